From an optimization exercise on the open Yosys and OpenROAD flow, aimed at small area, a short achievable clock period and few clock cycles per item; shortcuts taken in it are not production practice. Only simulation tests tie the RTL to the original design; equivalence was not proved. The runs stand in the order in which they began. Some may have run side by side, so a run need not build on the results above it, and the first need not be the original design. Not every run is shown, and edits may drop behaviour that the tests do not exercise.

==> flow/design.v <==
package nfsa_pkg;
  localparam int unsigned NUM_SLOTS_DEF = 2048;
  localparam int unsigned WORD_W        = 32;
  localparam int unsigned BIT_W         = 5;
  localparam int unsigned SLOT_W        = 11;
  localparam int unsigned STATUS_W      = 2;
  localparam int unsigned COUNT_W       = 12;
  localparam logic OP_ALLOC = 1'b0;
  localparam logic OP_FREE  = 1'b1;
  localparam logic [STATUS_W-1:0] STAT_OK       = 2'd0;
  localparam logic [STATUS_W-1:0] STAT_FULL     = 2'd1;
  localparam logic [STATUS_W-1:0] STAT_NOT_USED = 2'd2;
  typedef struct packed {
    logic clear;
    logic accept;
    logic scan;
    logic free_chk;
  } ctl_t;
  typedef struct packed {
    logic clear_done;
    logic scan_done;
  } stat_t;
endpackage
module nfsa_ctrl (
  input  logic            clk,
  input  logic            rst_n,
  input  logic            start,
  input  logic            op,
  output logic            busy,
  output nfsa_pkg::ctl_t  ctl,
  input  nfsa_pkg::stat_t stat
);
  localparam logic OP_FREE = nfsa_pkg::OP_FREE;
  typedef enum logic [1:0] {
    S_CLEAR,
    S_IDLE,
    S_SCAN,
    S_FREE
  } state_t;
  state_t state_r;
  state_t state_nxt;
  logic   busy_r;
  always_comb begin
    ctl       = '0;
    state_nxt = state_r;
    case (state_r)
      S_CLEAR: begin
        ctl.clear = 1'b1;
        if (stat.clear_done) begin
          state_nxt = S_IDLE;
        end
      end
      S_IDLE: begin
        if (start) begin
          ctl.accept = 1'b1;
          state_nxt  = (op == OP_FREE) ? S_FREE : S_SCAN;
        end
      end
      S_SCAN: begin
        ctl.scan = 1'b1;
        if (stat.scan_done) begin
          state_nxt = S_IDLE;
        end
      end
      S_FREE: begin
        ctl.free_chk = 1'b1;
        state_nxt    = S_IDLE;
      end
      default: begin
        state_nxt = S_IDLE;
      end
    endcase
  end
  always_ff @(posedge clk) begin
    if (!rst_n) begin
      state_r <= S_CLEAR;
      busy_r  <= 1'b1;
    end else begin
      state_r <= state_nxt;
      busy_r  <= (state_nxt != S_IDLE);
    end
  end
  assign busy = busy_r;
endmodule
module nfsa_dp #(
  parameter int unsigned NUM_SLOTS = nfsa_pkg::NUM_SLOTS_DEF
) (
  input  logic                            clk,
  input  logic                            rst_n,
  input  nfsa_pkg::ctl_t                  ctl,
  output nfsa_pkg::stat_t                 stat,
  input  logic                            in_op,
  input  logic [nfsa_pkg::SLOT_W-1:0]     in_slot_index,
  output logic                            out_valid,
  output logic [nfsa_pkg::SLOT_W-1:0]     out_slot_out,
  output logic [nfsa_pkg::STATUS_W-1:0]   out_status,
  output logic [nfsa_pkg::COUNT_W-1:0]    out_slots_in_use
);
  localparam int unsigned WORD_W = nfsa_pkg::WORD_W;
  localparam int unsigned BIT_W = nfsa_pkg::BIT_W;
  localparam int unsigned SLOT_W = nfsa_pkg::SLOT_W;
  localparam int unsigned STATUS_W = nfsa_pkg::STATUS_W;
  localparam int unsigned COUNT_W = nfsa_pkg::COUNT_W;
  localparam logic OP_ALLOC = nfsa_pkg::OP_ALLOC;
  localparam logic [nfsa_pkg::STATUS_W-1:0] STAT_OK = nfsa_pkg::STAT_OK;
  localparam logic [nfsa_pkg::STATUS_W-1:0] STAT_FULL = nfsa_pkg::STAT_FULL;
  localparam logic [nfsa_pkg::STATUS_W-1:0] STAT_NOT_USED = nfsa_pkg::STAT_NOT_USED;
  localparam int unsigned NUM_WORDS = (NUM_SLOTS + WORD_W - 1) / WORD_W;
  localparam int unsigned AW        = (NUM_WORDS > 1) ? $clog2(NUM_WORDS) : 1;
  localparam int unsigned CCW       = $clog2(NUM_WORDS + 1);
  localparam int unsigned CW        = $clog2(NUM_SLOTS + 1);
  localparam int unsigned PW        = AW + BIT_W;
  localparam int unsigned TAIL      = NUM_SLOTS - (NUM_WORDS - 1) * WORD_W;
  localparam logic [WORD_W-1:0] TAIL_MASK = ~({WORD_W{1'b1}} >> (WORD_W - TAIL));
  localparam logic [AW-1:0]     LAST_WORD = AW'(NUM_WORDS - 1);
  localparam logic [CCW-1:0]    LAST_CNT  = CCW'(NUM_WORDS);
  function automatic logic [BIT_W-1:0] first_one(input logic [WORD_W-1:0] v);
    logic [BIT_W-1:0] r;
    r = '0;
    for (int i = WORD_W - 1; i >= 0; i--) begin
      if (v[i]) begin
        r = BIT_W'(i);
      end
    end
    first_one = r;
  endfunction
  logic [WORD_W-1:0] mem [0:NUM_WORDS-1];
  logic [WORD_W-1:0] rd_data_r;
  logic [AW-1:0]     rd_addr;
  logic              we;
  logic [AW-1:0]     wa;
  logic [WORD_W-1:0] wd;
  logic [AW-1:0]     clr_addr_r;
  logic [AW-1:0]     chk_addr_r;
  logic [CCW-1:0]    chk_cnt_r;
  logic [AW-1:0]     start_word_r;
  logic [AW-1:0]     start_word_nxt;
  logic [BIT_W-1:0]  start_bit_r;
  logic [BIT_W-1:0]  start_bit_nxt;
  logic [CW-1:0]     count_r;
  logic [CW-1:0]     count_nxt;
  logic [SLOT_W-1:0] idx_r;
  logic              idx_ok_r;
  logic              idx_ok;
  logic [AW-1:0]     idx_word;
  logic [WORD_W-1:0] low_mask;
  logic [WORD_W-1:0] eff;
  logic [WORD_W-1:0] free_vec;
  logic              hit;
  logic [BIT_W-1:0]  hit_bit;
  logic              scan_last;
  logic [BIT_W-1:0]  idx_bit;
  logic              free_set;
  logic                out_valid_r;
  logic                out_valid_nxt;
  logic [SLOT_W-1:0]   out_slot_r;
  logic [SLOT_W-1:0]   out_slot_nxt;
  logic [STATUS_W-1:0] out_status_r;
  logic [STATUS_W-1:0] out_status_nxt;
  logic [COUNT_W-1:0]  out_count_r;
  assign idx_ok   = (32'(in_slot_index) < NUM_SLOTS);
  assign idx_word = AW'(in_slot_index >> BIT_W);
  assign idx_bit  = idx_r[BIT_W-1:0];
  always_comb begin
    if (ctl.accept) begin
      if (in_op == OP_ALLOC) begin
        rd_addr = start_word_r;
      end else begin
        rd_addr = idx_ok ? idx_word : '0;
      end
    end else begin
      rd_addr = (chk_addr_r == LAST_WORD) ? '0 : chk_addr_r + AW'(1);
    end
  end
  assign low_mask  = (WORD_W'(1) << start_bit_r) - WORD_W'(1);
  assign eff       = rd_data_r
                   | ((chk_cnt_r == '0) ? low_mask : '0)
                   | ((chk_cnt_r == LAST_CNT) ? ~low_mask : '0)
                   | ((chk_addr_r == LAST_WORD) ? TAIL_MASK : '0);
  assign free_vec  = ~eff;
  assign hit       = |free_vec;
  assign hit_bit   = first_one(free_vec);
  assign scan_last = (chk_cnt_r == LAST_CNT);
  assign free_set  = idx_ok_r & rd_data_r[idx_bit];
  assign stat.clear_done = (clr_addr_r == LAST_WORD);
  assign stat.scan_done  = hit | scan_last;
  always_comb begin
    we             = 1'b0;
    wa             = chk_addr_r;
    wd             = rd_data_r;
    start_word_nxt = start_word_r;
    start_bit_nxt  = start_bit_r;
    count_nxt      = count_r;
    out_valid_nxt  = 1'b0;
    out_slot_nxt   = out_slot_r;
    out_status_nxt = out_status_r;
    if (ctl.clear) begin
      we = 1'b1;
      wa = clr_addr_r;
      wd = '0;
    end else if (ctl.scan) begin
      if (hit) begin
        we             = 1'b1;
        wd             = rd_data_r | (WORD_W'(1) << hit_bit);
        start_word_nxt = chk_addr_r;
        start_bit_nxt  = hit_bit;
        count_nxt      = count_r + CW'(1);
        out_valid_nxt  = 1'b1;
        out_slot_nxt   = SLOT_W'(PW'({chk_addr_r, hit_bit}));
        out_status_nxt = STAT_OK;
      end else if (scan_last) begin
        out_valid_nxt  = 1'b1;
        out_slot_nxt   = '0;
        out_status_nxt = STAT_FULL;
      end
    end else if (ctl.free_chk) begin
      out_valid_nxt = 1'b1;
      out_slot_nxt  = idx_r;
      if (free_set) begin
        we             = 1'b1;
        wd             = rd_data_r & ~(WORD_W'(1) << idx_bit);
        count_nxt      = count_r - CW'(1);
        out_status_nxt = STAT_OK;
      end else begin
        out_status_nxt = STAT_NOT_USED;
      end
    end
  end
  always_ff @(posedge clk) begin
    if (we) begin
      mem[wa] <= wd;
    end
    rd_data_r <= mem[rd_addr];
  end
  always_ff @(posedge clk) begin
    if (!rst_n) begin
      clr_addr_r   <= '0;
      start_word_r <= '0;
      start_bit_r  <= '0;
      count_r      <= '0;
      out_valid_r  <= 1'b0;
    end else begin
      if (ctl.clear) begin
        clr_addr_r <= clr_addr_r + AW'(1);
      end
      start_word_r <= start_word_nxt;
      start_bit_r  <= start_bit_nxt;
      count_r      <= count_nxt;
      out_valid_r  <= out_valid_nxt;
    end
  end
  always_ff @(posedge clk) begin
    chk_addr_r   <= rd_addr;
    out_slot_r   <= out_slot_nxt;
    out_status_r <= out_status_nxt;
    out_count_r  <= COUNT_W'(count_nxt);
    if (ctl.accept) begin
      chk_cnt_r <= '0;
      idx_r     <= in_slot_index;
      idx_ok_r  <= idx_ok;
    end else begin
      chk_cnt_r <= chk_cnt_r + CCW'(1);
    end
  end
  assign out_valid        = out_valid_r;
  assign out_slot_out     = out_slot_r;
  assign out_status       = out_status_r;
  assign out_slots_in_use = out_count_r;
endmodule
module next_fit_slot_allocator_top #(
  parameter int unsigned NUM_SLOTS = nfsa_pkg::NUM_SLOTS_DEF
) (
  input  logic                          clk,
  input  logic                          rst_n,
  input  logic                          start,
  output logic                          busy,
  input  logic                          in_op,
  input  logic [nfsa_pkg::SLOT_W-1:0]   in_slot_index,
  output logic                          out_valid,
  output logic [nfsa_pkg::SLOT_W-1:0]   out_slot_out,
  output logic [nfsa_pkg::STATUS_W-1:0] out_status,
  output logic [nfsa_pkg::COUNT_W-1:0]  out_slots_in_use
);
  nfsa_pkg::ctl_t  ctl;
  nfsa_pkg::stat_t stat;
  nfsa_ctrl u_ctrl (
    .clk   (clk),
    .rst_n (rst_n),
    .start (start),
    .op    (in_op),
    .busy  (busy),
    .ctl   (ctl),
    .stat  (stat)
  );
  nfsa_dp #(
    .NUM_SLOTS (NUM_SLOTS)
  ) u_dp (
    .clk              (clk),
    .rst_n            (rst_n),
    .ctl              (ctl),
    .stat             (stat),
    .in_op            (in_op),
    .in_slot_index    (in_slot_index),
    .out_valid        (out_valid),
    .out_slot_out     (out_slot_out),
    .out_status       (out_status),
    .out_slots_in_use (out_slots_in_use)
  );
endmodule
==> flow/run.sh <==
#!/bin/bash
# synth_recipe.tcl (not shown) runs the flow's synth.tcl, then flattens the netlist and writes it again
# the make line also repeats each setting of config.mk as NAME=value (left out here)
make -C /OpenROAD-flow-scripts/flow DESIGN_CONFIG=/design/flow/config.mk WORK_HOME=/design/flow/orfs CLKGATE_MAP_FILE= SYNTH_SCRIPT=/design/flow/synth_recipe.tcl finish
==> flow/config.mk <==
export PLATFORM = sky130hd
export DESIGN_NAME = next_fit_slot_allocator_top
export DESIGN_NICKNAME = next_fit_slot_allocator_top
export VERILOG_FILES = /design/flow/design.v
export SDC_FILE = /design/flow/constraint.sdc
export NUM_CORES = 4
export LEC_CHECK = 0
export CAP_MARGIN = 20
export CORE_MARGIN = 2
export CORE_UTILIZATION = 40
export SLEW_MARGIN = 20
==> flow/constraint.sdc <==
create_clock -name core_clock -period 6.5 [get_ports {clk}]
set_input_delay 1.3000 -clock core_clock [delete_from_list [all_inputs] [get_ports {clk}]]
set_output_delay 1.3000 -clock core_clock [all_outputs]
set_load 0.01 [all_outputs]
==> results of run 1 <==
==> final timing paths <==
kind | endpoint | startpoint | slack (ns)
setup / recovery | u_dp.mem[30][25]$_DFFE_PP_ | u_dp.start_bit_r[0]$_SDFFE_PN0P_ | 0.76
hold / removal | u_dp.chk_cnt_r[0]$_SDFF_PP0_ | u_dp.chk_cnt_r[0]$_SDFF_PP0_ | 0.45
setup reg to reg | u_dp.mem[30][25]$_DFFE_PP_ | u_dp.start_bit_r[0]$_SDFFE_PN0P_ | 0.76
hold reg to reg | u_dp.chk_cnt_r[0]$_SDFF_PP0_ | u_dp.chk_cnt_r[0]$_SDFF_PP0_ | 0.45
==> flip-flops by register name, summed over array words and instances, names as in the netlist <==
register           cells
u_dp.mem            2048
u_dp.clr_addr_r        6
u_dp.count_r          12
u_dp.out_valid_r       1
u_dp.idx_r            11
u_dp.start_word_r      6
u_ctrl.busy_r          1
u_dp.out_slot_r       11
u_dp.rd_data_r        32
u_dp.start_bit_r       5
u_dp.out_status_r      2
u_dp.out_count_r      12
u_ctrl.state_r         2
u_dp.chk_cnt_r         7
u_dp.chk_addr_r        6
==> metrics by stage <==
stage | TNS, ns | hold slack [ns] | area [um2]
floorplan | -49.17 | 0.4258 | 86180
global placement | 0 | 0.4379 | 92830
detailed placement | 0 | 0.4465 | 92880
CTS | 0 | 0.4601 | 99590
global route | 0 | 0.5040 | 99610
finish | 0 | 0.4542 | 99610
==> cell families after synthesis <==
group / share of synthesized area
AO/OA/AOI/OAI: 0.05628
adder cells (fa/ha/maj): 0.001017
XOR/XNOR: 0.003254
multiplexers: 0.1388
flip-flops: 0.7432
buffers and inverters: 0.01567
AND/OR/NAND/NOR: 0.04177
==> placed cells by master, fill, tap and decap left out, types with 35 or more instances in the layout <==
cell type	count
a211oi_1	164
a21oi_1	101
a21oi_4	36
a311oi_1	62
a31oi_1	72
and2_1	140
buf_12	66
buf_4	191
clkbuf_1	64
clkbuf_16	210
clkdlybuf4s50_1	41
clkinv_1	45
dfxtp_1	90
edfxtp_1	2072
mux4_2	522
nand2_1	334
nor2_1	63
o211ai_1	38
o21ai_0	35
==> cell usage after synthesis, types with 8 or more instances <==
master    count
and3_1       17
nand3b_1      9
o21ai_0      54
dfxtp_1      90
a31oi_1      72
nor3_1       20
buf_1        29
nor2b_1      13
a21o_1        8
o211ai_1     38
o21a_1       13
a311oi_1     65
xor2_1       13
nand3_1      26
xnor2_1      19
nand2b_1     15
o31ai_1      16
or3_1        14
nor3b_1       8
mux2i_1      19
nor2_1       63
a211oi_1    202
nand2_1     335
clkbuf_1    177
buf_2        86
mux4_2      522
edfxtp_1   2072
a21oi_1     137
and2_1      140
nand4_1      12
inv_1        27
==> worst register-to-register path, cell delays in order, from the launching register on <==
cell and delay, ns:
dfxtp_1 0.86, nor2_1 0.24, nand2_1 0.16, ha_1 0.21, buf_4 0.26, or3_1 0.19
o21ai_0 0.08, a22oi_1 0.48, o21ai_0 0.21, or4b_2 0.65, o211ai_1 0.16, o211ai_1 0.31
a211o_1 0.60, o21bai_4 0.70, buf_4 0.43
==> per-layer routing <==
metal	part of all wire	vias to the layer above
li1	-	18971
met1	0.41	24715
met2	0.46	2046
met3	0.080	430
met4	0.042	4
met5	0.00014	-
==> cell type report <==
type                       count  area share
sequential                  2162      0.6427
multi-input combinational   1994      0.2211
clock buffer                 282     0.05627
tap                         2838     0.03565
timing repair buffer         299     0.03189
clock inverter               111     0.01113
inverter                      29    0.001168
antenna                        3  0.00007536
==> flow_metrics.env, run 1 <==
export IMPL_post_route_min_period_ns=5.736
export IMPL_gr_usage_met2=0.3336
export IMPL_grt_use_met1=0.3016
export IMPL_slowest_delay_ns=0.86
export IMPL_ys_flop_type="edfxtp_1"
export IMPL_final_cell_count_no_fill=7718
export IMPL_async_flop_share=0
export IMPL_crit_fanout=29
export IMPL_dp_slack_ns=0.4593
export IMPL_postRouteAntennaNets=0
export IMPL_rows=170
export IMPL_grt_pass1_wl_mm=338.3
export IMPL_cts_htree_levels=4
export IMPL_fin_util=0.4646
export IMPL_ys_warn_count=2
export IMPL_netlist_cell_type_count=92
export IMPL_core_mm2=0.2144
export IMPL_final_nets=4717
export IMPL_post_cts_buffers=0
export IMPL_cp_end_kind="flop"
export IMPL_slew_headroom=0.1155
export IMPL_drt_iter0_drc=5379
export IMPL_path_class="reg -> reg"
export IMPL_antenna_found_initial=9
export IMPL_seq_area_mm2=0.06402
export IMPL_status="no timing/DRC/antenna violations"
export IMPL_multiInputGateArea_mm2=0.02202
export IMPL_routed_wl_mm=237.6
export IMPL_fill_cells=17837
export IMPL_first_pass_iters=6
export IMPL_layout_setup_ws_ns=0.7642
export IMPL_drive_gt1_frac=0.2495
export IMPL_cp_top_family="compound AO/OA/AOI/OAI gates"
export IMPL_synthCells=4481
export IMPL_rsz0062_at_grt="false"
export IMPL_critPathLaunchType="flop"
export IMPL_syn_area_per_cell_um2=19.22
export IMPL_die_h_um=468.1
export IMPL_ios=42
export IMPL_clock_latency_ns=0.89
export IMPL_clk_path_buf_depth=3
export IMPL_crit_arrival_ns=6.39
export IMPL_die_w_um=468.1
export IMPL_hp_class="reg -> reg"
export IMPL_grtUsageMet3=0.04326
export IMPL_clk_pin_slew_ns=0.06
export IMPL_grt_overflow=0
export IMPL_crit_buf_inv=2
export IMPL_grt_max_degree=96
export IMPL_grt_total_usage=0.2163
export IMPL_cts_hold_buf=0
export IMPL_cts_buffers=209
export IMPL_max_cap_violations=0
export IMPL_slew_violations=0
export IMPL_finalSetupViolations=0
export IMPL_vias=46166
export IMPL_worstPathRequired_ns=7.16
export IMPL_worstSetupPathDepth=14
export IMPL_finalWeightedCongestion=0.9342
export IMPL_reg2reg_depth=14
export IMPL_synth_top_area_frac=0.7223
export IMPL_ys_ff_latch=2162
export IMPL_grt_pass1_vias=45729
export IMPL_via_per_inst=5.982
export IMPL_cts_num_sinks=2162
export IMPL_place_hpwl_mm=135.6
export IMPL_dpl_cell_count=7322
export IMPL_wl_per_cell_um=30.79
export IMPL_hold_viol=0
export IMPL_syn2layout_area_growth_pct=15.63
export IMPL_start_util=0.4018
export IMPL_worst_pin_slew_ns=1.318
export IMPL_ctsResizeCount=0
export IMPL_synth_area_leaders="edfxtp_1 72%, mux4_2 14%, dfxtp_1 2.1%"
export IMPL_min_period_over_period=0.8824
export IMPL_cts_tree="done"
export IMPL_remaining_drc_errors=0
export IMPL_synth_edf_count=2072
export IMPL_cp_cell_sequence="nor2_1 -> nand2_1 -> ha_1 -> buf_4 -> or3_1 -> o21ai_0 -> a22oi_1 -> o21ai_0 -> or4b_2 -> o211ai_1 -> o211ai_1 -> a211o_1 -> o21bai_4 -> buf_4"
export IMPL_slowest_stage="dfxtp_1"
export IMPL_yosysSeqAreaShare=0.7432
export IMPL_hold_depth=1
export IMPL_die_area_mm2=0.2191
export IMPL_fmax_mhz=174.3
export IMPL_synth_area_mm2=0.08614
export IMPL_syn_num_nets=4503
export IMPL_synth_top_area_cell="edfxtp_1"
export IMPL_portBuffers=41
export IMPL_busiest_layer="met2"
export IMPL_root_buffer="clkbuf_16"
export IMPL_skew_ns=0.04922
Testbench counts, summed over its fixed seeds: cycles 202,873, items 48,000.
Power of run 1 is not shown: the default activity estimate is doubtful for this run.
==> run 2: changes to the inputs <==
==> flow/design.v (replaced) <==
package nfsa_pkg;
  localparam int unsigned NUM_SLOTS_DEF = 2048;
  localparam int unsigned WORD_W        = 32;
  localparam int unsigned BIT_W         = 5;
  localparam int unsigned SLOT_W        = 11;
  localparam int unsigned STATUS_W      = 2;
  localparam int unsigned COUNT_W       = 12;
  localparam logic OP_ALLOC = 1'b0;
  localparam logic OP_FREE  = 1'b1;
  localparam logic [STATUS_W-1:0] STAT_OK       = 2'd0;
  localparam logic [STATUS_W-1:0] STAT_FULL     = 2'd1;
  localparam logic [STATUS_W-1:0] STAT_NOT_USED = 2'd2;
  typedef struct packed {
    logic clear;
    logic accept;
    logic scan;
    logic free_chk;
  } ctl_t;
  typedef struct packed {
    logic clear_done;
    logic scan_done;
  } stat_t;
endpackage
module nfsa_ctrl (
  input  logic                        clk,
  input  logic                        rst_n,
  input  logic                        start,
  input  logic                        in_op,
  input  logic [nfsa_pkg::SLOT_W-1:0] in_idx,
  output logic                        busy,
  output logic                        s1_valid,
  output logic                        s1_op,
  output logic [nfsa_pkg::SLOT_W-1:0] s1_idx,
  input  logic                        s1_adv
);
  localparam int unsigned SLOT_W = nfsa_pkg::SLOT_W;
  logic              sk_valid;
  logic              sk_op;
  logic [SLOT_W-1:0] sk_idx;
  logic              take;
  logic              s1_free;
  assign take    = start & ~sk_valid;
  assign s1_free = ~s1_valid | s1_adv;
  always_ff @(posedge clk) begin
    if (!rst_n) begin
      s1_valid <= 1'b0;
      sk_valid <= 1'b0;
    end else begin
      if (s1_free) begin
        s1_valid <= sk_valid | take;
        sk_valid <= 1'b0;
      end else begin
        sk_valid <= sk_valid | take;
      end
    end
  end
  always_ff @(posedge clk) begin
    if (s1_free) begin
      s1_op  <= sk_valid ? sk_op  : in_op;
      s1_idx <= sk_valid ? sk_idx : in_idx;
    end
    if (!sk_valid) begin
      sk_op  <= in_op;
      sk_idx <= in_idx;
    end
  end
  assign busy = sk_valid;
endmodule
module nfsa_dp #(
  parameter int unsigned NUM_SLOTS = nfsa_pkg::NUM_SLOTS_DEF
) (
  input  logic                            clk,
  input  logic                            rst_n,
  input  logic                            s1_valid,
  input  logic                            s1_op,
  input  logic [nfsa_pkg::SLOT_W-1:0]     s1_idx,
  output logic                            s1_adv,
  output logic                            out_valid,
  output logic [nfsa_pkg::SLOT_W-1:0]     out_slot_out,
  output logic [nfsa_pkg::STATUS_W-1:0]   out_status,
  output logic [nfsa_pkg::COUNT_W-1:0]    out_slots_in_use
);
  localparam int unsigned WORD_W   = nfsa_pkg::WORD_W;
  localparam int unsigned BIT_W    = nfsa_pkg::BIT_W;
  localparam int unsigned SLOT_W   = nfsa_pkg::SLOT_W;
  localparam int unsigned STATUS_W = nfsa_pkg::STATUS_W;
  localparam int unsigned COUNT_W  = nfsa_pkg::COUNT_W;
  localparam int unsigned NWORDS   = NUM_SLOTS / WORD_W;
  localparam int unsigned AW       = $clog2(NWORDS);
  localparam logic [STATUS_W-1:0] STAT_OK       = nfsa_pkg::STAT_OK;
  localparam logic [STATUS_W-1:0] STAT_FULL     = nfsa_pkg::STAT_FULL;
  localparam logic [STATUS_W-1:0] STAT_NOT_USED = nfsa_pkg::STAT_NOT_USED;
  function automatic logic [WORD_W-1:0] low_one(input logic [WORD_W-1:0] v);
    logic [WORD_W-1:0] r;
    logic              seen;
    r    = '0;
    seen = 1'b0;
    for (int i = 0; i < WORD_W; i++) begin
      r[i] = v[i] & ~seen;
      seen = seen | v[i];
    end
    low_one = r;
  endfunction
  function automatic logic [BIT_W-1:0] enc32(input logic [WORD_W-1:0] oh);
    logic [BIT_W-1:0] r;
    r = '0;
    for (int i = 0; i < WORD_W; i++) begin
      if (oh[i]) r = r | BIT_W'(i);
    end
    enc32 = r;
  endfunction
  function automatic logic [AW-1:0] enc64(input logic [NWORDS-1:0] v);
    logic [AW-1:0] r;
    logic          seen;
    r    = '0;
    seen = 1'b0;
    for (int i = 0; i < NWORDS; i++) begin
      if (v[i] & ~seen) r = AW'(i);
      seen = seen | v[i];
    end
    enc64 = r;
  endfunction
  function automatic logic [AW:0] next_word(input logic [NWORDS-1:0] nf,
                                            input logic [AW-1:0] p);
    logic [NWORDS-1:0] v;
    logic [NWORDS-1:0] hi;
    v  = nf & ~(NWORDS'(1) << p);
    hi = v & ~((NWORDS'(2) << p) - NWORDS'(1));
    next_word = {|v, (|hi) ? enc64(hi) : enc64(v)};
  endfunction
  logic [NWORDS-1:0][WORD_W-1:0] mem;
  logic [NWORDS-1:0]             full_q;
  logic [WORD_W-1:0]             cur_q;
  logic [AW-1:0]                 pw_q;
  logic [BIT_W-1:0]              pb_q;
  logic [AW-1:0]                 nw_q;
  logic                          nwv_q;
  logic [COUNT_W-1:0]            cnt_q;
  logic [WORD_W-1:0]             rd_q;
  logic [AW-1:0]                 rtag_q;
  logic                          s2_valid;
  logic                          s2_op;
  logic [SLOT_W-1:0]             s2_idx;
  logic                          wait_q;
  logic                out_valid_q;
  logic [SLOT_W-1:0]   out_slot_q;
  logic [STATUS_W-1:0] out_status_q;
  logic [COUNT_W-1:0]  out_count_q;
  logic [AW-1:0]     iw;
  logic [BIT_W-1:0]  ib;
  logic [WORD_W-1:0] ib_oh;
  logic              is_alloc, is_free;
  logic [WORD_W-1:0] cand_hi;
  logic              hit_hi, use_rd, low_any;
  logic [WORD_W-1:0] oh_hi, oh_rd, oh_lo;
  logic [WORD_W-1:0] wd_hi, wd_rd, wd_lo;
  logic              stall, go;
  logic              a_ok, moved;
  logic [WORD_W-1:0] wd_alloc, wd_free;
  logic [BIT_W-1:0]  a_bit;
  logic [AW-1:0]     a_word;
  logic              a_full;
  logic              used;
  logic              we;
  logic [AW-1:0]     wa;
  logic [WORD_W-1:0] wd;
  assign iw    = s2_idx[SLOT_W-1:BIT_W];
  assign ib    = s2_idx[BIT_W-1:0];
  assign ib_oh = WORD_W'(1) << ib;
  assign is_alloc = s2_valid & ~s2_op;
  assign is_free  = s2_valid &  s2_op;
  assign cand_hi = ~cur_q & ~((WORD_W'(1) << pb_q) - WORD_W'(1));
  assign hit_hi  = |cand_hi;
  assign use_rd  = ~hit_hi & nwv_q;
  assign low_any = ~&cur_q;
  assign oh_hi = low_one(cand_hi);
  assign oh_rd = low_one(~rd_q);
  assign oh_lo = low_one(~cur_q);
  assign wd_hi = cur_q | oh_hi;
  assign wd_rd = rd_q  | oh_rd;
  assign wd_lo = cur_q | oh_lo;
  assign stall = s2_valid & (s2_op ? (rtag_q != iw) : (use_rd & (rtag_q != nw_q)));
  assign go    = s2_valid & ~stall;
  always_comb begin
    if (hit_hi) begin
      wd_alloc = wd_hi;
      a_bit    = enc32(oh_hi);
      a_word   = pw_q;
    end else if (nwv_q) begin
      wd_alloc = wd_rd;
      a_bit    = enc32(oh_rd);
      a_word   = nw_q;
    end else begin
      wd_alloc = wd_lo;
      a_bit    = enc32(oh_lo);
      a_word   = pw_q;
    end
  end
  assign a_full  = &wd_alloc;
  assign a_ok    = hit_hi | nwv_q | low_any;
  assign moved   = go & is_alloc & use_rd;
  assign wd_free = rd_q & ~ib_oh;
  assign used    = |(rd_q & ib_oh);
  assign we = go & (s2_op | a_ok);
  assign wa = s2_op ? iw : a_word;
  assign wd = s2_op ? wd_free : wd_alloc;
  logic [NWORDS-1:0] nf_next;
  logic [AW:0]       nxt_stay, nxt_move;
  assign nf_next  = ~full_q | ((go & s2_op) ? (NWORDS'(1) << iw) : '0);
  assign nxt_stay = next_word(nf_next, pw_q);
  assign nxt_move = next_word(nf_next, nw_q);
  logic [AW-1:0]     raddr;
  logic [WORD_W-1:0] rdata;
  always_comb begin
    if (wait_q) begin
      raddr = s2_op ? iw : nw_q;
    end else begin
      raddr = (s1_valid & s1_op) ? s1_idx[SLOT_W-1:BIT_W] : nw_q;
    end
  end
  assign rdata  = (we & (wa == raddr)) ? wd : mem[raddr];
  assign s1_adv = s1_valid & ~stall;
  logic [WORD_W-1:0] row_wd;
  assign row_wd = rst_n ? wd : '0;
  for (genvar w = 0; w < NWORDS; w++) begin : g_row
    logic row_we;
    assign row_we = ~rst_n | (we & (wa == AW'(w)));
    always_ff @(posedge clk) begin
      if (row_we) begin
        mem[w]    <= row_wd;
        full_q[w] <= rst_n & ~s2_op & a_full;
      end
    end
  end
  always_ff @(posedge clk) begin
    rd_q   <= rdata;
    rtag_q <= raddr;
  end
  always_ff @(posedge clk) begin
    if (!rst_n) begin
      cur_q       <= '0;
      pw_q        <= '0;
      pb_q        <= '0;
      nw_q        <= AW'(1);
      nwv_q       <= 1'b1;
      cnt_q       <= '0;
      s2_valid    <= 1'b0;
      wait_q      <= 1'b0;
      out_valid_q <= 1'b0;
    end else begin
      if (go & is_alloc & a_ok) begin
        cur_q <= wd_alloc;
        pw_q  <= a_word;
        pb_q  <= a_bit;
        cnt_q <= cnt_q + COUNT_W'(1);
      end else if (go & is_free) begin
        if (iw == pw_q) cur_q <= wd_free;
        if (used) cnt_q <= cnt_q - COUNT_W'(1);
      end
      {nwv_q, nw_q} <= moved ? nxt_move : nxt_stay;
      if (!stall) s2_valid <= s1_valid;
      wait_q      <= stall & ~wait_q;
      out_valid_q <= go;
    end
  end
  always_ff @(posedge clk) begin
    if (!stall) begin
      s2_op  <= s1_op;
      s2_idx <= s1_idx;
    end
    if (s2_op) begin
      out_slot_q   <= s2_idx;
      out_status_q <= used ? STAT_OK : STAT_NOT_USED;
      out_count_q  <= used ? cnt_q - COUNT_W'(1) : cnt_q;
    end else begin
      out_slot_q   <= a_ok ? {a_word, a_bit} : '0;
      out_status_q <= a_ok ? STAT_OK : STAT_FULL;
      out_count_q  <= a_ok ? cnt_q + COUNT_W'(1) : cnt_q;
    end
  end
  assign out_valid        = out_valid_q;
  assign out_slot_out     = out_slot_q;
  assign out_status       = out_status_q;
  assign out_slots_in_use = out_count_q;
endmodule
module next_fit_slot_allocator_top #(
  parameter int unsigned NUM_SLOTS = nfsa_pkg::NUM_SLOTS_DEF
) (
  input  logic                          clk,
  input  logic                          rst_n,
  input  logic                          start,
  output logic                          busy,
  input  logic                          in_op,
  input  logic [nfsa_pkg::SLOT_W-1:0]   in_slot_index,
  output logic                          out_valid,
  output logic [nfsa_pkg::SLOT_W-1:0]   out_slot_out,
  output logic [nfsa_pkg::STATUS_W-1:0] out_status,
  output logic [nfsa_pkg::COUNT_W-1:0]  out_slots_in_use
);
  logic                        s1_valid;
  logic                        s1_op;
  logic [nfsa_pkg::SLOT_W-1:0] s1_idx;
  logic                        s1_adv;
  nfsa_ctrl u_ctrl (
    .clk      (clk),
    .rst_n    (rst_n),
    .start    (start),
    .in_op    (in_op),
    .in_idx   (in_slot_index),
    .busy     (busy),
    .s1_valid (s1_valid),
    .s1_op    (s1_op),
    .s1_idx   (s1_idx),
    .s1_adv   (s1_adv)
  );
  nfsa_dp #(
    .NUM_SLOTS (NUM_SLOTS)
  ) u_dp (
    .clk              (clk),
    .rst_n            (rst_n),
    .s1_valid         (s1_valid),
    .s1_op            (s1_op),
    .s1_idx           (s1_idx),
    .s1_adv           (s1_adv),
    .out_valid        (out_valid),
    .out_slot_out     (out_slot_out),
    .out_status       (out_status),
    .out_slots_in_use (out_slots_in_use)
  );
endmodule
==> flow_metrics.env, run 2 <==
export IMPL_synth_area_mm2=0.1015
export IMPL_critPathLaunchType="flop"
export IMPL_synth_edf_count=2136
export IMPL_async_flop_share=0
export IMPL_final_cell_mix="2136 x edfxtp_1, 641 x mux4_2, 514 x nand2_1"
export IMPL_largest_register_ffs=2048
export IMPL_rsz0062_at_grt="false"
export IMPL_path_class="reg -> reg"
export IMPL_cts_htree_levels=4
export IMPL_cts_hold_buf=0
export IMPL_synthCells=6387
export IMPL_finalSetupViolations=0
export IMPL_crit_fanout=33
export IMPL_skew_ns=0.07260
export IMPL_clk_pin_slew_ns=0.06
export IMPL_final_area_mm2=0.1170
export IMPL_rows=184
export IMPL_ios=42
export IMPL_reg_largest_list="u_dp.mem (2048), u_dp.full_q (64)"
export IMPL_cts_tree="done"
export IMPL_yosysSeqAreaShare=0.6599
export IMPL_ys_warn_count=2
export IMPL_cts_num_sinks=2278
export IMPL_die_area_mm2=0.2578
export IMPL_synth_area_leaders="edfxtp_1 63%, mux4_2 14%, dfxtp_1 2.8%"
export IMPL_fmax_mhz=159.0
export IMPL_slew_violations=0
export IMPL_remaining_drc_errors=0
export IMPL_place_hpwl_mm=245.3
export IMPL_routed_wl_mm=364.1
export IMPL_final_nets=6665
export IMPL_drt_iter0_drc=9992
export IMPL_top_register="u_dp.mem"
export IMPL_synth_top_area_frac=0.6319
export IMPL_dpl_cell_count=9745
export IMPL_min_period_over_period=0.9676
export IMPL_setup_tns_ns=0
export IMPL_final_common_cell="edfxtp_1"
export IMPL_final_cell_count_no_fill=10206
export IMPL_hold_viol=0
export IMPL_root_buffer="clkbuf_16"
export IMPL_slew_headroom=0.1083
export IMPL_portBuffers=41
export IMPL_wl_per_cell_um=35.67
export IMPL_clk_path_buf_depth=3
export IMPL_cp_end_kind="flop"
export IMPL_grt_total_usage=0.2779
export IMPL_worstPathRequired_ns=7.02
export IMPL_multiInputGateArea_mm2=0.03350
export IMPL_cts_buffers=228
export IMPL_syn2layout_area_growth_pct=15.30
export IMPL_netlist_cell_type_count=115
export IMPL_antenna_found_initial=24
export IMPL_finalWeightedCongestion=1.007
export IMPL_grt_max_degree=94
export IMPL_grt_pass1_vias=62222
export IMPL_drive_gt1_frac=0.2391
export IMPL_die_w_um=507.8
export IMPL_ys_ff_latch=2278
export IMPL_vias=65461
export IMPL_core_mm2=0.2519
export IMPL_syn_num_nets=6407
export IMPL_post_route_min_period_ns=6.289
export IMPL_synthTopCellsByCount="2136 x edfxtp_1, 641 x mux4_2, 517 x nand2_1, 341 x nor2_1, 298 x o21ai_0"
export IMPL_ys_flop_type="edfxtp_1"
export IMPL_via_per_inst=6.414
export IMPL_worst_pin_slew_ns=1.319
export IMPL_synth_top_area_cell="edfxtp_1"
export IMPL_fill_cells=21599
export IMPL_clock_latency_ns=0.91
export IMPL_hp_class="reg -> reg"
export IMPL_syn_area_per_cell_um2=15.89
export IMPL_holdWs_ns=0.4279
export IMPL_die_h_um=507.8
export IMPL_grt_pass1_wl_mm=503.8
export IMPL_grt_overflow=0
export IMPL_first_pass_iters=7
export IMPL_status="no timing/DRC/antenna violations"
export IMPL_synth_most_common_cell="edfxtp_1"
export IMPL_max_cap_violations=0
export IMPL_crit_arrival_ns=6.81
export IMPL_place_area_mm2=0.1090
export IMPL_seq_area_mm2=0.06699
export IMPL_postRouteAntennaNets=0
export IMPL_start_util=0.4030
[run 2: area by class of cell]
cell class,instances,share of cell area
Antenna cell,20,0.0004276
Clock buffer,268,0.05012
Clock inverter,155,0.01652
Inverter,72,0.002373
Multi-Input combinational cell,3634,0.2862
Sequential cell,2278,0.5724
Tap cell,3348,0.03579
Timing Repair Buffer,431,0.03616
[run 2: worst paths after layout]
kind | from | slack [ns] | endpoint | cells after the start
max | u_dp.pb_q[4]$_SDFFE_PN0P_ | 0.21 | u_dp.mem[809]$_DFFE_PP_ | 17
min | u_ctrl.s1_idx[4]$_DFFE_PP_ | 0.43 | u_dp.s2_idx[4]$_DFFE_PP_ | 0
max reg2reg | u_dp.pb_q[4]$_SDFFE_PN0P_ | 0.21 | u_dp.mem[809]$_DFFE_PP_ | 17
min reg2reg | u_ctrl.s1_idx[4]$_DFFE_PP_ | 0.43 | u_dp.s2_idx[4]$_DFFE_PP_ | 0
[run 2: through the flow]
| stage | util | setup slack, ns |
|---|---|---|
| after floorplan | - | -0.08016 |
| after global placement | 0.4326 | 0.1695 |
| after detailed placement | 0.4326 | 0.1460 |
| after CTS | 0.4636 | 0.1621 |
| after global routing | 0.4646 | 0.03596 |
| final | 0.4647 | 0.2109 |
[run 2: cell families (layout without fill, tap and decap cells)]
group,Yosys count,after routing,synth area share
flip-flops,2278,2278,0.6599
AND/OR/NAND/NOR,1608,1609,0.07949
AO/OA/AOI/OAI,1234,1234,0.08367
multiplexers,744,744,0.1531
buffers and inverters,476,926,0.01949
XOR/XNOR,42,42,0.003698
adder cells (fa/ha/maj),5,5,0.0006163
other,0,20,0
[run 2: layer usage]
metal,share of wire,global-route usage
met5,0.000085,0
met1,0.41,0.3979
met2,0.45,0.4175
met4,0.045,0.1170
met3,0.093,0.05107
[run 2: timing repair]
| action | CTS | global route |
|---|---|---|
| resized for setup | 0 | 21 |
| setup endpoints to repair | 0 | 1015 |
| setup buffers | 0 | 16 |
[run 2: critical path: stages (launching register included)]
cell,delay (ns)
dfxtp_1,0.53
or2_1,0.20
nand2b_1,0.19
ha_2,0.35
buf_4,0.26
and2_1,0.23
o21ai_1,0.10
a21oi_1,0.31
o311ai_1,0.24
nor4_4,0.47
nand4_2,0.23
nor2_1,0.51
a211oi_1,0.25
or2_2,0.39
nor2_1,0.31
nand2_1,0.49
o21ai_4,0.28
buf_4,0.55
Testbench counts for the RTL of run 2, summed over its fixed seeds: cycles 54,604, items 48,000.
Power of run 2 is not shown: the default activity estimate is doubtful for this run.
==> run 3: changes to the inputs <==
==> flow/design.v (replaced) <==
package nfsa_pkg;
  localparam int unsigned NUM_SLOTS_DEF = 2048;
  localparam int unsigned WORD_W        = 32;
  localparam int unsigned BIT_W         = 5;
  localparam int unsigned SLOT_W        = 11;
  localparam int unsigned STATUS_W      = 2;
  localparam int unsigned COUNT_W       = 12;
  localparam logic OP_ALLOC = 1'b0;
  localparam logic OP_FREE  = 1'b1;
  localparam logic [STATUS_W-1:0] STAT_OK       = 2'd0;
  localparam logic [STATUS_W-1:0] STAT_FULL     = 2'd1;
  localparam logic [STATUS_W-1:0] STAT_NOT_USED = 2'd2;
  typedef struct packed {
    logic clear;
    logic accept;
    logic scan;
    logic free_chk;
  } ctl_t;
  typedef struct packed {
    logic clear_done;
    logic scan_done;
  } stat_t;
endpackage
module nfsa_ctrl (
  input  logic                        clk,
  input  logic                        rst_n,
  input  logic                        start,
  input  logic                        in_op,
  input  logic [nfsa_pkg::SLOT_W-1:0] in_idx,
  output logic                        busy,
  output logic                        s1_valid,
  output logic                        s1_op,
  output logic [nfsa_pkg::SLOT_W-1:0] s1_idx
);
  logic busy_q;
  always_ff @(posedge clk) begin
    if (!rst_n) begin
      s1_valid <= 1'b0;
      busy_q   <= 1'b1;
    end else begin
      s1_valid <= start & ~busy_q;
      busy_q   <= 1'b0;
    end
  end
  always_ff @(posedge clk) begin
    s1_op  <= in_op;
    s1_idx <= in_idx;
  end
  assign busy = busy_q;
endmodule
module nfsa_dp #(
  parameter int unsigned NUM_SLOTS = nfsa_pkg::NUM_SLOTS_DEF
) (
  input  logic                            clk,
  input  logic                            rst_n,
  input  logic                            s1_valid,
  input  logic                            s1_op,
  input  logic [nfsa_pkg::SLOT_W-1:0]     s1_idx,
  output logic                            out_valid,
  output logic [nfsa_pkg::SLOT_W-1:0]     out_slot_out,
  output logic [nfsa_pkg::STATUS_W-1:0]   out_status,
  output logic [nfsa_pkg::COUNT_W-1:0]    out_slots_in_use
);
  localparam int unsigned WORD_W   = nfsa_pkg::WORD_W;
  localparam int unsigned BIT_W    = nfsa_pkg::BIT_W;
  localparam int unsigned SLOT_W   = nfsa_pkg::SLOT_W;
  localparam int unsigned STATUS_W = nfsa_pkg::STATUS_W;
  localparam int unsigned COUNT_W  = nfsa_pkg::COUNT_W;
  localparam int unsigned NWORDS   = NUM_SLOTS / WORD_W;
  localparam int unsigned AW       = $clog2(NWORDS);
  localparam logic [STATUS_W-1:0] STAT_OK       = nfsa_pkg::STAT_OK;
  localparam logic [STATUS_W-1:0] STAT_FULL     = nfsa_pkg::STAT_FULL;
  localparam logic [STATUS_W-1:0] STAT_NOT_USED = nfsa_pkg::STAT_NOT_USED;
  function automatic logic [WORD_W-1:0] low32(input logic [WORD_W-1:0] v);
    logic [WORD_W-1:0] r;
    logic              seen;
    r    = '0;
    seen = 1'b0;
    for (int i = 0; i < WORD_W; i++) begin
      r[i] = v[i] & ~seen;
      seen = seen | v[i];
    end
    low32 = r;
  endfunction
  function automatic logic [NWORDS-1:0] low64(input logic [NWORDS-1:0] v);
    logic [NWORDS-1:0] r;
    logic              seen;
    r    = '0;
    seen = 1'b0;
    for (int i = 0; i < NWORDS; i++) begin
      r[i] = v[i] & ~seen;
      seen = seen | v[i];
    end
    low64 = r;
  endfunction
  function automatic logic [WORD_W-1:0] ge32(input logic [WORD_W-1:0] oh);
    logic [WORD_W-1:0] r;
    logic              seen;
    r    = '0;
    seen = 1'b0;
    for (int i = 0; i < WORD_W; i++) begin
      seen = seen | oh[i];
      r[i] = seen;
    end
    ge32 = r;
  endfunction
  function automatic logic [NWORDS-1:0] ge64(input logic [NWORDS-1:0] oh);
    logic [NWORDS-1:0] r;
    logic              seen;
    r    = '0;
    seen = 1'b0;
    for (int i = 0; i < NWORDS; i++) begin
      seen = seen | oh[i];
      r[i] = seen;
    end
    ge64 = r;
  endfunction
  function automatic logic [BIT_W-1:0] enc32(input logic [WORD_W-1:0] oh);
    logic [BIT_W-1:0] r;
    r = '0;
    for (int i = 0; i < WORD_W; i++) begin
      if (oh[i]) r = r | BIT_W'(i);
    end
    enc32 = r;
  endfunction
  function automatic logic [AW-1:0] enc64(input logic [NWORDS-1:0] oh);
    logic [AW-1:0] r;
    r = '0;
    for (int i = 0; i < NWORDS; i++) begin
      if (oh[i]) r = r | AW'(i);
    end
    enc64 = r;
  endfunction
  function automatic logic [NWORDS-1:0] dec64(input logic [AW-1:0] a);
    logic [NWORDS-1:0] r;
    for (int i = 0; i < NWORDS; i++) begin
      r[i] = (a == AW'(i));
    end
    dec64 = r;
  endfunction
  function automatic logic [WORD_W-1:0] dec32(input logic [BIT_W-1:0] a);
    logic [WORD_W-1:0] r;
    for (int i = 0; i < WORD_W; i++) begin
      r[i] = (a == BIT_W'(i));
    end
    dec32 = r;
  endfunction
  function automatic logic lt6(input logic [AW-1:0] a, input logic [AW-1:0] b);
    logic r;
    r = 1'b0;
    for (int i = 0; i < AW; i++) begin
      r = (~a[i] & b[i]) | (~(a[i] ^ b[i]) & r);
    end
    lt6 = r;
  endfunction
  function automatic logic [AW:0] first_after(input logic [NWORDS-1:0] nf,
                                              input logic [AW-1:0] p);
    logic [NWORDS-1:0] pm, gep, hi, lo;
    pm  = dec64(p);
    gep = ge64(pm);
    hi  = nf & gep & ~pm;
    lo  = nf & ~gep;
    first_after = {|(hi | lo), enc64((|hi) ? low64(hi) : low64(lo))};
  endfunction
  function automatic logic between(input logic [AW-1:0] a, input logic [AW-1:0] x,
                                   input logic [AW-1:0] b);
    logic ax, xb;
    ax = lt6(a, x);
    xb = lt6(x, b);
    between = lt6(a, b) ? (ax & xb) : (ax | xb);
  endfunction
  function automatic logic one_free(input logic [WORD_W-1:0] v);
    logic any, two;
    any = 1'b0;
    two = 1'b0;
    for (int i = 0; i < WORD_W; i++) begin
      two = two | (any & ~v[i]);
      any = any | ~v[i];
    end
    one_free = ~two;
  endfunction
  logic [NWORDS-1:0][WORD_W-1:0] mem;
  logic [NWORDS-1:0]             full_q;
  logic [WORD_W-1:0]             cur_q;    
  logic [WORD_W-1:0]             gem_q;    
  logic                          hh_q;     
  logic [AW-1:0]                 pw_q;
  logic [AW-1:0]                 nw_q;
  logic                          nwv_q;
  logic [AW-1:0]                 nnw_q;
  logic                          nnwv_q;
  logic [COUNT_W-1:0]            cnt_q;
  logic [WORD_W-1:0]             rd_q;
  logic                          s2_valid;
  logic                          s2_op;
  logic [SLOT_W-1:0]             s2_idx;
  logic                out_valid_q;
  logic [SLOT_W-1:0]   out_slot_q;
  logic [STATUS_W-1:0] out_status_q;
  logic [COUNT_W-1:0]  out_count_q;
  logic [AW-1:0]     iw;
  logic [WORD_W-1:0] ib_oh;
  logic              is_alloc, is_free;
  logic [WORD_W-1:0] cand_hi;
  logic              use_rd, low_any, a_ok, moved;
  logic [WORD_W-1:0] oh_hi, oh_rd, oh_lo, a_oh;
  logic [WORD_W-1:0] wd_alloc, wd_free;
  logic [AW-1:0]     a_word;
  logic              a_full, used;
  logic              we;
  logic [AW-1:0]     wa;
  logic [WORD_W-1:0] wd;
  assign iw    = s2_idx[SLOT_W-1:BIT_W];
  assign ib_oh = dec32(s2_idx[BIT_W-1:0]);
  assign is_alloc = s2_valid & ~s2_op;
  assign is_free  = s2_valid &  s2_op;
  assign cand_hi = ~cur_q & gem_q;
  assign use_rd  = ~hh_q & nwv_q;
  assign low_any = ~&cur_q;
  assign a_ok    = hh_q | nwv_q | low_any;
  assign moved   = is_alloc & use_rd;
  assign oh_hi = low32(cand_hi);
  assign oh_rd = low32(~rd_q);
  assign oh_lo = low32(~cur_q);
  always_comb begin
    if (hh_q) begin
      wd_alloc = cur_q | oh_hi;
      a_oh     = oh_hi;
      a_word   = pw_q;
    end else if (nwv_q) begin
      wd_alloc = rd_q | oh_rd;
      a_oh     = oh_rd;
      a_word   = nw_q;
    end else begin
      wd_alloc = cur_q | oh_lo;
      a_oh     = oh_lo;
      a_word   = pw_q;
    end
  end
  assign wd_free = rd_q & ~ib_oh;
  assign used    = |(rd_q & ib_oh);
  assign we = is_free | (is_alloc & a_ok);
  assign wa = s2_op ? iw : a_word;
  assign wd = s2_op ? wd_free : wd_alloc;
  logic              pw_full, gap1, gap2;
  logic [AW:0]       srch;
  logic [AW-1:0]     nw_d, nnw_d;
  logic              nwv_d, nnwv_d;
  assign pw_full = &cur_q;
  assign gap1    = nwv_q ? between(pw_q, iw, nw_q) : (iw != pw_q);
  assign gap2    = between(nw_q, iw, nnwv_q ? nnw_q : pw_q);
  assign srch    = first_after(~full_q & ~dec64(nw_q), nnw_q);
  always_comb begin
    nw_d   = nw_q;
    nwv_d  = nwv_q;
    nnw_d  = nnw_q;
    nnwv_d = nnwv_q;
    if (moved) begin
      nw_d   = nnw_q;
      nwv_d  = nnwv_q;
      if (srch[AW]) begin
        nnw_d  = srch[AW-1:0];
        nnwv_d = nnwv_q;
      end else begin
        nnw_d  = nw_q;
        nnwv_d = nnwv_q & ~a_full;
      end
    end else if (is_alloc & a_ok) begin
      if (nnw_q == pw_q) nnwv_d = nnwv_q & ~a_full;
    end else if (is_free) begin
      if (iw == pw_q) begin
        if (~nnwv_q) begin
          nnw_d  = pw_q;
          nnwv_d = nwv_q;
        end
      end else if (gap1) begin
        nw_d   = iw;
        nwv_d  = 1'b1;
        nnw_d  = nwv_q ? nw_q : pw_q;
        nnwv_d = nwv_q | ~pw_full;
      end else if (nwv_q & (iw != nw_q) & gap2) begin
        nnw_d  = iw;
        nnwv_d = 1'b1;
      end
    end
  end
  logic free_cur, free_rd, hh_d;
  assign free_cur = one_free(cur_q);
  assign free_rd  = one_free(rd_q);
  assign a_full   = use_rd ? free_rd : free_cur;
  always_comb begin
    hh_d = hh_q;
    if (is_alloc & a_ok) begin
      if (hh_q)       hh_d = ~one_free(~cand_hi);
      else if (nwv_q) hh_d = ~free_rd;
      else            hh_d = ~free_cur;
    end else if (is_free & (iw == pw_q)) begin
      hh_d = hh_q | |(ib_oh & gem_q);
    end
  end
  logic [AW-1:0]     raddr;
  logic [WORD_W-1:0] rdata;
  always_comb begin
    if (s1_op)                     raddr = s1_idx[SLOT_W-1:BIT_W];
    else if (moved & nnwv_q)       raddr = nnw_q;
    else                           raddr = nw_q;
  end
  assign rdata = ((we & (wa == raddr)) | (~s1_op & is_free & gap1)) ? wd : mem[raddr];
  logic [WORD_W-1:0] row_wd;
  logic              row_full;
  assign row_wd   = rst_n ? wd : '0;
  assign row_full = rst_n & ~s2_op & a_full;
  for (genvar w = 0; w < NWORDS; w++) begin : g_row
    logic row_we;
    assign row_we = ~rst_n | (we & (wa == AW'(w)));
    always_ff @(posedge clk) begin
      if (row_we) begin
        mem[w]    <= row_wd;
        full_q[w] <= row_full;
      end
    end
  end
  always_ff @(posedge clk) begin
    rd_q <= rdata;
  end
  logic [COUNT_W-1:0] cnt_inc, cnt_dec, cnt_d;
  for (genvar i = 0; i < COUNT_W; i++) begin : g_cnt
    localparam logic [COUNT_W-1:0] LOW = (COUNT_W'(1) << i) - COUNT_W'(1);
    assign cnt_inc[i] = cnt_q[i] ^ (&(cnt_q | ~LOW));
    assign cnt_dec[i] = cnt_q[i] ^ (&(~cnt_q | ~LOW));
  end
  always_comb begin
    cnt_d = cnt_q;
    if (is_alloc & a_ok)     cnt_d = cnt_inc;
    else if (is_free & used) cnt_d = cnt_dec;
  end
  always_ff @(posedge clk) begin
    if (!rst_n) begin
      cur_q       <= '0;
      gem_q       <= '1;
      hh_q        <= 1'b1;
      pw_q        <= '0;
      nw_q        <= AW'(1);
      nwv_q       <= 1'b1;
      nnw_q       <= AW'(2);
      nnwv_q      <= 1'b1;
      cnt_q       <= '0;
      s2_valid    <= 1'b0;
      out_valid_q <= 1'b0;
    end else begin
      if (is_alloc & a_ok) begin
        cur_q <= wd_alloc;
        gem_q <= ge32(a_oh);
        pw_q  <= a_word;
      end else if (is_free & (iw == pw_q)) begin
        cur_q <= wd_free;
      end
      hh_q     <= hh_d;
      nw_q     <= nw_d;
      nwv_q    <= nwv_d;
      nnw_q    <= nnw_d;
      nnwv_q   <= nnwv_d;
      cnt_q    <= cnt_d;
      s2_valid <= s1_valid;
      out_valid_q <= s2_valid;
    end
  end
  always_ff @(posedge clk) begin
    s2_op  <= s1_op;
    s2_idx <= s1_idx;
    out_count_q <= cnt_d;
    if (s2_op) begin
      out_slot_q   <= s2_idx;
      out_status_q <= used ? STAT_OK : STAT_NOT_USED;
    end else begin
      out_slot_q   <= a_ok ? {a_word, enc32(a_oh)} : '0;
      out_status_q <= a_ok ? STAT_OK : STAT_FULL;
    end
  end
  assign out_valid        = out_valid_q;
  assign out_slot_out     = out_slot_q;
  assign out_status       = out_status_q;
  assign out_slots_in_use = out_count_q;
endmodule
module next_fit_slot_allocator_top #(
  parameter int unsigned NUM_SLOTS = nfsa_pkg::NUM_SLOTS_DEF
) (
  input  logic                          clk,
  input  logic                          rst_n,
  input  logic                          start,
  output logic                          busy,
  input  logic                          in_op,
  input  logic [nfsa_pkg::SLOT_W-1:0]   in_slot_index,
  output logic                          out_valid,
  output logic [nfsa_pkg::SLOT_W-1:0]   out_slot_out,
  output logic [nfsa_pkg::STATUS_W-1:0] out_status,
  output logic [nfsa_pkg::COUNT_W-1:0]  out_slots_in_use
);
  logic                        s1_valid;
  logic                        s1_op;
  logic [nfsa_pkg::SLOT_W-1:0] s1_idx;
  nfsa_ctrl u_ctrl (
    .clk      (clk),
    .rst_n    (rst_n),
    .start    (start),
    .in_op    (in_op),
    .in_idx   (in_slot_index),
    .busy     (busy),
    .s1_valid (s1_valid),
    .s1_op    (s1_op),
    .s1_idx   (s1_idx)
  );
  nfsa_dp #(
    .NUM_SLOTS (NUM_SLOTS)
  ) u_dp (
    .clk              (clk),
    .rst_n            (rst_n),
    .s1_valid         (s1_valid),
    .s1_op            (s1_op),
    .s1_idx           (s1_idx),
    .out_valid        (out_valid),
    .out_slot_out     (out_slot_out),
    .out_status       (out_status),
    .out_slots_in_use (out_slots_in_use)
  );
endmodule
--- a/flow/config.mk
+++ b/flow/config.mk
@@ -9,3 +9,5 @@
 export CORE_MARGIN = 2
 export CORE_UTILIZATION = 40
+export SETUP_SLACK_MARGIN = 3.0
 export SLEW_MARGIN = 20
+export TNS_END_PERCENT = 0
==> flow_metrics.env, run 3 <==
export IMPL_final_cell_mix="2112 x edfxtp_1, 513 x mux4_2, 290 x nor2_1"
export IMPL_worstPathRequired_ns=7.23
export IMPL_rsz0062_at_grt="true"
export IMPL_wl_per_cell_um=33.45
export IMPL_crit_arrival_ns=4.65
export IMPL_grt_total_usage=0.2563
export IMPL_path_class="reg -> reg"
export IMPL_cts_buffers=223
export IMPL_synthCells=6095
export IMPL_ios=42
export IMPL_worst_pin_slew_ns=1.149
export IMPL_die_h_um=501.0
export IMPL_post_route_min_period_ns=3.917
export IMPL_clk_pin_slew_ns=0.07
export IMPL_die_area_mm2=0.2510
export IMPL_slew_violations=0
export IMPL_slew_headroom=0.2334
export IMPL_finalSetupViolations=0
export IMPL_root_buffer="clkbuf_16"
export IMPL_layout_setup_ws_ns=2.583
export IMPL_synthTopCellsByCount="2112 x edfxtp_1, 513 x mux4_2, 315 x a21oi_1, 304 x nor2_1, 281 x nand2_1"
export IMPL_cts_num_sinks=2294
export IMPL_skew_ns=0.04855
export IMPL_cp_end_kind="flop"
export IMPL_drive_gt1_frac=0.2946
export IMPL_portBuffers=41
export IMPL_ys_ff_latch=2294
export IMPL_hold_viol=0
export IMPL_antenna_found_initial=11
export IMPL_grt_pass1_wl_mm=459.3
export IMPL_cts_tree="done"
export IMPL_ys_flop_type="edfxtp_1"
export IMPL_syn2layout_area_growth_pct=19.37
export IMPL_postRouteAntennaNets=0
export IMPL_routed_wl_mm=329.2
export IMPL_syn_area_per_cell_um2=16.21
export IMPL_start_util=0.4021
export IMPL_synth_area_leaders="edfxtp_1 64%, mux4_2 12%, dfxtp_1 3.7%"
export IMPL_min_period_over_period=0.6026
export IMPL_finalWeightedCongestion=0.9703
export IMPL_largest_register_ffs=2048
export IMPL_synth_top_area_cell="edfxtp_1"
export IMPL_hp_class="reg -> reg"
export IMPL_synth_most_common_cell="edfxtp_1"
export IMPL_critPathLaunchType="flop"
export IMPL_core_mm2=0.2457
export IMPL_synth_top_area_frac=0.6418
export IMPL_yosysSeqAreaShare=0.6787
export IMPL_clk_path_buf_depth=3
export IMPL_rows=182
export IMPL_grt_max_degree=87
export IMPL_drt_iter0_drc=8847
export IMPL_synth_edf_count=2112
export IMPL_first_pass_iters=6
export IMPL_dp_slack_ns=1.339
export IMPL_final_common_cell="edfxtp_1"
export IMPL_fmax_mhz=255.3
export IMPL_setup_tns_ns=0
export IMPL_place_hpwl_mm=184.8
export IMPL_remaining_drc_errors=0
export IMPL_max_cap_violations=0
export IMPL_synth_area_mm2=0.09881
export IMPL_grt_pass1_vias=59938
export IMPL_top_register="u_dp.mem"
export IMPL_reg_largest_list="u_dp.mem (2048), u_dp.full_q (64)"
export IMPL_vias=62255
export IMPL_async_flop_share=0
export IMPL_status="no timing/DRC/antenna violations"
export IMPL_netlist_cell_type_count=112
export IMPL_cts_htree_levels=4
export IMPL_via_per_inst=6.325
export IMPL_clock_latency_ns=0.89
export IMPL_die_w_um=501.0
export IMPL_grt_overflow=0
export IMPL_syn_num_nets=6151
export IMPL_crit_fanout=14
export IMPL_final_nets=6482
export IMPL_ys_warn_count=2
[run 3: cell count changes in the layout (fill, tap and decap cells not counted), sizes merged, moves of 63 or more]
| cell | delta |
|---|---|
| nand2 | -237 |
| a211oi | +155 |
| mux4 | -128 |
| mux2i | +126 |
| a21oi | +122 |
| nor2b | +86 |
| o21ai | -84 |
| buf | +63 |
[run 3: path summary, 6_finish.rpt]
kind / endpoint / cells past startpoint / slack [ns] / start
worst max-delay path: u_dp.nnw_q[0]$_SDFFE_PN0P_ / 14 / 2.58 / u_dp.nnw_q[1]$_SDFFE_PN1P_
worst min-delay path: u_dp.s2_idx[1]$_DFF_P_ / 0 / 0.33 / u_ctrl.s1_idx[1]$_DFF_P_
worst max register to register: u_dp.nnw_q[0]$_SDFFE_PN0P_ / 14 / 2.58 / u_dp.nnw_q[1]$_SDFFE_PN1P_
worst min register to register: u_dp.s2_idx[1]$_DFF_P_ / 0 / 0.33 / u_ctrl.s1_idx[1]$_DFF_P_
[run 3: through the flow]
step,instance area [um2],std cells,hold WS [ns],util
5_1_grt,117900,9839,0.3324,0.4800
6_report,118000,9843,0.3253,0.4800
3_5_place_dp,104300,9164,0.3121,0.4247
3_3_place_gp,104300,9164,0.3184,0.4246
2_1_floorplan,98940,6095,0.3096,-
4_1_cts,116000,9740,0.3253,0.4722
[run 3: cell type report]
cell class | instances | area, um2
fillers | 20534 | 127800
flip-flops and latches | 2294 | 67160
multi-input cells | 3325 | 32750
repair buffers | 510 | 6080
clock buffers | 287 | 6067
well taps | 3220 | 4029
clock inverters | 131 | 1588
inverters | 72 | 270.3
diodes | 4 | 10.01
[run 3: repair_timing]
action                     4_1_cts  5_1_grt
setup buffers                  116       88
setup endpoints to repair     4248     3965
gates resized for setup        481      218
hold buffers                     0        0
pin swaps                       52       64
cloned                          42       11
[run 3: worst max-delay path, stage by stage (launching register included)]
cell       delay (ns)
dfxtp_4          0.39
buf_12           0.17
or4_4            0.54
buf_12           0.15
a2111oi_4        0.50
nor4_4           0.13
nand3_4          0.14
nor2_4           0.10
nand4_4          0.17
buf_6            0.18
o22ai_1          0.11
a2111oi_4        0.41
nand4_1          0.23
nor4_4           0.34
a31oi_2          0.19
[run 3: kinds of logic after synthesis]
group	synth area share
fa+ha+maj	0.006610
simple gates	0.06905
flops	0.6787
compound gates	0.08202
buf+inv	0.02212
xor+xnor	0.001861
mux	0.1396
[run 3: routing by layer]
layer	global-route usage	part of all wire	vias to the layer above
met5	0	0.00019	-
li1	-	-	25481
met4	0.09302	0.042	10
met2	0.3991	0.46	3520
met3	0.04895	0.095	664
met1	0.3592	0.41	32580
Testbench counts for the RTL of run 3, summed over its fixed seeds: cycles 48,024, items 48,000.
Power of run 3 is not shown: the default activity estimate is doubtful for this run.
==> run 4: changes to the inputs <==
--- a/flow/design.v
+++ b/flow/design.v
@@ -171,12 +171,14 @@
   endfunction
   function automatic logic one_free(input logic [WORD_W-1:0] v);
-    logic any, two;
-    any = 1'b0;
-    two = 1'b0;
-    for (int i = 0; i < WORD_W; i++) begin
-      two = two | (any & ~v[i]);
-      any = any | ~v[i];
+    logic [WORD_W-1:0] any, two;
+    any = ~v;
+    two = '0;
+    for (int w = 1; w < WORD_W; w = w * 2) begin
+      for (int i = 0; i + w < WORD_W; i = i + 2 * w) begin
+        two[i] = two[i] | two[i + w] | (any[i] & any[i + w]);
+        any[i] = any[i] | any[i + w];
+      end
     end
-    one_free = ~two;
+    one_free = ~two[0];
   endfunction
   logic [NWORDS-1:0][WORD_W-1:0] mem;
@@ -194,4 +196,7 @@
   logic                          s2_valid;
   logic                          s2_op;
+  logic                          is_alloc;   
+  logic                          is_free;    
+  logic                          mv_q;       
   logic [SLOT_W-1:0]             s2_idx;
   logic                out_valid_q;
@@ -201,5 +206,4 @@
   logic [AW-1:0]     iw;
   logic [WORD_W-1:0] ib_oh;
-  logic              is_alloc, is_free;
   logic [WORD_W-1:0] cand_hi;
   logic              use_rd, low_any, a_ok, moved;
@@ -213,6 +217,4 @@
   assign iw    = s2_idx[SLOT_W-1:BIT_W];
   assign ib_oh = dec32(s2_idx[BIT_W-1:0]);
-  assign is_alloc = s2_valid & ~s2_op;
-  assign is_free  = s2_valid &  s2_op;
   assign cand_hi = ~cur_q & gem_q;
   assign use_rd  = ~hh_q & nwv_q;
@@ -240,5 +242,5 @@
   assign wd_free = rd_q & ~ib_oh;
   assign used    = |(rd_q & ib_oh);
-  assign we = is_free | (is_alloc & a_ok);
+  assign we = s2_valid;
   assign wa = s2_op ? iw : a_word;
   assign wd = s2_op ? wd_free : wd_alloc;
@@ -303,23 +305,35 @@
   always_comb begin
     if (s1_op)                     raddr = s1_idx[SLOT_W-1:BIT_W];
-    else if (moved & nnwv_q)       raddr = nnw_q;
+    else if (mv_q)                 raddr = nnw_q;
     else                           raddr = nw_q;
   end
-  assign rdata = ((we & (wa == raddr)) | (~s1_op & is_free & gap1)) ? wd : mem[raddr];
+  logic              wq_v;
+  logic [AW-1:0]     wq_a;
+  logic [WORD_W-1:0] wq_d;
+  logic              fwd_s2, fwd_q;
+  assign fwd_s2 = (we & (wa == raddr)) | (~s1_op & is_free & gap1);
+  assign fwd_q  = wq_v & (wq_a == raddr);
+  assign rdata  = fwd_s2 ? wd : (fwd_q ? wq_d : mem[raddr]);
   logic [WORD_W-1:0] row_wd;
   logic              row_full;
-  assign row_wd   = rst_n ? wd : '0;
-  assign row_full = rst_n & ~s2_op & a_full;
+  logic rst_q;
+  assign row_wd   = rst_q ? wq_d : '0;
+  assign row_full = rst_q & ~s2_op & a_full;
   for (genvar w = 0; w < NWORDS; w++) begin : g_row
-    logic row_we;
-    assign row_we = ~rst_n | (we & (wa == AW'(w)));
+    logic row_we, row_fe;
+    assign row_we = ~rst_q | (wq_v & (wq_a == AW'(w)));
+    assign row_fe = ~rst_q | (we & (wa == AW'(w)));
     always_ff @(posedge clk) begin
-      if (row_we) begin
-        mem[w]    <= row_wd;
-        full_q[w] <= row_full;
-      end
+      if (row_we) mem[w]    <= row_wd;
+      if (row_fe) full_q[w] <= row_full;
     end
   end
   always_ff @(posedge clk) begin
+    rst_q <= rst_n;
+    wq_v  <= we;
+    wq_a  <= wa;
+    wq_d  <= wd;
+  end
+  always_ff @(posedge clk) begin
     rd_q <= rdata;
   end
@@ -347,4 +361,7 @@
       cnt_q       <= '0;
       s2_valid    <= 1'b0;
+      is_alloc    <= 1'b0;
+      is_free     <= 1'b0;
+      mv_q        <= 1'b0;
       out_valid_q <= 1'b0;
     end else begin
@@ -363,4 +380,7 @@
       cnt_q    <= cnt_d;
       s2_valid <= s1_valid;
+      is_alloc <= s1_valid & ~s1_op;
+      is_free  <= s1_valid & s1_op;
+      mv_q     <= s1_valid & ~s1_op & ~hh_d & nwv_d;
       out_valid_q <= s2_valid;
     end
--- a/flow/config.mk
+++ b/flow/config.mk
@@ -9,4 +9,6 @@
 export CORE_MARGIN = 2
 export CORE_UTILIZATION = 40
+export CTS_CLUSTER_DIAMETER = 150
+export CTS_CLUSTER_SIZE = 20
 export SETUP_SLACK_MARGIN = 3.0
 export SLEW_MARGIN = 20
==> flow_metrics.env, run 4 <==
export IMPL_status="no timing/DRC/antenna violations"
export IMPL_finalSetupViolations=0
export IMPL_synth_top_area_frac=0.6350
export IMPL_busiest_layer="met2"
export IMPL_post_route_min_period_ns=3.924
export IMPL_syn_area_per_cell_um2=15.82
export IMPL_grt_pass1_wl_mm=446.5
export IMPL_wl_per_cell_um=31.72
export IMPL_grt_use_met1=0.3549
export IMPL_netlist_cell_type_count=101
export IMPL_slowest_delay_ns=0.98
export IMPL_fmax_mhz=254.9
export IMPL_slowest_stage="nor4_2"
export IMPL_remaining_drc_errors=0
export IMPL_place_hpwl_mm=195.0
export IMPL_antenna_found_initial=10
export IMPL_cts_tree="done"
export IMPL_cts_buffers=136
export IMPL_cts_hold_buf=0
export IMPL_die_w_um=503.7
export IMPL_critPathLaunchType="flop"
export IMPL_skew_ns=0.05928
export IMPL_rsz0062_at_grt="true"
export IMPL_synthTopCellsByCount="2112 x edfxtp_1, 512 x mux4_2, 320 x a21oi_1, 320 x nand2_1, 302 x a211oi_1"
export IMPL_crit_fanout=10
export IMPL_path_class="reg -> reg"
export IMPL_syn_num_nets=6370
export IMPL_ios=42
export IMPL_grt_pass1_vias=59871
export IMPL_finalWeightedCongestion=0.9772
export IMPL_routed_wl_mm=314.1
export IMPL_hold_viol=0
export IMPL_worst_pin_slew_ns=1.146
export IMPL_slew_violations=0
export IMPL_clock_latency_ns=0.86
export IMPL_die_area_mm2=0.2537
export IMPL_holdWs_ns=0.3322
export IMPL_clk_path_buf_depth=3
export IMPL_cts_num_sinks=2337
export IMPL_grtUsageMet3=0.04311
export IMPL_top_register="u_dp.mem"
export IMPL_synth_area_leaders="edfxtp_1 64%, mux4_2 12%, dfxtp_1 4.5%"
export IMPL_final_common_cell="edfxtp_1"
export IMPL_final_nets=6556
export IMPL_postRouteAntennaNets=0
export IMPL_worstPathRequired_ns=7.22
export IMPL_die_h_um=503.7
export IMPL_slew_headroom=0.2291
export IMPL_fill_cells=21500
export IMPL_layout_setup_ws_ns=2.576
export IMPL_crit_arrival_ns=4.65
export IMPL_grt_max_degree=96
export IMPL_min_period_over_period=0.6036
export IMPL_crit_top_cell="a21oi_1"
export IMPL_fin_util=0.4558
export IMPL_hp_class="reg -> reg"
export IMPL_ys_ff_latch=2337
export IMPL_cp_end_kind="flop"
export IMPL_synth_area_mm2=0.09987
export IMPL_async_flop_share=0
export IMPL_final_cell_mix="2112 x edfxtp_1, 512 x mux4_2, 354 x buf_4"
export IMPL_rows=183
export IMPL_largest_register_ffs=2048
export IMPL_synthCells=6314
export IMPL_cp_cell_sequence="buf_4 -> nand4_1 -> or2_2 -> nor4_2 -> and3_1 -> nand2_1 -> a21oi_1 -> a31oi_1 -> nor2b_1 -> nand3_1 -> nor4_1 -> a21oi_1"
export IMPL_synth_top_area_cell="edfxtp_1"
export IMPL_start_util=0.4020
export IMPL_synth_edf_count=2112
export IMPL_clk_pin_slew_ns=0.09
export IMPL_drt_iter0_drc=8188
export IMPL_portBuffers=41
export IMPL_ys_warn_count=2
export IMPL_cp_top_family="simple AND/OR/NAND/NOR gates"
export IMPL_cts_htree_levels=4
export IMPL_grt_total_usage=0.2450
export IMPL_gr_usage_met2=0.3806
export IMPL_root_buffer="clkbuf_16"
export IMPL_max_cap_violations=0
export IMPL_core_mm2=0.2484
export IMPL_vias=61508
export IMPL_grt_overflow=0
export IMPL_crit_buf_inv=1
export IMPL_ys_flop_type="edfxtp_1"
export IMPL_drive_gt1_frac=0.2279
export IMPL_dp_slack_ns=1.127
export IMPL_synth_most_common_cell="edfxtp_1"
export IMPL_yosysSeqAreaShare=0.6801
export IMPL_setup_tns_ns=0
export IMPL_first_pass_iters=9
export IMPL_via_per_inst=6.211
export IMPL_syn2layout_area_growth_pct=13.39
export IMPL_reg_largest_list="u_dp.mem (2048), u_dp.full_q (64)"
## run 4: path summary, 6_finish.rpt
path | from | endpoint | slack, ns | depth (start not counted)
worst max-delay path | u_dp.cur_q[9]$_SDFFE_PN0P_ | u_dp.out_slot_q[3]$_DFF_P_ | 2.58 | 12
worst min-delay path | u_ctrl.s1_idx[3]$_DFF_P_ | u_dp.s2_idx[3]$_DFF_P_ | 0.33 | 0
worst max register to register | u_dp.cur_q[9]$_SDFFE_PN0P_ | u_dp.out_slot_q[3]$_DFF_P_ | 2.58 | 12
worst min register to register | u_ctrl.s1_idx[3]$_DFF_P_ | u_dp.s2_idx[3]$_DFF_P_ | 0.33 | 0
## run 4: layer usage
metal | vias to the layer above | wire, um
li1 | 25776 | -
met1 | 32168 | 132900
met2 | 3102 | 144900
met3 | 462 | 27040
met4 | 0 | 9252
met5 | - | 0
## run 4: through the flow
stage | area [um2] | cells
4_1_cts | 112800 | 9880
2_1_floorplan | 99880 | 6314
3_3_place_gp | 106500 | 9587
3_5_place_dp | 106500 | 9589
5_1_grt | 113200 | 9898
6_report | 113200 | 9903
## run 4: layout make-up
type	count	area (um2)	area share
Clock inverter	18	415.4	0.003668
Clock buffer	183	3601	0.03180
Sequential cell	2337	67970	0.6002
Timing Repair Buffer	479	4563	0.04030
Multi-Input combinational cell	3469	32210	0.2844
Inverter	77	292.8	0.002585
Antenna cell	10	25.02	0.0002210
Tap cell	3330	4167	0.03679
## run 4: logic make-up after synthesis
logic type,count (synthesis),share of synthesized area
AND/OR/NAND/NOR,1414,0.07473
adder cells (fa/ha/maj),44,0.005437
buffers and inverters,508,0.01994
flip-flops,2337,0.6801
AO/OA/AOI/OAI,1300,0.08460
XOR/XNOR,27,0.002368
multiplexers,684,0.1328
## run 4: timing repair
action | CTS | global route
resized for setup | 287 | 65
gates cloned | 7 | 1
pin swaps | 59 | 12
setup endpoints to repair | 220 | 177
setup buffers | 83 | 12
Testbench counts for the RTL of run 4, summed over its fixed seeds: cycles 48,024, items 48,000.
Power of run 4 is not shown: the default activity estimate is doubtful for this run.
==> run 5: changes to the inputs <==
--- a/flow/design.v
+++ b/flow/design.v
@@ -154,4 +154,12 @@
     lt6 = r;
   endfunction
+  function automatic logic lt5(input logic [BIT_W-1:0] a, input logic [BIT_W-1:0] b);
+    logic r;
+    r = 1'b0;
+    for (int i = 0; i < BIT_W; i++) begin
+      r = (~a[i] & b[i]) | (~(a[i] ^ b[i]) & r);
+    end
+    lt5 = r;
+  endfunction
   function automatic logic [AW:0] first_after(input logic [NWORDS-1:0] nf,
                                               input logic [AW-1:0] p);
@@ -185,5 +193,6 @@
   logic [NWORDS-1:0]             full_q;
   logic [WORD_W-1:0]             cur_q;    
-  logic [WORD_W-1:0]             gem_q;    
+  logic [BIT_W-1:0]              pb_q;     
+  logic [WORD_W-1:0]             gem;      
   logic                          hh_q;     
   logic [AW-1:0]                 pw_q;
@@ -217,5 +226,10 @@
   assign iw    = s2_idx[SLOT_W-1:BIT_W];
   assign ib_oh = dec32(s2_idx[BIT_W-1:0]);
-  assign cand_hi = ~cur_q & gem_q;
+  always_comb begin
+    for (int i = 0; i < WORD_W; i++) begin
+      gem[i] = ~lt5(BIT_W'(i), pb_q);
+    end
+  end
+  assign cand_hi = ~cur_q & gem;
   assign use_rd  = ~hh_q & nwv_q;
   assign low_any = ~&cur_q;
@@ -298,5 +312,5 @@
       else            hh_d = ~free_cur;
     end else if (is_free & (iw == pw_q)) begin
-      hh_d = hh_q | |(ib_oh & gem_q);
+      hh_d = hh_q | |(ib_oh & gem);
     end
   end
@@ -352,5 +366,5 @@
     if (!rst_n) begin
       cur_q       <= '0;
-      gem_q       <= '1;
+      pb_q        <= '0;
       hh_q        <= 1'b1;
       pw_q        <= '0;
@@ -368,5 +382,5 @@
       if (is_alloc & a_ok) begin
         cur_q <= wd_alloc;
-        gem_q <= ge32(a_oh);
+        pb_q  <= enc32(a_oh);
         pw_q  <= a_word;
       end else if (is_free & (iw == pw_q)) begin
--- a/flow/config.mk
+++ b/flow/config.mk
@@ -11,4 +11,5 @@
 export CTS_CLUSTER_DIAMETER = 150
 export CTS_CLUSTER_SIZE = 20
+export PLACE_DENSITY = 0.75
 export SETUP_SLACK_MARGIN = 3.0
 export SLEW_MARGIN = 20
==> flow_metrics.env, run 5 <==
export IMPL_cts_buffers=134
export IMPL_finalWeightedCongestion=0.9741
export IMPL_postRouteAntennaNets=0
export IMPL_die_h_um=501.4
export IMPL_root_buffer="clkbuf_16"
export IMPL_grt_pass1_vias=59432
export IMPL_clock_latency_ns=0.83
export IMPL_final_cell_mix="2112 x edfxtp_1, 512 x mux4_2, 317 x buf_4"
export IMPL_cts_tree="done"
export IMPL_busiest_layer="met2"
export IMPL_final_cell_count_no_fill=9618
export IMPL_slew_violations=0
export IMPL_grt_overflow=0
export IMPL_path_class="reg -> reg"
export IMPL_place_area_mm2=0.1046
export IMPL_syn2layout_area_growth_pct=14.68
export IMPL_post_route_min_period_ns=3.837
export IMPL_multiInputGateArea_mm2=0.03263
export IMPL_crit_buf_inv=5
export IMPL_routed_wl_mm=307.7
export IMPL_core_mm2=0.2459
export IMPL_synth_compound_area_frac=0.08395
export IMPL_portBuffers=41
export IMPL_ys_ff_latch=2310
export IMPL_cp_end_kind="flop"
export IMPL_grt_pass1_wl_mm=433.3
export IMPL_finalSetupViolations=0
export IMPL_wl_per_cell_um=31.99
export IMPL_place_hpwl_mm=182.7
export IMPL_clk_path_buf_depth=3
export IMPL_synth_area_leaders="edfxtp_1 64%, mux4_2 12%, dfxtp_1 4.0%"
export IMPL_vias=62138
export IMPL_crit_arrival_ns=4.59
export IMPL_gr_usage_met2=0.3693
export IMPL_antenna_found_initial=12
export IMPL_synthCells=6173
export IMPL_clk_pin_slew_ns=0.10
export IMPL_status="no timing/DRC/antenna violations"
export IMPL_yosys_area_share_xor_xnor=0.002389
export IMPL_hold_viol=0
export IMPL_setup_tns_ns=0
export IMPL_critPathLaunchType="flop"
export IMPL_final_area_mm2=0.1135
export IMPL_synth_most_common_cell="edfxtp_1"
export IMPL_first_pass_iters=7
export IMPL_hp_class="reg -> reg"
export IMPL_r2r_setup_slack_ns=2.66
export IMPL_cp_cell_sequence="buf_12 -> nor2_4 -> buf_12 -> a221oi_2 -> buf_4 -> or3_4 -> or4_4 -> nor4b_4 -> buf_6 -> buf_8 -> nand3_4 -> nor2_4 -> a31oi_4 -> o211ai_1 -> nor4_2 -> a21oi_1"
export IMPL_cts_htree_levels=4
export IMPL_slowest_stage="or4_4"
export IMPL_async_flop_share=0
export IMPL_drt_iter0_drc=9786
export IMPL_skew_ns=0.03947
export IMPL_ios=42
export IMPL_muxShareOfSynthArea=0.1367
export IMPL_top_register="u_dp.mem"
export IMPL_min_period_over_period=0.5903
export IMPL_syn_num_nets=6229
export IMPL_grtUsageMet3=0.05005
export IMPL_rows=182
export IMPL_synth_area_mm2=0.09898
export IMPL_die_area_mm2=0.2514
export IMPL_slowest_delay_ns=0.60
export IMPL_reg_largest_list="u_dp.mem (2048), u_dp.full_q (64)"
export IMPL_worstPathRequired_ns=7.25
export IMPL_synthAdderAreaFrac=0.005790
export IMPL_cts_num_sinks=2310
export IMPL_max_cap_violations=0
export IMPL_ys_warn_count=2
export IMPL_slew_headroom=0.2476
export IMPL_holdWs_ns=0.3385
export IMPL_synth_top_area_frac=0.6408
export IMPL_die_w_um=501.4
export IMPL_largest_register_ffs=2048
export IMPL_synth_edf_count=2112
export IMPL_via_per_inst=6.461
export IMPL_synthSimpleGateAreaFrac=0.06865
export IMPL_start_util=0.4025
export IMPL_synth_top_area_cell="edfxtp_1"
export IMPL_remaining_drc_errors=0
export IMPL_seq_area_mm2=0.06746
export IMPL_rsz0062_at_grt="true"
export IMPL_final_nets=6406
export IMPL_cp_top_family="simple AND/OR/NAND/NOR gates"
export IMPL_ys_flop_type="edfxtp_1"
export IMPL_netlist_cell_type_count=102
export IMPL_fill_cells=20282
export IMPL_crit_fanout=7
export IMPL_synth_comb_area_leader="multiplexers"
export IMPL_dpl_cell_count=9239
export IMPL_worst_pin_slew_ns=1.129
export IMPL_grt_use_met1=0.3266
export IMPL_final_common_cell="edfxtp_1"
export IMPL_drive_gt1_frac=0.2603
export IMPL_synthTopCellsByCount="2112 x edfxtp_1, 512 x mux4_2, 316 x a21oi_1, 302 x o21ai_0, 300 x nand2_1"
export IMPL_grt_total_usage=0.2377
export IMPL_fmax_mhz=260.6
export IMPL_yosysSeqAreaShare=0.6808
export IMPL_grt_max_degree=95
export IMPL_syn_area_per_cell_um2=16.03
-- run 5: layout make-up --
class                           count  share of cell area
Multi-Input combinational cell   3352              0.2875
Inverter                           71            0.002381
Antenna cell                        1          0.00002205
Sequential cell                  2310              0.5943
Clock buffer                      167             0.03101
Timing Repair Buffer              481             0.04642
Tap cell                         3220             0.03549
Clock inverter                     16            0.002943
-- run 5: cell families after synthesis --
logic type	after synthesis
AOI/OAI and AO/OA	1279
muxes	707
buffers and inverters	511
xor gates and xnor gates	27
DFF	2310
and+or+nand+nor	1292
adders and majority gates	47
-- run 5: worst reg2reg max path, stage by stage (launching register included) --
cell      delay, ns
dfxtp_4        0.43
buf_12         0.17
nor2_4         0.15
buf_12         0.13
a221oi_2       0.06
buf_4          0.17
or3_4          0.33
or4_4          0.60
nor4b_4        0.25
buf_6          0.18
buf_8          0.14
nand3_4        0.12
nor2_4         0.24
a31oi_4        0.14
o211ai_1       0.32
nor4_2         0.12
a21oi_1        0.22
-- run 5: final timing paths --
| kind | startpoint | end | cells past startpoint |
|---|---|---|---|
| max | u_dp.nnw_q[5]$_SDFFE_PN0P_ | u_dp.nnw_q[1]$_SDFFE_PN1P_ | 16 |
| max reg2reg | u_dp.nnw_q[5]$_SDFFE_PN0P_ | u_dp.nnw_q[1]$_SDFFE_PN1P_ | 16 |
| min reg2reg | u_ctrl.s1_idx[0]$_DFF_P_ | u_dp.s2_idx[0]$_DFF_P_ | 0 |
| min | u_ctrl.s1_idx[0]$_DFF_P_ | u_dp.s2_idx[0]$_DFF_P_ | 0 |
-- run 5: through the flow --
stage                 util  setup slack [ns]
finish              0.4615             2.663
global route        0.4615             2.687
CTS                 0.4562             2.783
detailed placement  0.4254             1.439
global placement    0.4253             1.191
floorplan                -             2.757
-- run 5: repair_timing --
item,in CTS,in global routing
hold buffers,0,0
cloned,18,5
gates resized for setup,473,140
pin swaps,80,63
setup buffers,117,55
setup endpoints to repair,190,156
-- run 5: layer usage --
metal,share of wire,vias up
met5,0.000036,-
met4,0.045,2
met3,0.12,669
met2,0.46,4403
met1,0.38,31867
li1,-,25197
Testbench counts for the RTL of run 5, summed over its fixed seeds: cycles 48,024, items 48,000.
Power of run 5 is not shown: the default activity estimate is doubtful for this run.
==> run 6: changes to the inputs <==
--- a/flow/design.v
+++ b/flow/design.v
@@ -212,5 +212,4 @@
   logic [SLOT_W-1:0]   out_slot_q;
   logic [STATUS_W-1:0] out_status_q;
-  logic [COUNT_W-1:0]  out_count_q;
   logic [AW-1:0]     iw;
   logic [WORD_W-1:0] ib_oh;
@@ -403,5 +402,4 @@
     s2_op  <= s1_op;
     s2_idx <= s1_idx;
-    out_count_q <= cnt_d;
     if (s2_op) begin
       out_slot_q   <= s2_idx;
@@ -415,5 +413,5 @@
   assign out_slot_out     = out_slot_q;
   assign out_status       = out_status_q;
-  assign out_slots_in_use = out_count_q;
+  assign out_slots_in_use = cnt_q;
 endmodule
 module next_fit_slot_allocator_top #(
==> flow_metrics.env, run 6 <==
export IMPL_status="no timing/DRC/antenna violations"
export IMPL_reg2reg_depth=14
export IMPL_syn_num_nets=6162
export IMPL_min_period_over_period=0.5996
export IMPL_root_buffer="clkbuf_16"
export IMPL_synth_edf_count=2112
export IMPL_postRouteAntennaNets=0
export IMPL_remaining_drc_errors=0
export IMPL_rsz0062_at_grt="true"
export IMPL_grt_overflow=0
export IMPL_busiest_layer="met2"
export IMPL_slowest_stage="mux4_2"
export IMPL_skew_ns=0.05224
export IMPL_ys_flop_type="edfxtp_1"
export IMPL_yosysSeqAreaShare=0.6804
export IMPL_hold_viol=0
export IMPL_hp_class="reg -> reg"
export IMPL_synth_area_mm2=0.09869
export IMPL_top_register="u_dp.mem"
export IMPL_path_class="reg -> reg"
export IMPL_drt_iter0_drc=9555
export IMPL_syn_area_per_cell_um2=16.14
export IMPL_crit_fanout=22
export IMPL_ios=42
export IMPL_cts_htree_levels=4
export IMPL_synth_area_leaders="edfxtp_1 64%, mux4_2 12%, dfxtp_1 3.8%"
export IMPL_post_route_min_period_ns=3.897
export IMPL_slew_violations=0
export IMPL_cts_tree="done"
export IMPL_grt_total_usage=0.2311
export IMPL_netlist_cell_type_count=107
export IMPL_grt_use_met1=0.3202
export IMPL_grtUsageMet3=0.05432
export IMPL_syn2layout_area_growth_pct=12.64
export IMPL_final_nets=6260
export IMPL_core_mm2=0.2457
export IMPL_cts_num_sinks=2298
export IMPL_reg_largest_list="u_dp.mem (2048), u_dp.full_q (64)"
export IMPL_synthCells=6114
export IMPL_drive_gt1_frac=0.2283
export IMPL_cts_buffers=133
export IMPL_place_hpwl_mm=176.8
export IMPL_worst_pin_slew_ns=1.194
export IMPL_synthTopCellsByCount="2112 x edfxtp_1, 512 x mux4_2, 324 x nand2_1, 312 x a21oi_1, 289 x a211oi_1"
export IMPL_crit_arrival_ns=4.57
export IMPL_grt_pass1_wl_mm=423.1
export IMPL_routed_wl_mm=298.2
export IMPL_worstPathRequired_ns=7.17
export IMPL_synth_top_area_frac=0.6426
export IMPL_final_cell_count_no_fill=9494
export IMPL_grt_pass1_vias=58713
export IMPL_cp_cell_sequence="buf_12 -> mux2i_1 -> o21ai_4 -> buf_12 -> buf_4 -> buf_16 -> mux4_2 -> nor2b_1 -> a211oi_1 -> a211oi_2 -> a311oi_4 -> a211oi_1 -> a21oi_1 -> a21oi_1"
export IMPL_die_h_um=500.7
export IMPL_wl_per_cell_um=31.41
export IMPL_grt_max_degree=93
export IMPL_setup_tns_ns=0
export IMPL_clk_pin_slew_ns=0.09
export IMPL_slew_headroom=0.1812
export IMPL_critPathLaunchType="flop"
export IMPL_final_common_cell="edfxtp_1"
export IMPL_gr_usage_met2=0.3564
export IMPL_largest_register_ffs=2048
export IMPL_hold_depth=0
export IMPL_finalWeightedCongestion=0.9679
export IMPL_holdWs_ns=0.3347
export IMPL_slowest_delay_ns=0.53
export IMPL_synth_top_area_cell="edfxtp_1"
export IMPL_place_area_mm2=0.1044
export IMPL_dpl_cell_count=9196
export IMPL_synth_most_common_cell="edfxtp_1"
export IMPL_clock_latency_ns=0.83
export IMPL_rows=182
export IMPL_async_flop_share=0
export IMPL_max_cap_violations=0
export IMPL_finalSetupViolations=0
export IMPL_final_area_mm2=0.1112
export IMPL_cp_end_kind="flop"
export IMPL_portBuffers=41
export IMPL_die_area_mm2=0.2507
export IMPL_die_w_um=500.7
export IMPL_ys_warn_count=2
export IMPL_vias=60878
export IMPL_final_cell_mix="2112 x edfxtp_1, 512 x mux4_2, 321 x nand2_1"
export IMPL_start_util=0.4017
export IMPL_ys_ff_latch=2298
export IMPL_clk_path_buf_depth=3
export IMPL_fmax_mhz=256.6
export IMPL_via_per_inst=6.412
export IMPL_first_pass_iters=6
export IMPL_fill_cells=20481
export IMPL_antenna_found_initial=6
==> run 6: changes by cell type after synthesis, moves of 17 or more <==
cell       previous run  this run
a2111oi_0            15        35
mux2_2               38         4
clkbuf_1            259       242
nand2_1             300       324
o21ai_0             302       260
o211ai_1             72        23
mux2i_1             157       200
nor2_1              286       258
a211oi_1            258       289
a311oi_1              5        41
nand4_1              80        60
==> run 6: area by class of cell <==
cell class	instances	area, um2	share of cell area
clock inverters	13	244.0	0.002195
flip-flops and latches	2298	67200	0.6045
well taps	3220	4029	0.03624
inverters	59	221.5	0.001992
repair buffers	414	4210	0.03787
diodes	1	2.502	0.00002251
multi-input cells	3306	31660	0.2848
clock buffers	183	3601	0.03239
==> run 6: path summary, 6_finish.rpt <==
| path | start | endpoint | slack [ns] |
|---|---|---|---|
| worst min-delay path | u_ctrl.s1_idx[2]$_DFF_P_ | u_dp.s2_idx[2]$_DFF_P_ | 0.33 |
| worst max register to register | u_dp.nnw_q[0]$_SDFFE_PN0P_ | u_dp.rd_q[7]$_DFF_P_ | 2.60 |
| worst min register to register | u_ctrl.s1_idx[2]$_DFF_P_ | u_dp.s2_idx[2]$_DFF_P_ | 0.33 |
| worst max-delay path | u_dp.nnw_q[0]$_SDFFE_PN0P_ | u_dp.rd_q[7]$_DFF_P_ | 2.60 |
==> run 6: stage by stage <==
step                      worst slack [ns]  utilization
after floorplan                      2.757            -
after global placement               1.411       0.4249
after detailed placement             1.460       0.4249
after CTS                            2.621       0.4489
after global routing                 2.532       0.4524
final                                2.603       0.4524
==> run 6: per-layer routing <==
layer	share of wire	routed length, um
met2	0.46	136300
met1	0.39	115000
met4	0.040	12000
met5	0	0
met3	0.12	34960
==> run 6: what timing repair did <==
action                     in CTS  in global routing
resized for setup             231                131
setup buffers                  57                 29
setup endpoints to repair     174                171
hold buffers                    0                  0
gates cloned                   13                  2
pin swaps                      35                 35
==> run 6: cell families (layout without fill, tap and decap cells) <==
| logic type | count (synthesis) | count (layout) | synth area share |
|---|---|---|---|
| AOI/OAI and AO/OA | 1254 | 1254 | 0.08393 |
| xor gates and xnor gates | 30 | 30 | 0.002662 |
| adders and majority gates | 43 | 43 | 0.005198 |
| buffers and inverters | 510 | 669 | 0.02234 |
| DFF | 2298 | 2298 | 0.6804 |
| muxes | 717 | 717 | 0.1377 |
| other | 0 | 1 | 0 |
| and+or+nand+nor | 1262 | 1262 | 0.06779 |
==> run 6: worst max-delay path, delay by kind of cell (launching register included) <==
family / cells / cell delay [ns]
AO/OA/AOI/OAI: 7 / 1.64
multiplexers: 2 / 0.67
flip-flops: 1 / 0.40
buffers and inverters: 4 / 0.82
AND/OR/NAND/NOR: 1 / 0.14
Testbench counts for the RTL of run 6, summed over its fixed seeds: cycles 48,024, items 48,000.
Power of run 6 is not shown: the default activity estimate is doubtful for this run.
==> run 7: changes to the inputs <==
--- a/flow/design.v
+++ b/flow/design.v
@@ -216,5 +216,5 @@
   logic [WORD_W-1:0] cand_hi;
   logic              use_rd, low_any, a_ok, moved;
-  logic [WORD_W-1:0] oh_hi, oh_rd, oh_lo, a_oh;
+  logic [WORD_W-1:0] oh_hi, oh_rd, a_oh;
   logic [WORD_W-1:0] wd_alloc, wd_free;
   logic [AW-1:0]     a_word;
@@ -230,5 +230,5 @@
     end
   end
-  assign cand_hi = ~cur_q & gem;
+  assign cand_hi = ~cur_q & (hh_q ? gem : '1);
   assign use_rd  = ~hh_q & nwv_q;
   assign low_any = ~&cur_q;
@@ -237,17 +237,12 @@
   assign oh_hi = low32(cand_hi);
   assign oh_rd = low32(~rd_q);
-  assign oh_lo = low32(~cur_q);
   always_comb begin
-    if (hh_q) begin
-      wd_alloc = cur_q | oh_hi;
-      a_oh     = oh_hi;
-      a_word   = pw_q;
-    end else if (nwv_q) begin
+    if (use_rd) begin
       wd_alloc = rd_q | oh_rd;
       a_oh     = oh_rd;
       a_word   = nw_q;
     end else begin
-      wd_alloc = cur_q | oh_lo;
-      a_oh     = oh_lo;
+      wd_alloc = cur_q | oh_hi;
+      a_oh     = oh_hi;
       a_word   = pw_q;
     end
@@ -307,7 +302,6 @@
     hh_d = hh_q;
     if (is_alloc & a_ok) begin
-      if (hh_q)       hh_d = ~one_free(~cand_hi);
-      else if (nwv_q) hh_d = ~free_rd;
-      else            hh_d = ~free_cur;
+      if (use_rd)     hh_d = ~free_rd;
+      else            hh_d = ~one_free(~cand_hi);
     end else if (is_free & (iw == pw_q)) begin
       hh_d = hh_q | |(ib_oh & gem);
==> flow_metrics.env, run 7 <==
export IMPL_slowest_delay_ns=0.63
export IMPL_remaining_drc_errors=0
export IMPL_setup_tns_ns=0
export IMPL_wl_per_cell_um=32.27
export IMPL_reg2reg_depth=14
export IMPL_holdWs_ns=0.3360
export IMPL_slew_violations=0
export IMPL_root_buffer="clkbuf_16"
export IMPL_start_util=0.4030
export IMPL_r2r_end="u_dp.nnw_q[0]$_SDFFE_PN0P_"
export IMPL_vias=62011
export IMPL_antenna_found_initial=8
export IMPL_synthTopCellsByCount="2112 x edfxtp_1, 513 x mux4_2, 325 x a21oi_1, 313 x a211oi_1, 288 x clkbuf_1"
export IMPL_dr_wl_met3_mm=38.16
export IMPL_synth_top_area_cell="edfxtp_1"
export IMPL_cts_num_sinks=2298
export IMPL_top_register="u_dp.mem"
export IMPL_grt_pass1_vias=59171
export IMPL_die_area_mm2=0.2492
export IMPL_ios=42
export IMPL_grt_overflow=0
export IMPL_synth_area_mm2=0.09811
export IMPL_grt_pass1_wl_mm=435.7
export IMPL_yosysSeqAreaShare=0.6844
export IMPL_synth_top_area_frac=0.6464
export IMPL_grt_max_degree=97
export IMPL_worst_pin_slew_ns=0.9696
export IMPL_routed_wl_mm=307.6
export IMPL_ys_ff_latch=2298
export IMPL_core_mm2=0.2435
export IMPL_drt_iter0_drc=10135
export IMPL_synth_edf_count=2112
export IMPL_rows=181
export IMPL_m1WireLength_mm=115.4
export IMPL_portBuffers=41
export IMPL_netlist_cell_type_count=104
export IMPL_synthCells=6062
export IMPL_drive_gt1_frac=0.2575
export IMPL_critPathLaunchType="flop"
export IMPL_max_cap_violations=0
export IMPL_highest_layer="met5"
export IMPL_crit_buf_inv=4
export IMPL_syn_area_per_cell_um2=16.18
export IMPL_syn_num_nets=6110
export IMPL_rsz0062_at_grt="true"
export IMPL_status="no timing/DRC/antenna violations"
export IMPL_cp_cell_sequence="bufbuf_16 -> nand2_1 -> a211oi_2 -> inv_1 -> nand4_1 -> nor3_2 -> buf_4 -> nand3_1 -> nor4b_2 -> buf_4 -> a211o_1 -> or4_4 -> nor3_4 -> a211oi_2"
export IMPL_first_pass_iters=8
export IMPL_die_h_um=499.2
export IMPL_via_per_inst=6.506
export IMPL_crit_fanout=12
export IMPL_r2r_setup_slack_ns=2.63
export IMPL_worstSetupPathDepth=14
export IMPL_skew_ns=0.05132
export IMPL_fmax_mhz=258.2
export IMPL_ys_warn_count=2
export IMPL_cp_end_kind="flop"
export IMPL_clk_pin_slew_ns=0.09
export IMPL_slew_headroom=0.3476
export IMPL_syn2layout_area_growth_pct=14.38
export IMPL_path_class="reg -> reg"
export IMPL_cts_tree="done"
export IMPL_worstPathRequired_ns=7.16
export IMPL_cts_hold_buf=0
export IMPL_die_w_um=499.2
export IMPL_grt_total_usage=0.2395
export IMPL_clock_latency_ns=0.81
export IMPL_crit_arrival_ns=4.53
export IMPL_hold_depth=0
export IMPL_slowest_stage="a211oi_2"
export IMPL_min_to="u_dp.s2_idx[1]$_DFF_P_"
export IMPL_hold_viol=0
export IMPL_ys_flop_type="edfxtp_1"
export IMPL_final_common_cell="edfxtp_1"
export IMPL_cts_htree_levels=4
export IMPL_hp_start="u_ctrl.s1_idx[1]$_DFF_P_"
export IMPL_synth_area_leaders="edfxtp_1 65%, mux4_2 12%, dfxtp_1 3.8%"
export IMPL_hp_class="reg -> reg"
export IMPL_reg_largest_list="u_dp.mem (2048), u_dp.full_q (64)"
export IMPL_finalSetupViolations=0
export IMPL_postRouteAntennaNets=0
export IMPL_post_route_min_period_ns=3.873
export IMPL_largest_register_ffs=2048
export IMPL_cp_top_family="simple AND/OR/NAND/NOR gates"
export IMPL_final_nets=6338
export IMPL_min_period_over_period=0.5958
export IMPL_async_flop_share=0
export IMPL_diodes=0
export IMPL_clk_path_buf_depth=3
export IMPL_finalWeightedCongestion=0.9711
export IMPL_r2r_start="u_dp.nnw_q[5]$_SDFFE_PN0P_"
export IMPL_synth_most_common_cell="edfxtp_1"
export IMPL_final_cell_mix="2112 x edfxtp_1, 513 x mux4_2, 361 x buf_4"
export IMPL_cts_buffers=133
export IMPL_dr_wl_met2_mm=139.8
export IMPL_place_hpwl_mm=184.6
## run 7: cell count changes after synthesis, moves of 18 or more
cell	change
mux2i_1	-33
o21ai_0	+19
a2111oi_0	-18
nor2b_1	+29
a211oi_1	+24
buf_2	-43
nor4_1	+18
clkbuf_1	+46
nand2_1	-62
buf_1	-20
a311oi_1	-34
o31ai_1	+23
## run 7: how the worst max path moves through the flow
stage,from,end,slack [ns]
2_1_floorplan,u_dp.wq_v$_DFF_P_,u_dp.mem[100]$_DFFE_PP_,2.76
3_3_place_gp,u_dp.nnw_q[0]$_SDFFE_PN0P_,u_dp.rd_q[17]$_DFF_P_,0.76
3_5_place_dp,u_dp.nnw_q[0]$_SDFFE_PN0P_,u_dp.rd_q[17]$_DFF_P_,0.78
4_1_cts,u_dp.nnw_q[5]$_SDFFE_PN0P_,u_dp.nnw_q[0]$_SDFFE_PN0P_,2.72
5_1_grt,u_dp.nnw_q[3]$_SDFFE_PN0P_,u_dp.rd_q[31]$_DFF_P_,2.61
6_report,u_dp.nnw_q[5]$_SDFFE_PN0P_,u_dp.nnw_q[0]$_SDFFE_PN0P_,2.63
## run 7: stage by stage
step | cell area (um2) | utilization | setup WS, ns | cells
global route | 112200 | 0.4609 | 2.611 | 9532
floorplan | 98110 | - | 2.757 | 6062
CTS | 110600 | 0.4545 | 2.721 | 9460
global placement | 104200 | 0.4278 | 0.7576 | 9178
detailed placement | 104200 | 0.4280 | 0.7849 | 9179
finish | 112200 | 0.4609 | 2.627 | 9532
## run 7: routing by layer
metal | up-vias | GRT usage
met2 | 4622 | 0.3707
met1 | 31733 | 0.3306
met5 | - | 0
li1 | 24978 | -
met4 | 6 | 0.09213
met3 | 672 | 0.05337
## run 7: cell type report
type | count | area [um2]
Inverter | 63 | 245.2
Timing Repair Buffer | 508 | 5187
Multi-Input combinational cell | 3285 | 31860
Sequential cell | 2298 | 67210
Timing Repair inverter | 1 | 5.005
Clock inverter | 10 | 156.4
Tap cell | 3202 | 4006
Clock buffer | 165 | 3543
Fill cell | 20060 | 131200
## run 7: what timing repair did
item / CTS / global route
setup endpoints to repair: 172 / 142
resized for setup: 353 / 201
pin swaps: 46 / 53
setup buffers: 87 / 68
gates cloned: 19 / 4
## run 7: cell families (layout without fill, tap and decap cells)
kind of cell               count (synthesis)  in the layout  synth area share
buffers and inverters                    481            747           0.02010
AOI/OAI and AO/OA                       1301           1302           0.08578
xor gates and xnor gates                  29             29          0.002589
adders and majority gates                 36             36          0.004515
muxes                                    688            688            0.1357
DFF                                     2298           2298            0.6844
and+or+nand+nor                         1229           1230           0.06690
Testbench counts for the RTL of run 7, summed over its fixed seeds: cycles 48,024, items 48,000.
Power of run 7 is not shown: the default activity estimate is doubtful for this run.
==> run 8: changes to the inputs <==
--- a/flow/config.mk
+++ b/flow/config.mk
@@ -11,5 +11,5 @@
 export CTS_CLUSTER_DIAMETER = 150
 export CTS_CLUSTER_SIZE = 20
-export PLACE_DENSITY = 0.75
+export PLACE_DENSITY = 0.85
 export SETUP_SLACK_MARGIN = 3.0
 export SLEW_MARGIN = 20
==> flow_metrics.env, run 8 <==
export IMPL_status="no timing/DRC/antenna violations"
export IMPL_root_buffer="clkbuf_16"
export IMPL_drive_gt1_frac=0.2363
export IMPL_core_mm2=0.2435
export IMPL_slowest_stage="a211oi_2"
export IMPL_finalSetupViolations=0
export IMPL_hp_start="u_ctrl.s1_idx[1]$_DFF_P_"
export IMPL_synth_most_common_cell="edfxtp_1"
export IMPL_min_period_over_period=0.6252
export IMPL_portBuffers=41
export IMPL_grt_total_usage=0.2608
export IMPL_path_class="reg -> reg"
export IMPL_hp_class="reg -> reg"
export IMPL_hold_viol=0
export IMPL_cts_buffers=133
export IMPL_synthCells=6062
export IMPL_ios=42
export IMPL_vias=65301
export IMPL_crit_buf_inv=4
export IMPL_fmax_mhz=246.1
export IMPL_synthTopCellsByCount="2112 x edfxtp_1, 513 x mux4_2, 325 x a21oi_1, 313 x a211oi_1, 288 x clkbuf_1"
export IMPL_grt_max_degree=104
export IMPL_hold_depth=0
export IMPL_async_flop_share=0
export IMPL_die_area_mm2=0.2492
export IMPL_cts_num_sinks=2298
export IMPL_syn2layout_area_growth_pct=13.29
export IMPL_synth_top_area_frac=0.6464
export IMPL_yosysSeqAreaShare=0.6844
export IMPL_final_nets=6236
export IMPL_top_register="u_dp.mem"
export IMPL_ys_warn_count=2
export IMPL_synth_edf_count=2112
export IMPL_crit_arrival_ns=4.82
export IMPL_cp_top_family="compound AO/OA/AOI/OAI gates"
export IMPL_fill_cells=19444
export IMPL_ys_flop_type="edfxtp_1"
export IMPL_multiInputGateArea_mm2=0.03155
export IMPL_final_common_cell="edfxtp_1"
export IMPL_slew_violations=0
export IMPL_start_util=0.4030
export IMPL_postRouteAntennaNets=0
export IMPL_routed_wl_mm=336.6
export IMPL_grt_overflow=0
export IMPL_seq_area_mm2=0.06721
export IMPL_crit_fanout=11
export IMPL_wl_per_cell_um=35.69
export IMPL_min_to="u_dp.s2_idx[1]$_DFF_P_"
export IMPL_place_hpwl_mm=180.2
export IMPL_via_per_inst=6.925
export IMPL_rsz0062_at_grt="true"
export IMPL_largest_register_ffs=2048
export IMPL_first_pass_iters=9
export IMPL_setup_tns_ns=0
export IMPL_ys_ff_latch=2298
export IMPL_cp_end_kind="flop"
export IMPL_netlist_cell_type_count=104
export IMPL_cp_cell_sequence="buf_4 -> mux2i_1 -> o21ai_4 -> buf_12 -> buf_4 -> bufbuf_16 -> mux4_2 -> nor2b_1 -> a211oi_1 -> a211oi_2 -> a211oi_2 -> a211oi_1 -> a21oi_1 -> a21oi_1"
export IMPL_r2r_end="u_dp.rd_q[19]$_DFF_P_"
export IMPL_cts_htree_levels=4
export IMPL_holdWs_ns=0.3354
export IMPL_worstPathRequired_ns=7.26
export IMPL_r2r_start="u_dp.nnw_q[0]$_SDFFE_PN0P_"
export IMPL_remaining_drc_errors=0
export IMPL_die_h_um=499.2
export IMPL_reg2reg_depth=14
export IMPL_finalWeightedCongestion=1.010
export IMPL_reg_largest_list="u_dp.mem (2048), u_dp.full_q (64)"
export IMPL_rows=181
export IMPL_cts_tree="done"
export IMPL_antenna_found_initial=15
export IMPL_drt_iter0_drc=13279
export IMPL_synth_top_area_cell="edfxtp_1"
export IMPL_syn_area_per_cell_um2=16.18
export IMPL_synth_area_leaders="edfxtp_1 65%, mux4_2 12%, dfxtp_1 3.8%"
export IMPL_clock_latency_ns=0.87
export IMPL_worst_pin_slew_ns=1.188
export IMPL_clk_path_buf_depth=3
export IMPL_die_w_um=499.2
export IMPL_syn_num_nets=6110
export IMPL_slew_headroom=0.2077
export IMPL_skew_ns=0.05457
export IMPL_post_route_min_period_ns=4.064
export IMPL_r2r_setup_slack_ns=2.44
export IMPL_grt_pass1_vias=62883
export IMPL_final_cell_mix="2112 x edfxtp_1, 513 x mux4_2, 275 x buf_4"
export IMPL_clk_pin_slew_ns=0.08
export IMPL_max_cap_violations=0
export IMPL_synth_area_mm2=0.09811
export IMPL_slowest_delay_ns=0.61
export IMPL_critPathLaunchType="flop"
export IMPL_grt_pass1_wl_mm=470.6
-- run 8: cell counts after synthesis --
Identical to the previous run, type by type.
-- run 8: logic make-up after synthesis --
| kind of cell | Yosys count | share of synthesized area |
|---|---|---|
| and+or+nand+nor | 1229 | 0.06690 |
| adders and majority gates | 36 | 0.004515 |
| muxes | 688 | 0.1357 |
| AOI/OAI and AO/OA | 1301 | 0.08578 |
| xor gates and xnor gates | 29 | 0.002589 |
| buffers and inverters | 481 | 0.02010 |
| DFF | 2298 | 0.6844 |
-- run 8: repair_timing --
action / CTS / global route
pin swaps: 53 / 11
hold buffers: 0 / 0
setup buffers: 93 / 4
cloned: 25 / 1
setup endpoints to repair: 155 / 139
gates resized for setup: 404 / 30
-- run 8: metrics by stage --
step | cells | area [um2] | setup slack [ns] | util
CTS | 9415 | 110800 | 2.731 | 0.4552
detailed placement | 9128 | 103900 | 1.571 | 0.4266
finish | 9430 | 111100 | 2.436 | 0.4565
global placement | 9127 | 103800 | 1.409 | 0.4265
floorplan | 6062 | 98110 | 2.757 | -
global route | 9425 | 111100 | 2.486 | 0.4565
-- run 8: final cells by class --
class / count / area share
Sequential cell: 2298 / 0.6047
Multi-Input combinational cell: 3287 / 0.2838
Timing Repair Buffer: 405 / 0.03966
Tap cell: 3202 / 0.03605
Clock buffer: 151 / 0.03055
Clock inverter: 18 / 0.002949
Inverter: 63 / 0.002139
Antenna cell: 6 / 0.0001351
-- run 8: routing by layer --
| layer | global-route usage | vias up | wire length, um |
|---|---|---|---|
| li1 | - | 24786 | - |
| met1 | 0.3272 | 32102 | 108300 |
| met2 | 0.4054 | 6962 | 152100 |
| met3 | 0.07661 | 1437 | 51770 |
| met4 | 0.1454 | 14 | 24220 |
| met5 | 0.002701 | - | 248 |
-- run 8: how the worst max path moves through the flow --
stage / startpoint / endpoint / slack (ns) / cells after the start
4_1_cts: u_dp.nw_q[3]$_SDFFE_PN0P_ / u_dp.nnw_q[0]$_SDFFE_PN0P_ / 2.73 / 14
6_report: u_dp.nnw_q[0]$_SDFFE_PN0P_ / u_dp.rd_q[19]$_DFF_P_ / 2.44 / 14
5_1_grt: u_dp.nnw_q[0]$_SDFFE_PN0P_ / u_dp.rd_q[12]$_DFF_P_ / 2.49 / 16
2_1_floorplan: u_dp.wq_v$_DFF_P_ / u_dp.mem[100]$_DFFE_PP_ / 2.76 / 3
3_5_place_dp: u_dp.nnw_q[2]$_SDFFE_PN0P_ / u_dp.nnw_q[0]$_SDFFE_PN0P_ / 1.57 / 13
3_3_place_gp: u_dp.nw_q[5]$_SDFFE_PN0P_ / u_dp.nnw_q[4]$_SDFFE_PN0P_ / 1.41 / 12
Power of run 8 is not shown: the default activity estimate is doubtful for this run.
==> run 9: changes to the inputs <==
--- a/flow/design.v
+++ b/flow/design.v
@@ -315,30 +315,22 @@
     else                           raddr = nw_q;
   end
-  logic              wq_v;
-  logic [AW-1:0]     wq_a;
-  logic [WORD_W-1:0] wq_d;
-  logic              fwd_s2, fwd_q;
-  assign fwd_s2 = (we & (wa == raddr)) | (~s1_op & is_free & gap1);
-  assign fwd_q  = wq_v & (wq_a == raddr);
-  assign rdata  = fwd_s2 ? wd : (fwd_q ? wq_d : mem[raddr]);
+  assign rdata = ((we & (wa == raddr)) | (~s1_op & is_free & gap1)) ? wd : mem[raddr];
+  logic              rst_q;
   logic [WORD_W-1:0] row_wd;
   logic              row_full;
-  logic rst_q;
-  assign row_wd   = rst_q ? wq_d : '0;
+  assign row_wd   = rst_q ? wd : '0;
   assign row_full = rst_q & ~s2_op & a_full;
   for (genvar w = 0; w < NWORDS; w++) begin : g_row
-    logic row_we, row_fe;
-    assign row_we = ~rst_q | (wq_v & (wq_a == AW'(w)));
-    assign row_fe = ~rst_q | (we & (wa == AW'(w)));
+    logic row_we;
+    assign row_we = ~rst_q | (we & (wa == AW'(w)));
     always_ff @(posedge clk) begin
-      if (row_we) mem[w]    <= row_wd;
-      if (row_fe) full_q[w] <= row_full;
+      if (row_we) begin
+        mem[w]    <= row_wd;
+        full_q[w] <= row_full;
+      end
     end
   end
   always_ff @(posedge clk) begin
     rst_q <= rst_n;
-    wq_v  <= we;
-    wq_a  <= wa;
-    wq_d  <= wd;
   end
   always_ff @(posedge clk) begin
--- a/flow/config.mk
+++ b/flow/config.mk
@@ -11,5 +11,5 @@
 export CTS_CLUSTER_DIAMETER = 150
 export CTS_CLUSTER_SIZE = 20
-export PLACE_DENSITY = 0.85
+export PLACE_DENSITY = 0.75
 export SETUP_SLACK_MARGIN = 3.0
 export SLEW_MARGIN = 20
==> flow_metrics.env, run 9 <==
export IMPL_status="no timing/DRC/antenna violations"
export IMPL_post_route_min_period_ns=3.908
export IMPL_final_area_mm2=0.1115
export IMPL_syn_num_nets=5929
export IMPL_ys_flop_type="edfxtp_1"
export IMPL_first_pass_iters=7
export IMPL_synth_area_leaders="edfxtp_1 66%, mux4_2 12%, dfxtp_1 3.0%"
export IMPL_ys_ff_latch=2259
export IMPL_syn_area_per_cell_um2=16.46
export IMPL_path_class="reg -> reg"
export IMPL_slew_headroom=0.1323
export IMPL_fill_cells=19803
export IMPL_place_area_mm2=0.1026
export IMPL_drt_iter0_drc=10885
export IMPL_wl_per_cell_um=34.54
export IMPL_ios=42
export IMPL_clk_path_buf_depth=3
export IMPL_portBuffers=41
export IMPL_grt_overflow=0
export IMPL_synth_most_common_cell="edfxtp_1"
export IMPL_synthSimpleGateAreaFrac=0.06787
export IMPL_finalWeightedCongestion=1.033
export IMPL_grt_pass1_wl_mm=435.3
export IMPL_place_hpwl_mm=185.0
export IMPL_vias=62341
export IMPL_top_register="u_dp.mem"
export IMPL_synth_top_area_frac=0.6551
export IMPL_cp_end_kind="flop"
export IMPL_hold_viol=0
export IMPL_drive_gt1_frac=0.2629
export IMPL_final_cell_mix="2112 x edfxtp_1, 512 x mux4_2, 328 x buf_4"
export IMPL_synth_area_mm2=0.09682
export IMPL_max_cap_violations=0
export IMPL_cts_buffers=132
export IMPL_slowest_stage="dfxtp_2"
export IMPL_die_area_mm2=0.2460
export IMPL_cts_tree="done"
export IMPL_async_flop_share=0
export IMPL_setup_tns_ns=0
export IMPL_grt_max_degree=120
export IMPL_slowest_delay_ns=0.60
export IMPL_largest_register_ffs=2048
export IMPL_clock_latency_ns=0.84
export IMPL_cts_hold_buf=0
export IMPL_slew_violations=0
export IMPL_synthTopCellsByCount="2112 x edfxtp_1, 512 x mux4_2, 329 x a21oi_1, 291 x a211oi_1"
export IMPL_postRouteAntennaNets=0
export IMPL_rsz0062_at_grt="true"
export IMPL_grt_pass1_vias=58029
export IMPL_ys_warn_count=2
export IMPL_yosys_area_share_xor_xnor=0.002171
export IMPL_multiInputGateArea_mm2=0.03147
export IMPL_finalSetupViolations=0
export IMPL_root_buffer="clkbuf_16"
export IMPL_cts_num_sinks=2259
export IMPL_synth_comb_area_leader="multiplexers"
export IMPL_rows=180
export IMPL_clk_pin_slew_ns=0.10
export IMPL_hp_class="reg -> reg"
export IMPL_fmax_mhz=255.9
export IMPL_final_nets=6195
export IMPL_remaining_drc_errors=0
export IMPL_skew_ns=0.06221
export IMPL_start_util=0.4025
export IMPL_crit_fanout=28
export IMPL_die_h_um=496.0
export IMPL_min_period_over_period=0.6012
export IMPL_critPathLaunchType="flop"
export IMPL_crit_arrival_ns=4.35
export IMPL_synth_edf_count=2112
export IMPL_via_per_inst=6.651
export IMPL_seq_area_mm2=0.06644
export IMPL_cp_cell_sequence="nor2b_4 -> a21oi_1 -> o21ai_0 -> and2_1 -> nand2_1 -> o21ai_4 -> buf_6"
export IMPL_worstPathRequired_ns=6.95
export IMPL_core_mm2=0.2405
export IMPL_synthAdderAreaFrac=0.004988
export IMPL_synth_top_area_cell="edfxtp_1"
export IMPL_worst_pin_slew_ns=1.302
export IMPL_syn2layout_area_growth_pct=15.16
export IMPL_final_common_cell="edfxtp_1"
export IMPL_routed_wl_mm=323.8
export IMPL_yosysSeqAreaShare=0.6855
export IMPL_antenna_found_initial=10
export IMPL_reg_largest_list="u_dp.mem (2048), u_dp.full_q (64)"
export IMPL_die_w_um=496.0
export IMPL_netlist_cell_type_count=102
export IMPL_synthCells=5881
export IMPL_muxShareOfSynthArea=0.1371
export IMPL_cts_htree_levels=4
export IMPL_grt_total_usage=0.2468
export IMPL_synth_compound_area_frac=0.08289
==> run 9: cell types whose count changed after synthesis, moves of 12 or more <==
| cell | change |
|---|---|
| a21o_1 | +39 |
| o22ai_1 | -12 |
| nand3_1 | -23 |
| clkbuf_1 | -56 |
| a211oi_1 | -22 |
| dfxtp_1 | -39 |
| a22oi_1 | -13 |
| inv_1 | -16 |
| nand2_1 | -12 |
| buf_1 | +17 |
| o21a_1 | -22 |
| o21ai_0 | -68 |
==> run 9: timing repair <==
action,4_1_cts,5_1_grt
endpoints found under the setup margin,4145,4205
setup buffers,39,185
pin swaps,23,94
resized for setup,145,412
gates cloned,10,28
==> run 9: routing by layer <==
layer / GRT usage / part of all wire / wire, um / vias up
met1: 0.3314 / 0.36 / 115700 / 31817
met3: 0.06921 / 0.14 / 45240 / 900
met5: 0 / 0.00014 / 46 / -
li1: - / - / - / 24446
met2: 0.3748 / 0.45 / 145100 / 5170
met4: 0.1106 / 0.055 / 17710 / 8
==> run 9: cells by family (layout without fill, tap and decap cells) <==
logic type,Yosys count,in the layout
compound gates,1220,1220
mux,685,685
other cells,0,3
simple gates,1208,1224
fa+ha+maj,40,40
xor+xnor,24,24
buf+inv,445,733
flops,2259,2259
==> run 9: worst max-delay path: cells and delay by family, from the launching register on <==
| kind | cells | cell delay, ns |
|---|---|---|
| flip-flops | 1 | 0.60 |
| buffers and inverters | 1 | 0.53 |
| AND/OR/NAND/NOR | 3 | 1.08 |
| AO/OA/AOI/OAI | 3 | 1.28 |
==> run 9: final cells by class <==
| type | count | area share |
|---|---|---|
| Tap cell | 3185 | 0.03574 |
| Inverter | 48 | 0.001650 |
| Clock inverter | 17 | 0.003142 |
| Clock buffer | 155 | 0.03078 |
| Antenna cell | 3 | 0.00006733 |
| Timing Repair Buffer | 513 | 0.05041 |
| Multi-Input combinational cell | 3193 | 0.2823 |
| Sequential cell | 2259 | 0.5959 |
==> run 9: final timing paths <==
check                      startpoint                  endpoint  slack (ns)  cells past startpoint
min          u_ctrl.s1_idx[4]$_DFF_P_    u_dp.s2_idx[4]$_DFF_P_        0.34                      0
min reg2reg  u_ctrl.s1_idx[4]$_DFF_P_    u_dp.s2_idx[4]$_DFF_P_        0.34                      0
max reg2reg     u_dp.nwv_q$_SDFF_PN1_  u_dp.mem[1154]$_DFFE_PP_        2.59                      7
max             u_dp.nwv_q$_SDFF_PN1_  u_dp.mem[1154]$_DFFE_PP_        2.59                      7
==> run 9: per-stage QoR <==
step	utilization	hold WS (ns)	setup slack (ns)	std cells
2_1_floorplan	-	0.3096	2.461	5881
3_3_place_gp	0.4264	0.3184	1.312	8934
3_5_place_dp	0.4265	0.3150	1.226	8936
4_1_cts	0.4467	0.3445	2.303	9157
5_1_grt	0.4635	0.3512	2.563	9370
6_report	0.4635	0.3390	2.592	9373
Testbench counts for the RTL of run 9, summed over its fixed seeds: cycles 48,024, items 48,000.
Power of run 9 is not shown: the default activity estimate is doubtful for this run.
==> run 10: changes to the inputs <==
--- a/flow/config.mk
+++ b/flow/config.mk
@@ -8,5 +8,5 @@
 export CAP_MARGIN = 20
 export CORE_MARGIN = 2
-export CORE_UTILIZATION = 40
+export CORE_UTILIZATION = 50
 export CTS_CLUSTER_DIAMETER = 150
 export CTS_CLUSTER_SIZE = 20
==> flow_metrics.env, run 10 <==
export IMPL_skew_ns=0.05057
export IMPL_cp_end_kind="flop"
export IMPL_worstPathRequired_ns=7.23
export IMPL_yosysSeqAreaShare=0.6855
export IMPL_crit_fanout=19
export IMPL_grt_max_degree=97
export IMPL_rows=161
export IMPL_layout_setup_ws_ns=2.545
export IMPL_cts_buffers=131
export IMPL_synth_top_area_frac=0.6551
export IMPL_wl_per_cell_um=36.42
export IMPL_final_cell_mix="2112 x edfxtp_1, 512 x mux4_2, 385 x buf_4"
export IMPL_synthTopCellsByCount="2112 x edfxtp_1, 512 x mux4_2, 329 x a21oi_1, 291 x a211oi_1"
export IMPL_final_common_cell="edfxtp_1"
export IMPL_root_buffer="clkbuf_16"
export IMPL_top_register="u_dp.mem"
export IMPL_fin_util=0.5718
export IMPL_synth_area_leaders="edfxtp_1 66%, mux4_2 12%, dfxtp_1 3.0%"
export IMPL_cts_tree="done"
export IMPL_reg_largest_list="u_dp.mem (2048), u_dp.full_q (64)"
export IMPL_worst_pin_slew_ns=1.182
export IMPL_slew_violations=0
export IMPL_seq_area_mm2=0.06643
export IMPL_ys_ff_latch=2259
export IMPL_drt_iter0_drc=9230
export IMPL_multiInputGateArea_mm2=0.03127
export IMPL_synthCells=5881
export IMPL_remaining_drc_errors=0
export IMPL_antenna_found_initial=9
export IMPL_clock_latency_ns=0.85
export IMPL_grt_total_usage=0.3176
export IMPL_holdWs_ns=0.3303
export IMPL_slowest_stage="or4_4"
export IMPL_portBuffers=41
export IMPL_vias=61176
export IMPL_grt_pass1_vias=59178
export IMPL_cts_htree_levels=4
export IMPL_ys_flop_type="edfxtp_1"
export IMPL_largest_register_ffs=2048
export IMPL_die_h_um=444.0
export IMPL_die_area_mm2=0.1972
export IMPL_first_pass_iters=6
export IMPL_fill_cells=14202
export IMPL_ios=42
export IMPL_ys_warn_count=2
export IMPL_slew_headroom=0.2121
export IMPL_clk_path_buf_depth=3
export IMPL_hold_viol=0
export IMPL_dp_slack_ns=0.7704
export IMPL_finalWeightedCongestion=1.025
export IMPL_path_class="reg -> reg"
export IMPL_synth_most_common_cell="edfxtp_1"
export IMPL_slowest_delay_ns=0.58
export IMPL_crit_buf_inv=7
export IMPL_fmax_mhz=252.8
export IMPL_clk_pin_slew_ns=0.10
export IMPL_cp_cell_sequence="buf_12 -> or4_4 -> buf_4 -> nor2_4 -> a21oi_2 -> nand4_1 -> buf_6 -> nor3_4 -> buf_12 -> buf_8 -> and3_4 -> buf_4 -> buf_4 -> a31oi_1 -> o2111ai_2 -> nor4_1 -> a31oi_1"
export IMPL_final_nets=6217
export IMPL_min_period_over_period=0.6085
export IMPL_finalSetupViolations=0
export IMPL_post_route_min_period_ns=3.955
export IMPL_status="no timing/DRC/antenna violations"
export IMPL_crit_top_cell="buf_4"
export IMPL_syn2layout_area_growth_pct=13.62
export IMPL_critPathLaunchType="flop"
export IMPL_cts_num_sinks=2259
export IMPL_cts_hold_buf=0
export IMPL_synth_edf_count=2112
export IMPL_synth_area_mm2=0.09682
export IMPL_start_util=0.5033
export IMPL_core_mm2=0.1924
export IMPL_netlist_cell_type_count=102
export IMPL_routed_wl_mm=318.1
export IMPL_setup_tns_ns=0
export IMPL_crit_arrival_ns=4.68
export IMPL_place_hpwl_mm=192.9
export IMPL_cp_top_family="simple AND/OR/NAND/NOR gates"
export IMPL_rsz0062_at_grt="true"
export IMPL_grt_overflow=0
export IMPL_syn_num_nets=5929
export IMPL_grt_pass1_wl_mm=444.2
export IMPL_max_cap_violations=0
export IMPL_syn_area_per_cell_um2=16.46
export IMPL_postRouteAntennaNets=0
export IMPL_async_flop_share=0
export IMPL_die_w_um=444.0
export IMPL_drive_gt1_frac=0.2577
export IMPL_synth_top_area_cell="edfxtp_1"
export IMPL_via_per_inst=7.005
export IMPL_hp_class="reg -> reg"
run 10: what timing repair did:
item	CTS	global route
gates resized for setup	395	61
endpoints found under the setup margin	4286	3771
setup buffers	148	30
cloned	19	6
pin swaps	86	28
run 10: area by class of cell:
type | instances | share of cell area
sequential | 2259 | 0.6039
clock inverter | 15 | 0.002286
multi-input combinational | 3194 | 0.2842
antenna | 2 | 0.00004550
clock buffer | 154 | 0.03097
timing repair buffer | 535 | 0.04818
tap | 2526 | 0.02873
inverter | 48 | 0.001706
run 10: path summary, 6_finish.rpt:
| check | cells after the start | start | end | slack [ns] |
|---|---|---|---|---|
| max | 17 | u_dp.nnw_q[2]$_SDFFE_PN0P_ | u_dp.nnw_q[4]$_SDFFE_PN0P_ | 2.54 |
| max reg2reg | 17 | u_dp.nnw_q[2]$_SDFFE_PN0P_ | u_dp.nnw_q[4]$_SDFFE_PN0P_ | 2.54 |
| min | 0 | u_ctrl.s1_idx[1]$_DFF_P_ | u_dp.s2_idx[1]$_DFF_P_ | 0.33 |
| min reg2reg | 0 | u_ctrl.s1_idx[1]$_DFF_P_ | u_dp.s2_idx[1]$_DFF_P_ | 0.33 |
run 10: worst register-to-register path, cell delays in order (launching register included):
cell	delay [ns]
dfxtp_4	0.39
buf_12	0.16
or4_4	0.59
buf_4	0.17
nor2_4	0.14
a21oi_2	0.11
nand4_1	0.11
buf_6	0.14
nor3_4	0.05
buf_12	0.14
buf_8	0.13
and3_4	0.17
buf_4	0.14
buf_4	0.15
a31oi_1	0.44
o2111ai_2	0.28
nor4_1	0.40
a31oi_1	0.14
run 10: routing by layer:
| layer | track usage | part of all wire |
|---|---|---|
| met1 | 0.4168 | 0.36 |
| met4 | 0.1754 | 0.068 |
| met3 | 0.06034 | 0.10 |
| met5 | 0 | 0.00018 |
| met2 | 0.5035 | 0.47 |
run 10: per-stage QoR:
step / area (um2) / cells
after floorplan: 97080 / 5881
after global placement: 102200 / 8354
after detailed placement: 102300 / 8358
after CTS: 109400 / 8694
after global routing: 110000 / 8731
final: 110000 / 8733
run 10: cell families after synthesis:
logic type      share of synthesized area
flops                              0.6855
fa+ha+maj                        0.004989
mux                                0.1371
simple gates                      0.06787
xor+xnor                         0.002171
buf+inv                           0.01953
compound gates                    0.08289
Power of run 10 is not shown: the default activity estimate is doubtful for this run.
==> run 11: changes to the inputs <==
--- a/flow/design.v
+++ b/flow/design.v
@@ -315,22 +315,30 @@
     else                           raddr = nw_q;
   end
-  assign rdata = ((we & (wa == raddr)) | (~s1_op & is_free & gap1)) ? wd : mem[raddr];
-  logic              rst_q;
+  logic              wq_v;
+  logic [AW-1:0]     wq_a;
+  logic [WORD_W-1:0] wq_d;
+  logic              fwd_s2, fwd_q;
+  assign fwd_s2 = (we & (wa == raddr)) | (~s1_op & is_free & gap1);
+  assign fwd_q  = wq_v & (wq_a == raddr);
+  assign rdata  = fwd_s2 ? wd : (fwd_q ? wq_d : mem[raddr]);
   logic [WORD_W-1:0] row_wd;
   logic              row_full;
-  assign row_wd   = rst_q ? wd : '0;
+  logic rst_q;
+  assign row_wd   = rst_q ? wq_d : '0;
   assign row_full = rst_q & ~s2_op & a_full;
   for (genvar w = 0; w < NWORDS; w++) begin : g_row
-    logic row_we;
-    assign row_we = ~rst_q | (we & (wa == AW'(w)));
+    logic row_we, row_fe;
+    assign row_we = ~rst_q | (wq_v & (wq_a == AW'(w)));
+    assign row_fe = ~rst_q | (we & (wa == AW'(w)));
     always_ff @(posedge clk) begin
-      if (row_we) begin
-        mem[w]    <= row_wd;
-        full_q[w] <= row_full;
-      end
+      if (row_we) mem[w]    <= row_wd;
+      if (row_fe) full_q[w] <= row_full;
     end
   end
   always_ff @(posedge clk) begin
     rst_q <= rst_n;
+    wq_v  <= we;
+    wq_a  <= wa;
+    wq_d  <= wd;
   end
   always_ff @(posedge clk) begin
--- a/flow/config.mk
+++ b/flow/config.mk
@@ -8,8 +8,8 @@
 export CAP_MARGIN = 20
 export CORE_MARGIN = 2
-export CORE_UTILIZATION = 50
+export CORE_UTILIZATION = 40
 export CTS_CLUSTER_DIAMETER = 150
-export CTS_CLUSTER_SIZE = 20
-export PLACE_DENSITY = 0.75
+export CTS_CLUSTER_SIZE = 18
+export PLACE_DENSITY = 0.7
 export SETUP_SLACK_MARGIN = 3.0
 export SLEW_MARGIN = 20
==> flow_metrics.env, run 11 <==
export IMPL_status="no timing/DRC/antenna violations"
export IMPL_grt_overflow=0
export IMPL_syn2layout_area_growth_pct=13.46
export IMPL_largest_register_ffs=2048
export IMPL_die_area_mm2=0.2492
export IMPL_synth_area_mm2=0.09811
export IMPL_ios=42
export IMPL_grt_max_degree=101
export IMPL_final_cell_mix="2112 x edfxtp_1, 513 x mux4_2, 329 x buf_4"
export IMPL_fmax_mhz=249.9
export IMPL_finalWeightedCongestion=1.001
export IMPL_setup_tns_ns=0
export IMPL_syn_area_per_cell_um2=16.18
export IMPL_routed_wl_mm=297.4
export IMPL_place_hpwl_mm=182.0
export IMPL_m1WireLength_mm=116.8
export IMPL_slew_violations=0
export IMPL_ys_ff_latch=2298
export IMPL_top_register="u_dp.mem"
export IMPL_drive_gt1_frac=0.2386
export IMPL_grt_total_usage=0.2335
export IMPL_path_class="reg -> reg"
export IMPL_crit_fanout=12
export IMPL_antenna_found_initial=9
export IMPL_synth_top_area_frac=0.6464
export IMPL_die_h_um=499.2
export IMPL_cts_tree="done"
export IMPL_post_route_min_period_ns=4.002
export IMPL_postRouteAntennaNets=0
export IMPL_synthTopCellsByCount="2112 x edfxtp_1, 513 x mux4_2, 325 x a21oi_1, 313 x a211oi_1, 288 x clkbuf_1"
export IMPL_slew_headroom=0.2580
export IMPL_yosysSeqAreaShare=0.6844
export IMPL_min_period_over_period=0.6157
export IMPL_place_area_mm2=0.1044
export IMPL_worstPathRequired_ns=7.17
export IMPL_cp_cell_sequence="buf_8 -> buf_6 -> and4_4 -> nand2_1 -> a21oi_4 -> nand3_1 -> nor3_4 -> nand4_4 -> buf_4 -> or4_1 -> nand3_1 -> buf_4 -> buf_4 -> nor4_4 -> a32oi_2"
export IMPL_clk_pin_slew_ns=0.09
export IMPL_synth_top_area_cell="edfxtp_1"
export IMPL_final_nets=6285
export IMPL_highest_layer="met5"
export IMPL_cts_num_sinks=2298
export IMPL_crit_top_cell="buf_4"
export IMPL_wl_per_cell_um=31.34
export IMPL_via_per_inst=6.378
export IMPL_syn_num_nets=6110
export IMPL_hold_viol=0
export IMPL_ys_flop_type="edfxtp_1"
export IMPL_max_cap_violations=0
export IMPL_fill_cells=20351
export IMPL_grt_pass1_vias=58396
export IMPL_netlist_cell_type_count=104
export IMPL_start_util=0.4030
export IMPL_root_buffer="clkbuf_16"
export IMPL_dr_wl_met3_mm=32.07
export IMPL_critPathLaunchType="flop"
export IMPL_remaining_drc_errors=0
export IMPL_skew_ns=0.05954
export IMPL_async_flop_share=0
export IMPL_hp_class="reg -> reg"
export IMPL_rsz0062_at_grt="true"
export IMPL_cts_buffers=146
export IMPL_drt_iter0_drc=8613
export IMPL_worst_pin_slew_ns=1.111
export IMPL_final_area_mm2=0.1113
export IMPL_grt_pass1_wl_mm=425.5
export IMPL_cts_htree_levels=4
export IMPL_first_pass_iters=6
export IMPL_finalSetupViolations=0
export IMPL_dr_wl_met2_mm=135.6
export IMPL_cp_end_kind="flop"
export IMPL_ys_warn_count=2
export IMPL_core_mm2=0.2435
export IMPL_synth_edf_count=2112
export IMPL_rows=181
export IMPL_synth_most_common_cell="edfxtp_1"
export IMPL_synthCells=6062
export IMPL_clk_path_buf_depth=3
export IMPL_final_common_cell="edfxtp_1"
export IMPL_synth_area_leaders="edfxtp_1 65%, mux4_2 12%, dfxtp_1 3.8%"
export IMPL_reg_largest_list="u_dp.mem (2048), u_dp.full_q (64)"
export IMPL_portBuffers=41
export IMPL_die_w_um=499.2
export IMPL_slowest_stage="or4_1"
export IMPL_slowest_delay_ns=0.60
export IMPL_crit_arrival_ns=4.67
export IMPL_vias=60528
export IMPL_clock_latency_ns=0.84
[run 11: cell types whose count changed after synthesis, sizes merged, moves of 12 or more]
cell	change
a21o	-39
a22oi	+13
buf	-36
o22ai	+12
dfxtp	+39
o21ai	+63
nand3	+22
nand2	+13
clkbuf	+57
a211oi	+24
o21a	+22
inv	+15
[run 11: critical path: cells and delay by family (launching register included)]
family | cells | cell delay (ns)
AO/OA/AOI/OAI | 2 | 0.51
buffers and inverters | 5 | 0.86
flip-flops | 1 | 0.48
AND/OR/NAND/NOR | 8 | 2.02
[run 11: layout make-up]
class,count,area [um2],share of cell area
flip-flops and latches,2298,67200,0.6037
multi-input cells,3284,31380,0.2819
repair buffers,444,4327,0.03887
well taps,3202,4006,0.03599
clock buffers,181,3891,0.03496
clock inverters,13,257.7,0.002316
inverters,63,237.7,0.002136
diodes,5,12.51,0.0001124
[run 11: through the flow]
step	util	worst slack, ns	hold slack, ns	std cells
final	0.4572	2.498	0.3356	9490
after global routing	0.4572	2.476	0.3404	9485
after CTS	0.4551	2.618	0.3382	9469
after detailed placement	0.4289	0.6708	0.3135	9195
after global placement	0.4288	0.4939	0.3178	9194
after floorplan	-	2.757	0.3096	6062
[run 11: timing repair]
action                                  CTS  global route
endpoints found under the setup margin  156           143
setup buffers                            72            13
pin swaps                                44            14
hold buffers                              0             0
gates cloned                              8             3
gates resized for setup                 319            70
[run 11: worst paths after layout]
| kind | slack [ns] | end | from | cells after the start |
|---|---|---|---|---|
| hold / removal | 0.34 | u_dp.s2_idx[4]$_DFF_P_ | u_ctrl.s1_idx[4]$_DFF_P_ | 0 |
| hold reg to reg | 0.34 | u_dp.s2_idx[4]$_DFF_P_ | u_ctrl.s1_idx[4]$_DFF_P_ | 0 |
| setup / recovery | 2.50 | u_dp.nnw_q[1]$_SDFFE_PN1P_ | u_dp.nnw_q[4]$_SDFFE_PN0P_ | 15 |
| setup reg to reg | 2.50 | u_dp.nnw_q[1]$_SDFFE_PN1P_ | u_dp.nnw_q[4]$_SDFFE_PN0P_ | 15 |
[run 11: cell families after synthesis]
group	after synthesis	share of synthesized area
muxes	688	0.1357
xor gates and xnor gates	29	0.002589
and+or+nand+nor	1229	0.06690
buffers and inverters	481	0.02010
adders and majority gates	36	0.004515
DFF	2298	0.6844
AOI/OAI and AO/OA	1301	0.08578
[run 11: routing by layer]
metal	GRT usage	vias to the layer above
met4	0.08733	4
li1	-	24919
met2	0.3601	3712
met3	0.04838	590
met5	0	-
met1	0.3269	31303
Testbench counts for the RTL of run 11, summed over its fixed seeds: cycles 48,024, items 48,000.
Power of run 11 is not shown: the default activity estimate is doubtful for this run.
==> run 12: changes to the inputs <==
--- a/flow/config.mk
+++ b/flow/config.mk
@@ -10,7 +10,7 @@
 export CORE_UTILIZATION = 40
 export CTS_CLUSTER_DIAMETER = 150
-export CTS_CLUSTER_SIZE = 18
-export PLACE_DENSITY = 0.7
+export CTS_CLUSTER_SIZE = 20
+export PLACE_DENSITY = 0.75
 export SETUP_SLACK_MARGIN = 3.0
 export SLEW_MARGIN = 20
-export TNS_END_PERCENT = 0
+export TNS_END_PERCENT = 100
==> flow_metrics.env, run 12 <==
export IMPL_reg2reg_depth=17
export IMPL_rsz0062_at_grt="true"
export IMPL_final_nets=6408
export IMPL_ys_ff_latch=2298
export IMPL_syn_num_nets=6110
export IMPL_slew_violations=0
export IMPL_synth_top_area_cell="edfxtp_1"
export IMPL_remaining_drc_errors=0
export IMPL_netlist_cell_type_count=104
export IMPL_worst_pin_slew_ns=1.167
export IMPL_clock_latency_ns=0.85
export IMPL_top_register="u_dp.mem"
export IMPL_vias=62053
export IMPL_hp_start="u_ctrl.s1_idx[3]$_DFF_P_"
export IMPL_via_per_inst=6.457
export IMPL_portBuffers=41
export IMPL_slowest_delay_ns=0.64
export IMPL_path_class="reg -> reg"
export IMPL_cp_top_family="simple AND/OR/NAND/NOR gates"
export IMPL_dr_wl_met2_mm=143.2
export IMPL_critPathLaunchType="flop"
export IMPL_synth_edf_count=2112
export IMPL_hold_depth=0
export IMPL_die_h_um=499.2
export IMPL_max_cap_violations=0
export IMPL_drive_gt1_frac=0.2891
export IMPL_cp_end_kind="flop"
export IMPL_first_pass_iters=6
export IMPL_worstPathRequired_ns=7.16
export IMPL_die_w_um=499.2
export IMPL_slowest_stage="a2111oi_4"
export IMPL_cts_buffers=134
export IMPL_ios=42
export IMPL_ys_flop_type="edfxtp_1"
export IMPL_fmax_mhz=259.0
export IMPL_min_period_over_period=0.5941
export IMPL_grt_overflow=0
export IMPL_synth_area_leaders="edfxtp_1 65%, mux4_2 12%, dfxtp_1 3.8%"
export IMPL_r2r_end="u_dp.nnw_q[2]$_SDFFE_PN0P_"
export IMPL_start_util=0.4030
export IMPL_wl_per_cell_um=32.01
export IMPL_ys_warn_count=2
export IMPL_status="no timing/DRC/antenna violations"
export IMPL_synthTopCellsByCount="2112 x edfxtp_1, 513 x mux4_2, 325 x a21oi_1, 313 x a211oi_1, 288 x clkbuf_1"
export IMPL_crit_arrival_ns=4.52
export IMPL_async_flop_share=0
export IMPL_highest_layer="met4"
export IMPL_clk_path_buf_depth=3
export IMPL_synthCells=6062
export IMPL_syn2layout_area_growth_pct=17.18
export IMPL_dr_wl_met3_mm=36.20
export IMPL_yosysSeqAreaShare=0.6844
export IMPL_crit_fanout=6
export IMPL_crit_top_cell="buf_4"
export IMPL_clk_pin_slew_ns=0.11
export IMPL_syn_area_per_cell_um2=16.18
export IMPL_cts_tree="done"
export IMPL_cts_hold_buf=0
export IMPL_final_cell_mix="2112 x edfxtp_1, 513 x mux4_2, 363 x buf_4"
export IMPL_hp_class="reg -> reg"
export IMPL_grt_total_usage=0.2388
export IMPL_rows=181
export IMPL_drt_iter0_drc=9711
export IMPL_skew_ns=0.04761
export IMPL_min_to="u_dp.s2_idx[3]$_DFF_P_"
export IMPL_synth_top_area_frac=0.6464
export IMPL_hold_viol=0
export IMPL_largest_register_ffs=2048
export IMPL_setup_tns_ns=0
export IMPL_routed_wl_mm=307.6
export IMPL_grt_max_degree=100
export IMPL_r2r_setup_slack_ns=2.64
export IMPL_finalSetupViolations=0
export IMPL_core_mm2=0.2435
export IMPL_grt_pass1_vias=60107
export IMPL_postRouteAntennaNets=0
export IMPL_antenna_found_initial=1
export IMPL_final_common_cell="edfxtp_1"
export IMPL_m1WireLength_mm=114.2
export IMPL_root_buffer="clkbuf_16"
export IMPL_synth_area_mm2=0.09811
export IMPL_reg_largest_list="u_dp.mem (2048), u_dp.full_q (64)"
export IMPL_place_hpwl_mm=176.5
export IMPL_slew_headroom=0.2222
export IMPL_post_route_min_period_ns=3.862
export IMPL_synth_most_common_cell="edfxtp_1"
export IMPL_cts_num_sinks=2298
export IMPL_fill_cells=19765
export IMPL_die_area_mm2=0.2492
export IMPL_cp_cell_sequence="clkbuf_2 -> buf_4 -> inv_1 -> nor3_1 -> a2111oi_4 -> nand3b_1 -> nor4_4 -> buf_6 -> buf_8 -> buf_4 -> nand4_1 -> o31ai_1 -> buf_4 -> a311o_1 -> or3_4 -> nor4_4 -> a211oi_2"
export IMPL_cts_htree_levels=4
export IMPL_grt_pass1_wl_mm=434.7
export IMPL_r2r_start="u_dp.nw_q[0]$_SDFFE_PN1P_"
export IMPL_crit_buf_inv=7
export IMPL_finalWeightedCongestion=0.9794
-- run 12: area by class of cell --
| class | count | area [um2] | area share |
|---|---|---|---|
| clock buffer | 167 | 3541 | 0.03080 |
| clock inverter | 15 | 252.7 | 0.002199 |
| inverter | 63 | 240.2 | 0.002090 |
| multi-input combinational | 3289 | 33140 | 0.2883 |
| timing repair buffer | 574 | 6543 | 0.05691 |
| tap | 3202 | 4006 | 0.03485 |
| sequential | 2298 | 67230 | 0.5848 |
| antenna | 2 | 5.005 | 0.00004354 |
-- run 12: kinds of logic after synthesis --
kind of cell / after synthesis / share of synthesized area
flip-flops: 2298 / 0.6844
multiplexers: 688 / 0.1357
adder cells (fa/ha/maj): 36 / 0.004515
AO/OA/AOI/OAI: 1301 / 0.08578
AND/OR/NAND/NOR: 1229 / 0.06690
buffers and inverters: 481 / 0.02010
XOR/XNOR: 29 / 0.002589
-- run 12: metal layers --
| layer | vias up | GRT usage |
|---|---|---|
| li1 | 25119 | - |
| met1 | 31990 | 0.3222 |
| met2 | 4267 | 0.3777 |
| met3 | 677 | 0.05329 |
| met4 | 0 | 0.09217 |
| met5 | - | 0 |
-- run 12: what timing repair did --
action                                  4_1_cts  5_1_grt
pin swaps                                   102      124
setup buffers                               162       76
endpoints found under the setup margin      151      128
gates resized for setup                     587      253
cloned                                       32       10
endpoints found under the hold margin         0        0
-- run 12: worst max-delay path by stage --
stage	start	to	depth (start not counted)
after detailed placement	u_dp.nw_q[0]$_SDFFE_PN1P_	u_dp.nnw_q[5]$_SDFFE_PN0P_	14
after global routing	u_dp.nnw_q[4]$_SDFFE_PN0P_	u_dp.nnw_q[0]$_SDFFE_PN0P_	15
after CTS	u_dp.nnw_q[4]$_SDFFE_PN0P_	u_dp.nnw_q[2]$_SDFFE_PN0P_	13
final	u_dp.nw_q[0]$_SDFFE_PN1P_	u_dp.nnw_q[2]$_SDFFE_PN0P_	17
after global placement	u_dp.nw_q[5]$_SDFFE_PN0P_	u_dp.nnw_q[5]$_SDFFE_PN0P_	14
after floorplan	u_dp.wq_v$_DFF_P_	u_dp.mem[100]$_DFFE_PP_	3
-- run 12: through the flow --
step,instance area [um2],hold WS (ns),std cells,util,setup WS (ns)
after floorplan,98310,0.3096,6062,-,2.757
after global placement,104000,0.3189,9144,0.4273,1.328
after detailed placement,104100,0.3171,9145,0.4274,1.377
after CTS,112900,0.3408,9521,0.4637,2.718
after global routing,115000,0.3455,9608,0.4722,2.567
final,115000,0.3367,9610,0.4722,2.638
Power of run 12 is not shown: the default activity estimate is doubtful for this run.

[re-timing with driven ports]
No port has a modelled driver above. Below, the same layouts with a new extraction and two added sets of constraints. Step 1 assumes that a clkbuf_16 drives the clock port and a buf_2 every other input. Step 2 adds t to the input delays and takes it off the output delays; t is the mean of the earliest and latest rising clock arrival at the registers after step 1. Input paths then give back, and output paths get back, about the clock's delay inside the block. Slacks: ideal ports / drivers / drivers and shift; pairs: ideal ports / drivers.
run | shift t [ns] | slack for setup (ns) | worst setup path after step 2
run 1 | 0.955 | 0.764 / 0.764 / 0.505 | input to register
run 2 | 0.961 | 0.211 / 0.211 / 0.211 | register to register
run 3 | 0.966 | 2.583 / 2.583 / 2.583 | register to register
run 4 | 0.928 | 2.576 / 2.576 / 2.576 | register to register
run 5 | 0.911 | 2.663 / 2.663 / 2.663 | register to register
run 6 | 0.910 | 2.603 / 2.603 / 2.603 | register to register
run 7 | 0.888 | 2.627 / 2.627 / 2.627 | register to register
run 8 | 0.930 | 2.436 / 2.436 / 2.436 | register to register
run 9 | 0.895 | 2.592 / 2.592 / 2.228 | input to register
run 10 | 0.911 | 2.545 / 2.545 / 2.545 | register to register
run 11 | 0.905 | 2.498 / 2.498 / 2.498 | register to register
run 12 | 0.929 | 2.638 / 2.638 / 2.638 | register to register
After both steps setup and hold are still met in every run listed. The setup slack of run 9, which loses most, moves by 0.000 ns with the drivers and by -0.364 ns with both steps.
